From an optimization exercise on the open Yosys and OpenROAD flow, aimed at small area, a short achievable clock period and few clock cycles per item; shortcuts taken in it are not production practice.
Only simulation tests tie the RTL to the original design; equivalence was not proved.
Runs are listed by start time; runs that overlapped did not see each other's results, and the first one shown may already differ from the original design.
Not every run is shown, and edits may drop behaviour that the tests do not exercise.
Power figures rest on the tool's default switching activity, not on a simulated workload.

**flow/design.v**
```verilog
`default_nettype none
package ffa_pkg;
  localparam int MAX_EXTENTS_DEF = 64;
  localparam logic [1:0] MODE_ALLOC   = 2'd0;
  localparam logic [1:0] MODE_FREE    = 2'd1;
  localparam logic [1:0] MODE_RESERVE = 2'd2;
  localparam logic [1:0] MODE_CLEAR   = 2'd3;
  localparam logic [3:0] ST_OK      = 4'd0;
  localparam logic [3:0] ST_LIMIT   = 4'd1;
  localparam logic [3:0] ST_NOFIT   = 4'd2;
  localparam logic [3:0] ST_HEADER  = 4'd3;
  localparam logic [3:0] ST_TRAIL   = 4'd4;
  localparam logic [3:0] ST_LEAD    = 4'd5;
  localparam logic [3:0] ST_BEFORE  = 4'd6;
  localparam logic [3:0] ST_UNAVAIL = 4'd7;
  localparam logic [3:0] ST_FULL    = 4'd8;
  localparam logic [31:0] OFFSET_LIMIT = 32'h0100_0000;
  localparam logic [31:0] TOP_SECTOR   = 32'hFFFF_FFFF;
  localparam logic [7:0]  HDR_RESET    = 8'd16;
  typedef struct packed {
    logic [31:0] start;
    logic [31:0] len;
  } entry_t;
  typedef struct packed {
    logic accept;
    logic init;
    logic found;
    logic advance;
    logic apply;
    logic read_up;
    logic read_dn;
    logic rem_step;
    logic rem_done;
    logic ins_step;
    logic ins_final;
    logic load_out;
  } cmd_t;
  typedef struct packed {
    logic req_clear;
    logic req_zero;
    logic at_end;
    logic hit;
    logic plan_rem;
    logic plan_ins;
    logic rem_last;
    logic ins_here;
  } sts_t;
endpackage
`default_nettype wire
`default_nettype none
import ffa_pkg::*;
module ffa_ctrl (
  input  wire          clk,
  input  wire          rst,
  input  wire          in_valid,
  output logic         in_ready,
  input  wire          out_ready,
  output logic         out_valid,
  input  ffa_pkg::sts_t sts,
  output ffa_pkg::cmd_t cmd
);
  localparam logic [3:0] S_INIT    = 4'd0;
  localparam logic [3:0] S_IDLE    = 4'd1;
  localparam logic [3:0] S_CLR     = 4'd2;
  localparam logic [3:0] S_SCAN    = 4'd3;
  localparam logic [3:0] S_EVAL    = 4'd4;
  localparam logic [3:0] S_RESOLVE = 4'd5;
  localparam logic [3:0] S_REM     = 4'd6;
  localparam logic [3:0] S_REMW    = 4'd7;
  localparam logic [3:0] S_INS     = 4'd8;
  localparam logic [3:0] S_INSW    = 4'd9;
  localparam logic [3:0] S_DONE    = 4'd10;
  logic [3:0] state, state_next;
  assign in_ready = (state == S_IDLE);
  always_comb begin
    cmd = '0;
    state_next = state;
    unique case (state)
      S_INIT: begin
        cmd.init = 1'b1;
        state_next = S_IDLE;
      end
      S_IDLE: begin
        if (in_valid) begin
          cmd.accept = 1'b1;
          if (sts.req_clear) state_next = S_CLR;
          else if (sts.req_zero) state_next = S_DONE;
          else state_next = S_SCAN;
        end
      end
      S_CLR: begin
        cmd.init = 1'b1;
        state_next = S_DONE;
      end
      S_SCAN: begin
        state_next = sts.at_end ? S_RESOLVE : S_EVAL;
      end
      S_EVAL: begin
        if (sts.hit) begin
          cmd.found = 1'b1;
          state_next = S_RESOLVE;
        end else begin
          cmd.advance = 1'b1;
          state_next = S_SCAN;
        end
      end
      S_RESOLVE: begin
        cmd.apply = 1'b1;
        if (sts.plan_rem) state_next = S_REM;
        else if (sts.plan_ins) state_next = S_INS;
        else state_next = S_DONE;
      end
      S_REM: begin
        if (sts.rem_last) begin
          cmd.rem_done = 1'b1;
          state_next = S_DONE;
        end else begin
          cmd.read_up = 1'b1;
          state_next = S_REMW;
        end
      end
      S_REMW: begin
        cmd.rem_step = 1'b1;
        state_next = S_REM;
      end
      S_INS: begin
        if (sts.ins_here) begin
          cmd.ins_final = 1'b1;
          state_next = S_DONE;
        end else begin
          cmd.read_dn = 1'b1;
          state_next = S_INSW;
        end
      end
      S_INSW: begin
        cmd.ins_step = 1'b1;
        state_next = S_INS;
      end
      S_DONE: begin
        if (!out_valid || out_ready) begin
          cmd.load_out = 1'b1;
          state_next = S_IDLE;
        end
      end
      default: state_next = S_INIT;
    endcase
  end
  always_ff @(posedge clk) begin
    if (rst) begin
      state <= S_INIT;
      out_valid <= 1'b0;
    end else begin
      state <= state_next;
      if (cmd.load_out) out_valid <= 1'b1;
      else if (out_ready) out_valid <= 1'b0;
    end
  end
endmodule
`default_nettype wire
`default_nettype none
import ffa_pkg::*;
module ffa_datapath #(
  parameter int MAX_EXTENTS = ffa_pkg::MAX_EXTENTS_DEF
) (
  input  wire          clk,
  input  wire          rst,
  input  wire          cfg_we,
  input  wire  [7:0]   cfg_wdata,
  input  wire  [1:0]   in_mode,
  input  wire  [23:0]  in_offset,
  input  wire  [7:0]   in_count,
  input  ffa_pkg::cmd_t cmd,
  output ffa_pkg::sts_t sts,
  output logic [3:0]   status,
  output logic [23:0]  result_offset
);
  localparam int AW = (MAX_EXTENTS > 1) ? $clog2(MAX_EXTENTS) : 1;
  localparam int IW = $clog2(MAX_EXTENTS + 1);
  logic [63:0] mem [0:MAX_EXTENTS-1];
  ffa_pkg::entry_t rd_q;
  logic            wr_en;
  logic [AW-1:0]   wr_addr, rd_addr;
  ffa_pkg::entry_t          wr_data;
  logic [7:0]   hdr;
  logic [1:0]   mode_q;
  logic [23:0]  off_q;
  logic [7:0]   cnt_q;
  logic [IW-1:0] idx, total, pos;
  ffa_pkg::entry_t       prv, nxt, ins_d;
  logic         has_next;
  logic [3:0]   st_q;
  logic [23:0]  res_q;
  logic [31:0]  off32, c32;
  logic [32:0]  end33, prv_end;
  logic [IW-1:0] idx_up, idx_dn;
  logic [IW:0]  idx_up_w;
  logic         table_full;
  logic [3:0]    p_st;
  logic [23:0]   p_res;
  logic          p_wr, p_rem, p_ins;
  logic [AW-1:0] p_wa;
  ffa_pkg::entry_t        p_wd, p_ind;
  logic [IW-1:0] p_pos;
  assign off32      = {8'd0, off_q};
  assign c32        = {24'd0, cnt_q};
  assign end33      = {1'b0, off32} + {1'b0, c32};
  assign prv_end    = {1'b0, prv.start} + {1'b0, prv.len};
  assign idx_up     = idx + IW'(1);
  assign idx_dn     = idx - IW'(1);
  assign idx_up_w   = {1'b0, idx} + {{IW{1'b0}}, 1'b1};
  assign table_full = (total >= IW'(MAX_EXTENTS));
  always_comb begin
    p_st  = ST_OK;
    p_res = '0;
    p_wr  = 1'b0;
    p_rem = 1'b0;
    p_ins = 1'b0;
    p_wa  = idx[AW-1:0];
    p_wd  = nxt;
    p_ind = nxt;
    p_pos = idx;
    case (mode_q)
      MODE_ALLOC: begin
        if (!has_next) begin
          p_st = ST_NOFIT;
        end else if (nxt.start >= OFFSET_LIMIT) begin
          p_st = ST_LIMIT;
        end else begin
          p_res = nxt.start[23:0];
          if (nxt.len > c32) begin
            p_wr = 1'b1;
            p_wd.start = nxt.start + c32;
            p_wd.len   = nxt.len - c32;
          end else begin
            p_rem = 1'b1;
          end
        end
      end
      MODE_FREE: begin
        if (off32 < {24'd0, hdr}) begin
          p_st = ST_HEADER;
        end else if (has_next && (end33 > {1'b0, nxt.start})) begin
          p_st = ST_TRAIL;
        end else if ((idx != '0) && (prv_end > {1'b0, off32})) begin
          p_st = ST_LEAD;
        end else if (has_next && (end33 == {1'b0, nxt.start})) begin
          if ((idx != '0) && (prv_end == {1'b0, off32})) begin
            p_wr = 1'b1;
            p_wa = idx_dn[AW-1:0];
            p_wd.start = prv.start;
            p_wd.len   = prv.len + c32 + nxt.len;
            p_rem = 1'b1;
          end else begin
            p_wr = 1'b1;
            p_wd.start = off32;
            p_wd.len   = nxt.len + c32;
          end
        end else if ((idx != '0) && (prv_end == {1'b0, off32})) begin
          p_wr = 1'b1;
          p_wa = idx_dn[AW-1:0];
          p_wd.start = prv.start;
          p_wd.len   = prv.len + c32;
        end else if (table_full) begin
          p_st = ST_FULL;
        end else begin
          p_ins = 1'b1;
          p_ind.start = off32;
          p_ind.len   = c32;
        end
      end
      default: begin
        p_wa = idx_dn[AW-1:0];
        p_wd.start = prv.start;
        p_wd.len   = off32 - prv.start;
        if (idx == '0) begin
          p_st = ST_BEFORE;
        end else if (prv.start == off32) begin
          if (prv.len > c32) begin
            p_wr = 1'b1;
            p_wd.start = off32 + c32;
            p_wd.len   = prv.len - c32;
          end else if (prv.len < c32) begin
            p_st = ST_UNAVAIL;
          end else begin
            p_rem = 1'b1;
            p_pos = idx_dn;
          end
        end else if (prv_end < end33) begin
          p_st = ST_UNAVAIL;
        end else if (prv_end > end33) begin
          if (table_full) begin
            p_st = ST_FULL;
          end else begin
            p_wr = 1'b1;
            p_ins = 1'b1;
            p_ind.start = end33[31:0];
            p_ind.len   = prv_end[31:0] - end33[31:0];
          end
        end else begin
          p_wr = 1'b1;
        end
      end
    endcase
  end
  always_comb begin
    sts.req_clear = (in_mode == MODE_CLEAR);
    sts.req_zero  = (in_count == 8'd0);
    sts.at_end    = (idx == total);
    sts.hit       = (mode_q == MODE_ALLOC) ? (rd_q.len >= c32) : (rd_q.start > off32);
    sts.plan_rem  = p_rem;
    sts.plan_ins  = p_ins;
    sts.rem_last  = (idx_up_w >= {1'b0, total});
    sts.ins_here  = (idx == pos);
  end
  always_comb begin
    wr_en   = 1'b0;
    wr_addr = idx[AW-1:0];
    wr_data = rd_q;
    if (cmd.init) begin
      wr_en = 1'b1;
      wr_addr = '0;
      wr_data.start = {24'd0, hdr};
      wr_data.len   = TOP_SECTOR - {24'd0, hdr};
    end else if (cmd.apply) begin
      wr_en = p_wr;
      wr_addr = p_wa;
      wr_data = p_wd;
    end else if (cmd.rem_step || cmd.ins_step) begin
      wr_en = 1'b1;
    end else if (cmd.ins_final) begin
      wr_en = 1'b1;
      wr_addr = pos[AW-1:0];
      wr_data = ins_d;
    end
  end
  always_comb begin
    if (cmd.read_up) rd_addr = idx_up[AW-1:0];
    else if (cmd.read_dn) rd_addr = idx_dn[AW-1:0];
    else rd_addr = idx[AW-1:0];
  end
  always_ff @(posedge clk) begin
    if (wr_en) mem[wr_addr] <= wr_data;
    rd_q <= mem[rd_addr];
  end
  always_ff @(posedge clk) begin
    if (rst) begin
      hdr <= HDR_RESET;
      total <= IW'(1);
      idx <= '0;
      has_next <= 1'b0;
    end else begin
      if (cfg_we) hdr <= cfg_wdata;
      if (cmd.accept) begin
        idx <= '0;
        has_next <= 1'b0;
      end
      if (cmd.init) total <= IW'(1);
      if (cmd.found) has_next <= 1'b1;
      if (cmd.advance || cmd.rem_step) idx <= idx_up;
      if (cmd.ins_step) idx <= idx_dn;
      if (cmd.apply) idx <= p_rem ? p_pos : total;
      if (cmd.rem_done) total <= total - IW'(1);
      if (cmd.ins_final) total <= total + IW'(1);
    end
  end
  always_ff @(posedge clk) begin
    if (cmd.accept) begin
      mode_q <= in_mode;
      off_q  <= in_offset;
      cnt_q  <= in_count;
      st_q   <= ST_OK;
      res_q  <= '0;
    end
    if (cmd.found) nxt <= rd_q;
    if (cmd.advance) prv <= rd_q;
    if (cmd.apply) begin
      st_q  <= p_st;
      res_q <= p_res;
      pos   <= p_pos;
      ins_d <= p_ind;
    end
    if (cmd.load_out) begin
      status <= st_q;
      result_offset <= res_q;
    end
  end
endmodule
`default_nettype wire
`default_nettype none
import ffa_pkg::*;
module first_fit_extent_allocator_core #(
  parameter int MAX_EXTENTS = ffa_pkg::MAX_EXTENTS_DEF
) (
  input  wire        clk,
  input  wire        rst,
  input  wire        cfg_we,
  input  wire  [7:0] cfg_wdata,
  input  wire        req_valid,
  output wire        req_ready,
  input  wire  [1:0] req_mode,
  input  wire [23:0] req_offset,
  input  wire  [7:0] req_count,
  output wire        rsp_valid,
  input  wire        rsp_ready,
  output wire  [3:0] rsp_status,
  output wire [23:0] rsp_result_offset
);
  ffa_pkg::cmd_t cmd;
  ffa_pkg::sts_t sts;
  ffa_ctrl u_ctrl (
    .clk       (clk),
    .rst       (rst),
    .in_valid  (req_valid),
    .in_ready  (req_ready),
    .out_ready (rsp_ready),
    .out_valid (rsp_valid),
    .sts       (sts),
    .cmd       (cmd)
  );
  ffa_datapath #(.MAX_EXTENTS(MAX_EXTENTS)) u_dp (
    .clk           (clk),
    .rst           (rst),
    .cfg_we        (cfg_we),
    .cfg_wdata     (cfg_wdata),
    .in_mode       (req_mode),
    .in_offset     (req_offset),
    .in_count      (req_count),
    .cmd           (cmd),
    .sts           (sts),
    .status        (rsp_status),
    .result_offset (rsp_result_offset)
  );
endmodule
`default_nettype wire
```
**flow/constraint.sdc**
```tcl
create_clock -name core_clock -period 11.0 [get_ports {clk}]
set_input_delay 2.2000 -clock core_clock [delete_from_list [all_inputs] [get_ports {clk}]]
set_output_delay 2.2000 -clock core_clock [all_outputs]
set_load 0.01 [all_outputs]
```
**flow/config.mk**
```make
export PLATFORM = sky130hd
export DESIGN_NAME = first_fit_extent_allocator_core
export DESIGN_NICKNAME = first_fit_extent_allocator_core
export VERILOG_FILES = /design/flow/design.v
export SDC_FILE = /design/flow/constraint.sdc
export NUM_CORES = 4
export LEC_CHECK = 0
export CAP_MARGIN = 20
export CORE_MARGIN = 2
export CORE_UTILIZATION = 40
export SLEW_MARGIN = 20
export SYNTH_MEMORY_MAX_BITS = 8192
```
**flow/run.sh**
```bash
#!/bin/bash
# synth_recipe.tcl (not shown) runs the flow's synth.tcl, then flattens the netlist and writes it again
# the make line also repeats each setting of config.mk as NAME=value (left out here)
make -C /OpenROAD-flow-scripts/flow DESIGN_CONFIG=/design/flow/config.mk WORK_HOME=/design/flow/orfs CLKGATE_MAP_FILE= SYNTH_SCRIPT=/design/flow/synth_recipe.tcl finish
```
==> tab_implementation.tex, run 1 <==
\begin{tabular}{lr}
\hline
Metric & Value \\
\hline
\multicolumn{2}{l}{\textbf{Route}} \\
Routed WL per cell & 36.4 µm \\
DR vias & about 110k \\
Total routed wirelength & $\sim$630 mm \\
DRC violations left & 0 \\
Pre-antenna DRT Iters & 8 \\
Residual antenna-violating net count after detailed routing & 0 \\
Via count normalized by instance count & 6.30 \\
Initial drt markers & 15500 \\
\multicolumn{2}{l}{\textbf{CTS}} \\
Clock slew at reported path FFs & $\sim$0.060 ns \\
TritonCTS clock tree & built \\
Number of sinks handled by clock tree synthesis & 4477 \\
Clock tree buffer depth & 4 \\
Clock buffers created by TritonCTS & 435 \\
H-tree depth & 5 \\
Worst skew pair latency & 1.06 ns \\
Quantity of gates resized following cts & 0 \\
Count of hold-fix buffers inserted at cts & 0 \\
Post-CTS setup repair buffer count & 0 \\
Clk Tree Root Cell & clkbuf\_16 \\
\multicolumn{2}{l}{\textbf{Synthesis}} \\
Proportion of netlist area held by the largest area contributor & 71.0\% \\
Post-synthesis cell type count & 106 \\
Most used DFF post-synth & edfxtp\_1 \\
Synth Register Bits & 4477 \\
Number of synthesized flops with an enable pin & 4385 \\
Avg Synthesized Cell Area & 17.8 µm² \\
Sequential fraction of the synthesis area & between 70 and 80\% \\
Async set or reset register ratio after synthesis & 0\% \\
Count of warnings emitted by yosys & 2 \\
Mapped Nets & 10800 \\
Synthesized area & about 190000 µm² \\
Cell type contributing the most total cell area after synthesis & edfxtp\_1 \\
Number of instances in the synthesized netlist & 10400 \\
Ranking of synthesized cells by area & edfxtp\_1, mux4\_2, ha\_1 \\
\multicolumn{2}{l}{\textbf{Cells and area}} \\
Fraction of layout instances using a drive strength above 1 & 20.2\% \\
Area grow syn2layout & 14.2\% \\
Filler instances & $\sim$39000 \\
Highest-count cells in the layout ignoring fill and taps & edfxtp\_1, mux4\_2, nand2\_1 \\
Most common cell after layout, fill and taps aside & edfxtp\_1 \\
Net total in the final layout & 11100 \\
\multicolumn{2}{l}{\textbf{STA}} \\
Total Neg Setup Slack & 0 ns \\
Worst Tran Pin Value & between 1 and 1.5 ns \\
Number of setup violations in the final report & 0 \\
Total count of max-transition violations in the final report & 0 \\
Maximum clock rate & 0.0967 GHz \\
Unrepaired setup endpoints after global routing & no \\
Count of final hold-check violations & 0 \\
Clock skew after layout & 0.0878 ns \\
Relative max-transition margin & a little over an eighth \\
Post-layout minimum cycle time & $\sim$10 ns \\
Period utilization & $\sim$94\% \\
\multicolumn{2}{l}{\textbf{Floorplan}} \\
Die width & approximately 700 µm \\
Top-Level Pins & 77 \\
Site Rows & 250 \\
Core Region & roughly 460000 µm² \\
Area enclosed by the die boundary & 469000 µm² \\
Vert. Die Dim & 685 µm \\
Initial core utilization & 40.1\% \\
\multicolumn{2}{l}{\textbf{Pwr}} \\
Cell area power density & 257 nW/µm² \\
Leakage power total & $\sim$0.069 µW \\
Total power consumption of the routed design & about 54000 µW \\
Peak supply drop & 0.000195 V \\
\multicolumn{2}{l}{\textbf{Placed design}} \\
Global placer's final weighted congestion & 0.958 \\
Number of I/O port buffers & 76 \\
Detailed-placement wirelength estimate & 368 mm \\
\multicolumn{2}{l}{\textbf{Worst setup path}} \\
Crit-path max FO & 34 \\
Startpoint types & flop \\
Data arrival time of the critical path & 11.10 ns \\
Data required time of the critical path & about 12 ns \\
Dominant delay contributor by cell family on the critical path & compound AO/OA/AOI/OAI gates \\
Cell at the slowest stage of the critical path & a2111oi\_4 \\
Sum of buffers and inverters on the critical path & 4 \\
Source of the worst register-to-register timing path & u\_dp.prv[1] \\
Largest stage delay, worst path & 0.55 ns \\
CP endpoint kind & flop \\
Setup slack on the worst flop-to-flop path & 0.66 ns \\
Path type of the worst setup path & flop to flop \\
Timing startpoint of the critical path & u\_dp.prv[1] \\
CP most frequent cell & a21oi\_1 \\
\multicolumn{2}{l}{\textbf{Min path}} \\
Class of the worst hold path & flop to flop \\
Startpoint of the lowest-slack hold path & u\_dp.res\_q[10] \\
\multicolumn{2}{l}{\textbf{Global routing}} \\
Maximum number of pins on one net before global-route repair & 97 \\
Global router's overall resource usage & 26.2\% \\
Number of global-route vias before repair & about 110k \\
Wire length of the first global-routing pass & just under 900 mm \\
Antenna violations before repair & 38 \\
Total congestion overflow after global routing & 0 \\
\multicolumn{2}{l}{\textbf{Status}} \\
Result of the run & finished clean \\
\multicolumn{2}{l}{\textbf{Job}} \\
Max Cap Violations & 0 \\
\hline
\end{tabular}
[stage by stage]
step           setup slack (ns)  instances  cell area, µm²  utilization [%]  hold slack, ns
2_1_floorplan             0.998      10400          186000                -           0.400
6_report                  0.658      17300          212000             45.8           0.405
3_3_place_gp            -0.0824      16500          197000             42.6           0.402
3_5_place_dp              0.472      16500          198000             42.7           0.405
5_1_grt                   0.116      17300          212000             45.8           0.414
4_1_cts                   0.382      17300          212000             45.8           0.409
[per-layer routing]
| layer | vias up | GRT usage (%) | share of wire (%) | wire [µm] |
|---|---|---|---|---|
| met5 | - | 0 | 0.014 | 87 |
| met4 | 14 | 9.03 | 3.9 | 24600 |
| met3 | 1107 | 5.02 | 10 | 65300 |
| met2 | 6829 | 41.2 | 46 | 292000 |
| met1 | 58000 | 36.7 | 39 | 248000 |
| li1 | 43200 | - | - | - |
[cell families (layout without fill, tap and decap cells)]
group | Yosys count | in the layout | share of synthesized area, %
flip-flops | 4477 | 4477 | 71.9
AND/OR/NAND/NOR | 2041 | 2041 | 5.00
AO/OA/AOI/OAI | 1486 | 1487 | 5.69
multiplexers | 1153 | 1153 | 12.7
buffers and inverters | 785 | 1474 | 1.70
adder cells (fa/ha/maj) | 263 | 263 | 1.81
XOR/XNOR | 242 | 242 | 1.15
other | 0 | 9 | 0
[final timing paths]
path	endpoint	cells past startpoint
min	u_dp.result_offset[10]	0
max reg2reg	u_dp.mem[35][27]	37
min reg2reg	u_dp.result_offset[10]	0
max	u_dp.mem[35][27]	37
[cell usage after synthesis, drive strengths merged, types with 14 or more instances]
| master | n |
|---|---|
| a22oi | 54 |
| nor2b | 34 |
| xor2 | 94 |
| a211o | 14 |
| buf | 204 |
| nand4 | 54 |
| mux2i | 188 |
| xnor2 | 148 |
| o21ai | 269 |
| o221ai | 62 |
| and3 | 33 |
| a21o | 101 |
| nand3 | 322 |
| nand2b | 48 |
| and2 | 22 |
| a222oi | 128 |
| mux4 | 960 |
| nor4 | 38 |
| nor2 | 508 |
| a32oi | 112 |
| clkbuf | 379 |
| a221o | 19 |
| or2 | 29 |
| a211oi | 35 |
| o22ai | 34 |
| nor3 | 127 |
| or4 | 16 |
| o21bai | 23 |
| a221oi | 35 |
| o31ai | 17 |
| edfxtp | 4385 |
| o21a | 26 |
| a21oi | 323 |
| o211ai | 65 |
| nand2 | 746 |
| or3 | 29 |
| o32a | 31 |
| ha | 254 |
| dfxtp | 92 |
| inv | 201 |
| a31oi | 45 |
[sequential cells by signal (all words and copies together), names as in the netlist, 24 cells and up]
signal / count
u_dp.ins_d: 64
u_dp.mem: 4096
u_dp.nxt: 64
u_dp.off_q: 24
u_dp.prv: 64
u_dp.rd_q: 64
u_dp.res_q: 24
u_dp.result_offset: 24
[power by group]
group | total (µW) | switching [µW] | leakage [µW] | internal [µW]
Clock | 15100 | 6580 | 0.00697 | 8570
Sequential | 22700 | 571 | 0.0402 | 22100
Combinational | 16700 | 11500 | 0.0214 | 5140
Total | 54500 | 18700 | 0.0685 | 35800
[final cells by class]
type	instances	area, µm²	area share (%)
clock inverter	263	2780	1.31
multi-input combinational	5186	50500	23.8
inverter	202	761	0.359
timing repair buffer	472	5110	2.41
sequential	4477	134000	63.0
antenna	9	22.5	0.0106
clock buffer	537	11500	5.44
tap	6174	7720	3.65
Testbench counts, summed over its fixed seeds: cycles 575,298, items 9,600.
==> inputs of run 2 (changes only) <==
==> flow/design.v (replaced) <==
`default_nettype none
package ffa_pkg;
  localparam int MAX_EXTENTS_DEF = 64;
  localparam logic [1:0] MODE_ALLOC   = 2'd0;
  localparam logic [1:0] MODE_FREE    = 2'd1;
  localparam logic [1:0] MODE_RESERVE = 2'd2;
  localparam logic [1:0] MODE_CLEAR   = 2'd3;
  localparam logic [3:0] ST_OK      = 4'd0;
  localparam logic [3:0] ST_LIMIT   = 4'd1;
  localparam logic [3:0] ST_NOFIT   = 4'd2;
  localparam logic [3:0] ST_HEADER  = 4'd3;
  localparam logic [3:0] ST_TRAIL   = 4'd4;
  localparam logic [3:0] ST_LEAD    = 4'd5;
  localparam logic [3:0] ST_BEFORE  = 4'd6;
  localparam logic [3:0] ST_UNAVAIL = 4'd7;
  localparam logic [3:0] ST_FULL    = 4'd8;
  localparam logic [7:0]  HDR_RESET = 8'd16;
endpackage
`default_nettype wire
`default_nettype none
module ffa_ctrl (
  input  wire        clk,
  input  wire        rst,
  input  wire        in_valid,
  output wire        in_ready,
  input  wire  [1:0] in_mode,
  input  wire [23:0] in_offset,
  input  wire  [7:0] in_count,
  input  wire        out_ready,
  output logic       out_valid,
  output logic       cur_v,
  output logic [1:0] cur_mode,
  output logic [23:0] cur_off,
  output logic [7:0] cur_cnt,
  output logic [23:0] nxt_off,    
  output logic [7:0] nxt_cnt,     
  input  wire        step,        
  output wire        proc,        
  input  wire        done         
);
  logic        sk_v;
  logic [1:0]  sk_mode;
  logic [23:0] sk_off;
  logic [7:0]  sk_cnt;
  wire         acc  = in_valid & ~sk_v;
  wire         free = ~cur_v | (proc & done);
  assign in_ready = ~sk_v;
  assign proc     = cur_v & step & (~out_valid | out_ready);
  always_ff @(posedge clk) begin
    if (rst) begin
      cur_v     <= 1'b0;
      sk_v      <= 1'b0;
      out_valid <= 1'b0;
    end else begin
      if (free) begin
        cur_v <= sk_v | acc;
        sk_v  <= 1'b0;
      end else if (acc) begin
        sk_v  <= 1'b1;
      end
      if (proc & done) out_valid <= 1'b1;
      else if (out_ready) out_valid <= 1'b0;
    end
  end
  always_comb begin
    if (!free) begin
      nxt_off = cur_off;
      nxt_cnt = cur_cnt;
    end else if (sk_v) begin
      nxt_off = sk_off;
      nxt_cnt = sk_cnt;
    end else begin
      nxt_off = in_offset;
      nxt_cnt = in_count;
    end
  end
  always_ff @(posedge clk) begin
    cur_off <= nxt_off;
    cur_cnt <= nxt_cnt;
    if (free) cur_mode <= sk_v ? sk_mode : in_mode;
    if (~free & acc) begin
      sk_mode <= in_mode;
      sk_off  <= in_offset;
      sk_cnt  <= in_count;
    end
  end
endmodule
`default_nettype wire
`default_nettype none
module ffa_datapath #(
  parameter int N = 64
) (
  input  wire         clk,
  input  wire         rst,
  input  wire         alloc,      
  input  wire  [23:0] off_n,      
  input  wire  [7:0]  cnt_n,
  input  wire         c_w,        
  input  wire         q_w,        
  input  wire         do_clr,     
  input  wire         do_wa,      
  input  wire         do_wb,      
  input  wire         do_rema,    
  input  wire         do_remb,    
  input  wire         do_ins,     
  input  wire  [24:0] w_s,
  input  wire  [24:0] w_l,
  output logic        a_v,
  output logic        a_gn,       
  output logic [24:0] a_s,
  output logic [24:0] a_l,
  output logic        b_v,
  output logic [24:0] b_s,
  output logic [24:0] b_l,
  output wire         full
);
  function automatic logic gt25(input logic [24:0] x, input logic [24:0] y);
    logic [31:0] g0, l0;
    logic [15:0] g1, l1;
    logic [7:0]  g2, l2;
    logic [3:0]  g3, l3;
    logic [1:0]  g4, l4;
    g0 = '0;
    l0 = '0;
    for (int k = 0; k < 25; k++) begin
      g0[k] = x[k] & ~y[k];
      l0[k] = ~x[k] & y[k];
    end
    for (int k = 0; k < 16; k++) begin
      g1[k] = g0[2*k+1] | (~l0[2*k+1] & g0[2*k]);
      l1[k] = l0[2*k+1] | (~g0[2*k+1] & l0[2*k]);
    end
    for (int k = 0; k < 8; k++) begin
      g2[k] = g1[2*k+1] | (~l1[2*k+1] & g1[2*k]);
      l2[k] = l1[2*k+1] | (~g1[2*k+1] & l1[2*k]);
    end
    for (int k = 0; k < 4; k++) begin
      g3[k] = g2[2*k+1] | (~l2[2*k+1] & g2[2*k]);
      l3[k] = l2[2*k+1] | (~g2[2*k+1] & l2[2*k]);
    end
    for (int k = 0; k < 2; k++) begin
      g4[k] = g3[2*k+1] | (~l3[2*k+1] & g3[2*k]);
      l4[k] = l3[2*k+1] | (~g3[2*k+1] & l3[2*k]);
    end
    gt25 = g4[1] | (~l4[1] & g4[0]);
  endfunction
  logic [24:0] ts [0:N-1];
  logic [24:0] tl [0:N-1];
  logic [N-1:0] tv;
  logic [N-1:0] cq;     
  logic [N-1:0] qq;     
  logic [N:0]   c;      
  logic [N-1:0] q;
  logic [N-1:0] pq;     
  logic [N-1:0] sa, sb;   
  logic [N-1:0] gea;    
  logic [N-1:0] gn;     
  logic [N:0]   cn;     
  logic [N-1:0] qn;     
  assign full = tv[N-1];
  assign c    = {1'b1, cq};
  assign q    = qq;
  assign cn[N] = 1'b1;
  always_comb begin
    logic [N-1:0] p;
    p = q;
    for (int d = 1; d < N; d = d * 2)
      p = p | (p << d);
    pq = p;
  end
  genvar i;
  generate
    for (i = 0; i < N; i++) begin : g_cmp
      assign gn[i] = gt25(ts[i], {1'b0, off_n});
      assign cn[i] = ~tv[i] | gn[i];
      assign qn[i] = tv[i] & ((|tl[i][24:8]) | (tl[i][7:0] >= cnt_n));
      if (i == 0) begin : g_first
        assign sb[i] = c[i];
        assign sa[i] = alloc ? q[i] : (c[i+1] & ~c[i]);
      end else begin : g_rest
        assign sb[i] = c[i] & ~c[i-1];
        assign sa[i] = alloc ? (q[i] & ~pq[i-1]) : (c[i+1] & ~c[i]);
      end
      assign gea[i] = alloc ? pq[i] : c[i+1];
    end
  endgenerate
  always_comb begin
    a_v = 1'b0; a_gn = 1'b0; a_s = '0; a_l = '0;
    b_v = 1'b0; b_s = '0; b_l = '0;
    for (int k = 0; k < N; k++) begin
      a_v = a_v | (sa[k] & tv[k]);
      a_gn = a_gn | (sa[k] & gn[k]);
      a_s = a_s | ({25{sa[k]}} & ts[k]);
      a_l = a_l | ({25{sa[k]}} & tl[k]);
      b_v = b_v | (sb[k] & tv[k]);
      b_s = b_s | ({25{sb[k]}} & ts[k]);
      b_l = b_l | ({25{sb[k]}} & tl[k]);
    end
  end
  generate
    for (i = 0; i < N; i++) begin : g_ent
      wire wr = (do_wa & sa[i]) | (do_wb & sb[i]) | ((i == 0) & do_clr);
      wire sl = ~do_clr & ((do_rema & gea[i]) | (do_remb & c[i]));
      wire sr = (i == 0) ? 1'b0 : (~do_clr & do_ins & c[i-1]);
      wire hd = ~(wr | sl | sr);
      wire [24:0] ns = (i == N-1) ? 25'd0 : ts[(i == N-1) ? i : i+1];
      wire [24:0] nl = (i == N-1) ? 25'd0 : tl[(i == N-1) ? i : i+1];
      wire        nv = (i == N-1) ? 1'b0  : tv[(i == N-1) ? i : i+1];
      wire        nq = (i == N-1) ? 1'b0  : qn[(i == N-1) ? i : i+1];
      wire        pq_ = (i == 0) ? 1'b0  : qn[(i == 0) ? i : i-1];
      wire        pc = (i == 0) ? 1'b1  : cn[(i == 0) ? i : i-1];
      wire [24:0] ps = (i == 0) ? 25'd0 : ts[(i == 0) ? i : i-1];
      wire [24:0] pl = (i == 0) ? 25'd0 : tl[(i == 0) ? i : i-1];
      wire        pv = (i == 0) ? 1'b0  : tv[(i == 0) ? i : i-1];
      wire [24:0] ds = ({25{wr}} & w_s) | ({25{sl}} & ns) | ({25{sr}} & ps) | ({25{hd}} & ts[i]);
      wire [24:0] dl = ({25{wr}} & w_l) | ({25{sl}} & nl) | ({25{sr}} & pl) | ({25{hd}} & tl[i]);
      wire        dv = wr | (sl & nv) | (sr & pv) | (hd & tv[i] & ~do_clr);
      wire        dc = (wr & c_w) | (sl & cn[i+1]) | (sr & pc) | (hd & (cn[i] | do_clr));
      wire        dq = (wr & q_w) | (sl & nq) | (sr & pq_) | (hd & qn[i] & ~do_clr);
      if (i == 0) begin : g_r
        always_ff @(posedge clk) begin
          if (rst) begin
            tv[i] <= 1'b1;
            cq[i] <= {1'b0, off_n} < 25'd16;
            qq[i] <= 1'b1;
            ts[i] <= 25'd16;
            tl[i] <= 25'h1FF_FFFF - 25'd16;
          end else begin
            tv[i] <= dv;
            cq[i] <= dc;
            qq[i] <= dq;
            ts[i] <= ds;
            tl[i] <= dl;
          end
        end
      end else begin : g_n
        always_ff @(posedge clk) begin
          tv[i] <= rst ? 1'b0 : dv;
          cq[i] <= rst | dc;
          qq[i] <= ~rst & dq;
          ts[i] <= ds;
          tl[i] <= dl;
        end
      end
    end
  endgenerate
endmodule
`default_nettype wire
`default_nettype none
import ffa_pkg::*;
module first_fit_extent_allocator_core #(
  parameter int MAX_EXTENTS = 64
) (
  input  wire        clk,
  input  wire        rst,
  input  wire        cfg_we,
  input  wire  [7:0] cfg_wdata,
  input  wire        req_valid,
  output wire        req_ready,
  input  wire  [1:0] req_mode,
  input  wire [23:0] req_offset,
  input  wire  [7:0] req_count,
  output wire        rsp_valid,
  input  wire        rsp_ready,
  output logic [3:0] rsp_status,
  output logic [23:0] rsp_result_offset
);
  logic [7:0]  hdr;
  logic        cur_v;
  logic [1:0]  mode;
  logic [23:0] off;
  logic [7:0]  cnt;
  logic [23:0] off_n;
  logic [7:0]  cnt_n;
  wire         proc;
  wire         done;
  logic        ph2;
  logic        s2;      
  ffa_ctrl u_ctrl (
    .clk       (clk),
    .rst       (rst),
    .in_valid  (req_valid),
    .in_ready  (req_ready),
    .in_mode   (req_mode),
    .in_offset (req_offset),
    .in_count  (req_count),
    .out_ready (rsp_ready),
    .out_valid (rsp_valid),
    .cur_v     (cur_v),
    .cur_mode  (mode),
    .cur_off   (off),
    .cur_cnt   (cnt),
    .nxt_off   (off_n),
    .nxt_cnt   (cnt_n),
    .step      (s2),
    .proc      (proc),
    .done      (done)
  );
  logic        a_v, a_gn, b_v, full;
  wire         c_w, q_w;
  logic [24:0] a_s, a_l, b_s, b_l;
  logic        a_v_c, b_v_c;
  logic [24:0] a_s_c, a_l_c, b_s_c, b_l_c;
  wire         wa, wb, rema, remb, ins, clr;
  wire  [24:0] w_s, w_l;
  logic [3:0]  st;
  logic [23:0] res;
  ffa_datapath #(.N(MAX_EXTENTS)) u_dp (
    .clk     (clk),
    .rst     (rst),
    .alloc   (mode == MODE_ALLOC),
    .off_n   (off_n),
    .cnt_n   (cnt_n),
    .c_w     (c_w),
    .q_w     (q_w),
    .do_clr  (proc & clr),
    .do_wa   (proc & wa),
    .do_wb   (proc & wb),
    .do_rema (proc & rema),
    .do_remb (proc & remb),
    .do_ins  (proc & ins),
    .w_s     (w_s),
    .w_l     (w_l),
    .a_v     (a_v_c),
    .a_gn    (a_gn),
    .a_s     (a_s_c),
    .a_l     (a_l_c),
    .b_v     (b_v_c),
    .b_s     (b_s_c),
    .b_l     (b_l_c),
    .full    (full)
  );
  function automatic logic cout26(input logic [25:0] x, input logic [25:0] y);
    logic [31:0] g0, p0;
    logic [15:0] g1, p1;
    logic [7:0]  g2, p2;
    logic [3:0]  g3, p3;
    logic [1:0]  g4, p4;
    g0 = '0;
    p0 = '1;    
    for (int k = 0; k < 26; k++) begin
      g0[k] = x[k] & y[k];
      p0[k] = x[k] | y[k];
    end
    for (int k = 0; k < 16; k++) begin
      g1[k] = g0[2*k+1] | (p0[2*k+1] & g0[2*k]);
      p1[k] = p0[2*k+1] & p0[2*k];
    end
    for (int k = 0; k < 8; k++) begin
      g2[k] = g1[2*k+1] | (p1[2*k+1] & g1[2*k]);
      p2[k] = p1[2*k+1] & p1[2*k];
    end
    for (int k = 0; k < 4; k++) begin
      g3[k] = g2[2*k+1] | (p2[2*k+1] & g2[2*k]);
      p3[k] = p2[2*k+1] & p2[2*k];
    end
    for (int k = 0; k < 2; k++) begin
      g4[k] = g3[2*k+1] | (p3[2*k+1] & g3[2*k]);
      p4[k] = p3[2*k+1] & p3[2*k];
    end
    cout26 = g4[1] | (p4[1] & g4[0]);
  endfunction
  function automatic logic sum_gt(input logic [24:0] a, input logic [24:0] b,
                                  input logic [24:0] k);
    logic [25:0] x, y, nk, s, c;
    x  = {1'b0, a};
    y  = {1'b0, b};
    nk = ~{1'b0, k};
    s  = x ^ y ^ nk;
    c  = {(x[24:0] & y[24:0]) | (x[24:0] & nk[24:0]) | (y[24:0] & nk[24:0]), 1'b0};
    sum_gt = cout26(s, c);
  endfunction
  function automatic logic sum_eq(input logic [24:0] a, input logic [24:0] b,
                                  input logic [24:0] k);
    logic [25:0] x, y, kk, cin;
    x   = {1'b0, a};
    y   = {1'b0, b};
    kk  = {1'b0, k};
    cin = {(x[24:0] & y[24:0]) | ((x[24:0] ^ y[24:0]) & ~kk[24:0]), 1'b0};
    sum_eq = ((x ^ y ^ kk) == cin);
  endfunction
  function automatic logic [24:0] add25(input logic [24:0] x, input logic [24:0] y,
                                        input logic ci);
    logic [24:0] g, p, pp;
    g  = x & y;
    p  = x ^ y;
    pp = p;
    g[0] = g[0] | (p[0] & ci);
    for (int d = 1; d < 25; d = d * 2) begin
      for (int k = 24; k >= d; k--) begin
        g[k]  = g[k] | (pp[k] & g[k-d]);
        pp[k] = pp[k] & pp[k-d];
      end
    end
    add25 = p ^ {g[23:0], ci};
  endfunction
  function automatic logic [24:0] add3(input logic [24:0] x, input logic [24:0] y,
                                       input logic [24:0] z, input logic ci);
    logic [24:0] s, c;
    s = x ^ y ^ z;
    c = {(x[23:0] & y[23:0]) | (x[23:0] & z[23:0]) | (y[23:0] & z[23:0]), 1'b0};
    add3 = add25(s, c, ci);
  endfunction
  wire [24:0] off25 = {1'b0, off};
  wire [24:0] cnt25 = {17'd0, cnt};
  wire [24:0] e     = off25 + cnt25;
  wire        a_top = a_v & ~b_v;               
  wire        a_big = |a_l[24:8];
  wire        a_gt  = a_big | (a_l[7:0] > cnt);    
  wire        a_lt  = ~a_big & (a_l[7:0] < cnt);
  wire        a_at  = a_s == off25;
  wire        trail = b_v & (e > b_s);
  wire        mn    = b_v & (e == b_s);
  wire        lead  = a_v & (a_top | sum_gt(a_s, a_l, off25));
  wire        mp    = a_v & ~a_top & sum_eq(a_s, a_l, off25);
  wire        pe_gt = a_top | sum_gt(a_s, a_l, e);
  wire        pe_lt = ~pe_gt & ~sum_eq(a_s, a_l, e);
  wire        hdr_lt = off < {16'd0, hdr};
  wire        z  = (cnt == 8'd0);
  wire        mC = (mode == MODE_CLEAR);
  wire        mA = (mode == MODE_ALLOC) & ~z;
  wire        mF = (mode == MODE_FREE) & ~z;
  wire        mR = (mode == MODE_RESERVE) & ~z;
  wire        a_ok   = a_v & ~a_s[24];
  wire        f_go   = ~hdr_lt & ~trail & ~lead;
  wire        f_ins  = f_go & ~mn & ~mp & ~full;
  wire        r_at   = ~ph2 & a_v & a_at;
  wire        r_in   = ~ph2 & a_v & ~a_at;
  wire        r_split = r_in & pe_gt & ~full;
  wire        rh     = ph2 | (r_in & ~pe_lt & ~pe_gt);
  assign clr  = mC;
  assign wa   = (mA & a_ok & a_gt) | (mF & f_go & mp) | (mR & ((r_at & a_gt) | rh));
  assign wb   = (mF & f_go & mn & ~mp) | (mF & f_ins) | (mR & r_split);
  assign rema = (mA & a_ok & ~a_gt) | (mR & r_at & ~a_gt & ~a_lt);
  assign remb = mF & f_go & mn & mp;
  assign ins  = (mF & f_ins) | (mR & r_split);
  assign done = ~(mR & r_split);
  wire [24:0] s_alloc = add25(a_s, cnt25, 1'b0);
  wire [24:0] s_clr   = {17'd0, hdr};
  wire [24:0] l_sub   = add25(a_l, ~cnt25, 1'b1);
  wire [24:0] l_add   = add25(a_l, cnt25, 1'b0);
  wire [24:0] l_both  = add3(a_l, cnt25, b_l, 1'b0);
  wire [24:0] l_mn    = add25(b_l, cnt25, 1'b0);
  wire [24:0] l_tail  = add3(a_s, a_l, ~e, 1'b1);
  wire [24:0] l_head  = add25(off25, ~a_s, 1'b1);
  wire [24:0] l_clr   = 25'h1FF_FFFF - {17'd0, hdr};
  wire ss_as    = (mF & mp) | (mR & rh);
  wire ss_off   = mF & ~mp;
  wire ss_e     = mR & ~rh;
  wire ls_sub   = mA | (mR & ~rh & a_at);
  wire ls_tail  = mR & ~rh & ~a_at;
  wire ls_head  = mR & rh;
  wire ls_both  = mF & mn & mp;
  wire ls_mn    = mF & mn & ~mp;
  wire ls_add   = mF & ~mn & mp;
  wire ls_cnt   = mF & ~mn & ~mp;
  assign w_s = ({25{ss_as}} & a_s) | ({25{ss_off}} & off25) | ({25{ss_e}} & e) |
               ({25{mA}} & s_alloc) | ({25{mC}} & s_clr);
  assign w_l = ({25{ls_sub}} & l_sub) | ({25{ls_tail}} & l_tail) | ({25{ls_head}} & l_head) |
               ({25{ls_both}} & l_both) | ({25{ls_mn}} & l_mn) | ({25{ls_add}} & l_add) |
               ({25{ls_cnt}} & cnt25) | ({25{mC}} & l_clr);
  function automatic logic fits(input logic [24:0] x, input logic [7:0] k);
    fits = (|x[24:8]) | (x[7:0] >= k);
  endfunction
  wire [25:0] kk      = {2'b0, off_n} - {18'd0, cnt};
  wire        g_alloc = kk[25] | (a_s > kk[24:0]);    
  wire        g_off   = off > off_n;
  wire        g_e     = e > {1'b0, off_n};
  wire        g_clr   = hdr > off_n;
  assign c_w = (ss_as & a_gn) | (ss_off & g_off) | (ss_e & g_e) | (mA & g_alloc) | (mC & g_clr);
  assign q_w = (ls_sub & fits(l_sub, cnt_n)) | (ls_tail & fits(l_tail, cnt_n)) |
               (ls_head & fits(l_head, cnt_n)) | (ls_both & fits(l_both, cnt_n)) |
               (ls_mn & fits(l_mn, cnt_n)) | (ls_add & fits(l_add, cnt_n)) |
               (ls_cnt & fits(cnt25, cnt_n)) | (mC & fits(l_clr, cnt_n));
  always_comb begin
    st  = ST_OK;
    res = '0;
    if (mA) begin
      if (!a_v) st = ST_NOFIT;
      else if (a_s[24]) st = ST_LIMIT;
      else res = a_s[23:0];
    end else if (mF) begin
      if (hdr_lt) st = ST_HEADER;
      else if (trail) st = ST_TRAIL;
      else if (lead) st = ST_LEAD;
      else if (!mn && !mp && full) st = ST_FULL;
    end else if (mR && !ph2) begin
      if (!a_v) st = ST_BEFORE;
      else if (a_at) begin
        if (a_lt) st = ST_UNAVAIL;
      end else if (pe_lt) st = ST_UNAVAIL;
      else if (pe_gt && full) st = ST_FULL;
    end
  end
  always_ff @(posedge clk) begin
    if (cur_v & ~s2) begin
      a_v <= a_v_c;
      a_s <= a_s_c;
      a_l <= a_l_c;
      b_v <= b_v_c;
      b_s <= b_s_c;
      b_l <= b_l_c;
    end
  end
  always_ff @(posedge clk) begin
    if (rst) s2 <= 1'b0;
    else if (cur_v & ~s2) s2 <= 1'b1;
    else if (proc & done) s2 <= 1'b0;
  end
  always_ff @(posedge clk) begin
    if (rst) begin
      hdr <= HDR_RESET;
      ph2 <= 1'b0;
    end else begin
      if (cfg_we) hdr <= cfg_wdata;
      if (proc) ph2 <= ~done;
    end
  end
  always_ff @(posedge clk) begin
    if (proc & done) begin
      rsp_status        <= st;
      rsp_result_offset <= res;
    end
  end
endmodule
`default_nettype wire
==> run 2 against run 1 <==
Against the previous run: the run now fails in 5_1_grt; synthesized cell count grew to 3.0 times the previous value; synthesized area grew 35%.
==> tab_implementation.tex, run 2 <==
\begin{tabular}{lr}
\hline
Metric & Value \\
\hline
\multicolumn{2}{l}{\textbf{Synthesis}} \\
Async set or reset register ratio after synthesis & 0\% \\
Avg Synthesized Cell Area & 8.04 µm² \\
Synth Register Bits & 3603 \\
Count of warnings emitted by yosys & 5 \\
Sequential fraction of the synthesis area & 29.4\% \\
Top cells by instance count after synthesis & nand2\_1, dfxtp\_1, o21ai\_0, clkbuf\_1, a221o\_1 \\
Ranking of synthesized cells by area & dfxtp\_1, a221o\_1, o21ai\_0 \\
Cell type contributing the most total cell area after synthesis & dfxtp\_1 \\
Proportion of netlist area held by the largest area contributor & between 20\% and 30\% \\
Number of synthesized flops with an enable pin & 166 \\
Post-synthesis cell type count & 112 \\
Number of instances in the synthesized netlist & 31200 \\
Most used DFF post-synth & dfxtp\_1 \\
Mapped Nets & 32200 \\
Synthesized area & 251000 µm² \\
Cell with the most instances after synthesis & nand2\_1 \\
\multicolumn{2}{l}{\textbf{Placed design}} \\
Worst setup timing slack at the placement stage & -2.49 ns \\
Global placer's final weighted congestion & 1.45 \\
Post-place instance area & 284000 µm² \\
Detailed-placement wirelength estimate & 2180 mm \\
Number of I/O port buffers & 76 \\
\multicolumn{2}{l}{\textbf{Status}} \\
Tool error & [ERROR GRT-0116] Global routing finished with congestion. Check the congestion regions in the DRC Viewer. \\
Terminating stage of the flow & 5\_1\_grt \\
Result of the run & stopped before the end \\
\multicolumn{2}{l}{\textbf{Global routing}} \\
Total congestion overflow after global routing & 33000 \\
Global router's overall resource usage & 101\% \\
Number of global-route vias before repair & 405000 \\
Maximum number of pins on one net before global-route repair & 96 \\
Wire length of the first global-routing pass & 4470 mm \\
\multicolumn{2}{l}{\textbf{Floorplan}} \\
Initial core utilization & between 40\% and 50\% \\
Vert. Die Dim & 796 µm \\
Site Rows & 291 \\
Die width & roughly 800 µm \\
Top-Level Pins & 77 \\
\multicolumn{2}{l}{\textbf{CTS}} \\
Clock tree buffer depth & 4 \\
Clock buffers created by TritonCTS & 443 \\
Clk Tree Root Cell & clkbuf\_16 \\
H-tree depth & 5 \\
Number of sinks handled by clock tree synthesis & 3603 \\
\hline
\end{tabular}
==> run 2: cell count changes after synthesis, sizes merged, moves of 523 or more <==
cell / previous run / this run
edfxtp: 4385 / 166
dfxtp: 92 / 3437
o21ai: 269 / 3390
nand2: 746 / 3497
clkbuf: 379 / 3110
a221o: 19 / 2745
a22o: 3 / 1664
a22oi: 54 / 1227
a21oi: 323 / 1493
a221oi: 35 / 1125
mux4: 960 / 0
ha: 254 / 863
buf: 204 / 727
==> run 2: cell families after synthesis <==
kind of cell,share of synthesized area [%]
and+or+nand+nor,13.1
adders and majority gates,6.21
muxes,0.290
DFF,29.4
buffers and inverters,7.04
AOI/OAI and AO/OA,43.2
xor gates and xnor gates,0.767
==> run 2: power groups by stage <==
stage               combinational (µW)  clock, µW  sequential [µW]
floorplan                         5850          0            14400
global placement                 13700          0            15300
detailed placement               13700          0            15300
CTS                              14000      15900            15000
==> run 2: worst max path at each step <==
| stage | to | startpoint | slack [ns] | cells after the start |
|---|---|---|---|---|
| 2_1_floorplan | u_dp.qq[35] | u_ctrl.cur_cnt[0] | 0.002 | 55 |
| 4_1_cts | u_dp.cq[34] | u_ctrl.cur_cnt[0] | -0.23 | 64 |
| 3_3_place_gp | u_dp.cq[56] | u_ctrl.cur_cnt[1] | -3.01 | 50 |
| 3_5_place_dp | u_dp.cq[56] | u_ctrl.cur_off[1] | -2.49 | 51 |
==> run 2: layer usage <==
metal | GRT usage (%) | GRT overflow
met5 | 89.4 | 480
met4 | 102 | 7735
met3 | 96.7 | 4045
met2 | 109 | 16500
met1 | 98.0 | 4296
==> run 2: through the flow <==
step	cells	util (%)
floorplan	31200	-
global placement	39500	45.3
detailed placement	39500	45.3
CTS	40300	48.0
==> run 2: timing repair <==
item	4_1_cts
endpoints found under the setup margin	126
pin swaps	102
gates cloned	5
setup buffers	35
endpoints found under the hold margin	0
resized for setup	246
hold buffers	0
Testbench counts for the RTL of run 2, summed over its fixed seeds: cycles 19,779, items 9,600.
==> inputs of run 3 (changes only) <==
--- a/flow/design.v
+++ b/flow/design.v
@@ -34,7 +34,6 @@
   output logic [7:0] cur_cnt,
   output logic [23:0] nxt_off,    
   output logic [7:0] nxt_cnt,     
-  input  wire        step,        
   output wire        proc,        
   input  wire        done         
 );
@@ -45,7 +44,7 @@
   wire         acc  = in_valid & ~sk_v;
   wire         free = ~cur_v | (proc & done);
   assign in_ready = ~sk_v;
-  assign proc     = cur_v & step & (~out_valid | out_ready);
+  assign proc     = cur_v & (~out_valid | out_ready);
   always_ff @(posedge clk) begin
     if (rst) begin
       cur_v     <= 1'b0;
@@ -103,8 +102,11 @@
   input  wire         do_rema,    
   input  wire         do_remb,    
   input  wire         do_ins,     
+  input  wire         do_wl2,     
   input  wire  [24:0] w_s,
   input  wire  [24:0] w_l,
+  input  wire  [24:0] w_l2,
+  input  wire         q_w2,       
   output logic        a_v,
   output logic        a_gn,       
   output logic [24:0] a_s,
@@ -202,7 +204,9 @@
       wire wr = (do_wa & sa[i]) | (do_wb & sb[i]) | ((i == 0) & do_clr);
       wire sl = ~do_clr & ((do_rema & gea[i]) | (do_remb & c[i]));
       wire sr = (i == 0) ? 1'b0 : (~do_clr & do_ins & c[i-1]);
+      wire w2 = do_wl2 & sa[i];
       wire hd = ~(wr | sl | sr);
+      wire hl = ~(wr | sl | sr | w2);
       wire [24:0] ns = (i == N-1) ? 25'd0 : ts[(i == N-1) ? i : i+1];
       wire [24:0] nl = (i == N-1) ? 25'd0 : tl[(i == N-1) ? i : i+1];
       wire        nv = (i == N-1) ? 1'b0  : tv[(i == N-1) ? i : i+1];
@@ -213,10 +217,11 @@
       wire [24:0] pl = (i == 0) ? 25'd0 : tl[(i == 0) ? i : i-1];
       wire        pv = (i == 0) ? 1'b0  : tv[(i == 0) ? i : i-1];
       wire [24:0] ds = ({25{wr}} & w_s) | ({25{sl}} & ns) | ({25{sr}} & ps) | ({25{hd}} & ts[i]);
-      wire [24:0] dl = ({25{wr}} & w_l) | ({25{sl}} & nl) | ({25{sr}} & pl) | ({25{hd}} & tl[i]);
+      wire [24:0] dl = ({25{wr}} & w_l) | ({25{sl}} & nl) | ({25{sr}} & pl) | ({25{hl}} & tl[i]) |
+                       ({25{w2}} & w_l2);
       wire        dv = wr | (sl & nv) | (sr & pv) | (hd & tv[i] & ~do_clr);
       wire        dc = (wr & c_w) | (sl & cn[i+1]) | (sr & pc) | (hd & (cn[i] | do_clr));
-      wire        dq = (wr & q_w) | (sl & nq) | (sr & pq_) | (hd & qn[i] & ~do_clr);
+      wire        dq = (wr & q_w) | (w2 & q_w2) | (sl & nq) | (sr & pq_) | (hl & qn[i] & ~do_clr);
       if (i == 0) begin : g_r
         always_ff @(posedge clk) begin
           if (rst) begin
@@ -274,8 +279,6 @@
   logic [7:0]  cnt_n;
   wire         proc;
   wire         done;
-  logic        ph2;
-  logic        s2;      
   ffa_ctrl u_ctrl (
     .clk       (clk),
     .rst       (rst),
@@ -292,16 +295,13 @@
     .cur_cnt   (cnt),
     .nxt_off   (off_n),
     .nxt_cnt   (cnt_n),
-    .step      (s2),
     .proc      (proc),
     .done      (done)
   );
   logic        a_v, a_gn, b_v, full;
   wire         c_w, q_w;
   logic [24:0] a_s, a_l, b_s, b_l;
-  logic        a_v_c, b_v_c;
-  logic [24:0] a_s_c, a_l_c, b_s_c, b_l_c;
-  wire         wa, wb, rema, remb, ins, clr;
+  wire         wa, wb, rema, remb, ins, clr, wl2;
   wire  [24:0] w_s, w_l;
   logic [3:0]  st;
   logic [23:0] res;
@@ -319,15 +319,18 @@
     .do_rema (proc & rema),
     .do_remb (proc & remb),
     .do_ins  (proc & ins),
+    .do_wl2  (proc & wl2),
     .w_s     (w_s),
     .w_l     (w_l),
-    .a_v     (a_v_c),
+    .w_l2    (l_head),
+    .q_w2    (q_head),
+    .a_v     (a_v),
     .a_gn    (a_gn),
-    .a_s     (a_s_c),
-    .a_l     (a_l_c),
-    .b_v     (b_v_c),
-    .b_s     (b_s_c),
-    .b_l     (b_l_c),
+    .a_s     (a_s),
+    .a_l     (a_l),
+    .b_v     (b_v),
+    .b_s     (b_s),
+    .b_l     (b_l),
     .full    (full)
   );
   function automatic logic cout26(input logic [25:0] x, input logic [25:0] y);
@@ -403,7 +406,7 @@
   endfunction
   wire [24:0] off25 = {1'b0, off};
   wire [24:0] cnt25 = {17'd0, cnt};
-  wire [24:0] e     = off25 + cnt25;
+  logic [24:0] e;    
   wire        a_top = a_v & ~b_v;               
   wire        a_big = |a_l[24:8];
   wire        a_gt  = a_big | (a_l[7:0] > cnt);    
@@ -424,17 +427,18 @@
   wire        a_ok   = a_v & ~a_s[24];
   wire        f_go   = ~hdr_lt & ~trail & ~lead;
   wire        f_ins  = f_go & ~mn & ~mp & ~full;
-  wire        r_at   = ~ph2 & a_v & a_at;
-  wire        r_in   = ~ph2 & a_v & ~a_at;
+  wire        r_at   = a_v & a_at;
+  wire        r_in   = a_v & ~a_at;
   wire        r_split = r_in & pe_gt & ~full;
-  wire        rh     = ph2 | (r_in & ~pe_lt & ~pe_gt);
+  wire        rh     = r_in & ~pe_lt & ~pe_gt;
   assign clr  = mC;
   assign wa   = (mA & a_ok & a_gt) | (mF & f_go & mp) | (mR & ((r_at & a_gt) | rh));
   assign wb   = (mF & f_go & mn & ~mp) | (mF & f_ins) | (mR & r_split);
   assign rema = (mA & a_ok & ~a_gt) | (mR & r_at & ~a_gt & ~a_lt);
   assign remb = mF & f_go & mn & mp;
   assign ins  = (mF & f_ins) | (mR & r_split);
-  assign done = ~(mR & r_split);
+  assign wl2  = mR & r_split;    
+  assign done = 1'b1;
   wire [24:0] s_alloc = add25(a_s, cnt25, 1'b0);
   wire [24:0] s_clr   = {17'd0, hdr};
   wire [24:0] l_sub   = add25(a_l, ~cnt25, 1'b1);
@@ -468,10 +472,21 @@
   wire        g_e     = e > {1'b0, off_n};
   wire        g_clr   = hdr > off_n;
   assign c_w = (ss_as & a_gn) | (ss_off & g_off) | (ss_e & g_e) | (mA & g_alloc) | (mC & g_clr);
-  assign q_w = (ls_sub & fits(l_sub, cnt_n)) | (ls_tail & fits(l_tail, cnt_n)) |
-               (ls_head & fits(l_head, cnt_n)) | (ls_both & fits(l_both, cnt_n)) |
-               (ls_mn & fits(l_mn, cnt_n)) | (ls_add & fits(l_add, cnt_n)) |
-               (ls_cnt & fits(cnt25, cnt_n)) | (mC & fits(l_clr, cnt_n));
+  wire [8:0]  cc      = {1'b0, cnt} + {1'b0, cnt_n};           
+  wire [8:0]  dn      = {1'b0, cnt_n} - {1'b0, cnt};           
+  wire [25:0] kt      = {1'b0, e} + {18'd0, cnt_n} - 26'd1;     
+  wire [24:0] kb      = {16'd0, dn} - 25'd1;                    
+  wire [24:0] kh      = off25 - {17'd0, cnt_n};                 
+  wire        q_sub   = (|a_l[24:9]) | (a_l[8:0] >= cc);                
+  wire        q_add   = dn[8] | (dn == 9'd0) | (|a_l[24:8]) | (a_l[7:0] >= dn[7:0]);  
+  wire        q_both  = dn[8] | (dn == 9'd0) | sum_gt(a_l, b_l, kb);   
+  wire        q_mn    = dn[8] | (dn == 9'd0) | (|b_l[24:8]) | (b_l[7:0] >= dn[7:0]);  
+  wire        q_cnt   = dn[8] | (dn == 9'd0);                           
+  wire        q_tail  = ~kt[25] & sum_gt(a_s, a_l, kt[24:0]);            
+  wire        q_head  = ~kh[24] & (a_s <= kh);                          
+  wire        q_clr   = fits(l_clr, cnt_n);
+  assign q_w = (ls_sub & q_sub) | (ls_tail & q_tail) | (ls_head & q_head) | (ls_both & q_both) |
+               (ls_mn & q_mn) | (ls_add & q_add) | (ls_cnt & q_cnt) | (mC & q_clr);
   always_comb begin
     st  = ST_OK;
     res = '0;
@@ -484,7 +499,7 @@
       else if (trail) st = ST_TRAIL;
       else if (lead) st = ST_LEAD;
       else if (!mn && !mp && full) st = ST_FULL;
-    end else if (mR && !ph2) begin
+    end else if (mR) begin
       if (!a_v) st = ST_BEFORE;
       else if (a_at) begin
         if (a_lt) st = ST_UNAVAIL;
@@ -492,28 +507,12 @@
       else if (pe_gt && full) st = ST_FULL;
     end
   end
-  always_ff @(posedge clk) begin
-    if (cur_v & ~s2) begin
-      a_v <= a_v_c;
-      a_s <= a_s_c;
-      a_l <= a_l_c;
-      b_v <= b_v_c;
-      b_s <= b_s_c;
-      b_l <= b_l_c;
-    end
-  end
-  always_ff @(posedge clk) begin
-    if (rst) s2 <= 1'b0;
-    else if (cur_v & ~s2) s2 <= 1'b1;
-    else if (proc & done) s2 <= 1'b0;
-  end
+  always_ff @(posedge clk) e <= {1'b0, off_n} + {17'd0, cnt_n};
   always_ff @(posedge clk) begin
     if (rst) begin
       hdr <= HDR_RESET;
-      ph2 <= 1'b0;
     end else begin
       if (cfg_we) hdr <= cfg_wdata;
-      if (proc) ph2 <= ~done;
     end
   end
   always_ff @(posedge clk) begin
--- a/flow/config.mk
+++ b/flow/config.mk
@@ -7,6 +7,7 @@
 export LEC_CHECK = 0
 export CAP_MARGIN = 20
 export CORE_MARGIN = 2
-export CORE_UTILIZATION = 40
+export CORE_UTILIZATION = 30
+export PLACE_DENSITY = 0.45
 export SLEW_MARGIN = 20
 export SYNTH_MEMORY_MAX_BITS = 8192
==> run 3 against run 2 <==
Against the previous run: the flow again stops in 5_1_grt; synthesized area is 5.6% higher; synthesized cell count increased by 5.4%.
==> tab_implementation.tex, run 3 <==
\begin{tabular}{lr}
\hline
Metric & Value \\
\hline
\multicolumn{2}{l}{\textbf{Synthesis}} \\
Cell type contributing the most total cell area after synthesis & dfxtp\_1 \\
Mapped Nets & 34000 \\
Share of cell area taken by muxes after synthesis & 0.266\% \\
Number of instances in the synthesized netlist & 32900 \\
Avg Synthesized Cell Area & 8.06 µm² \\
Number of synthesized flops with an enable pin & 64 \\
Count of warnings emitted by yosys & 5 \\
Synthesized area & 265000 µm² \\
Synth Register Bits & 3524 \\
Xor and xnor fraction of the mapped netlist area & 0.878\% \\
Top cells by instance count after synthesis & nand2\_1, dfxtp\_1, clkbuf\_1, a221o\_1, o21ai\_0 \\
Most used DFF post-synth & dfxtp\_1 \\
Proportion of netlist area held by the largest area contributor & 26.1\% \\
Async set or reset register ratio after synthesis & 0\% \\
Main combinational cell family by area after synthesis & compound AO/OA/AOI/OAI gates \\
Post-synthesis share of cell area spent on full adders, half adders and majority gates & $\sim$6.7\% \\
Post-synthesis cell type count & 120 \\
Ranking of synthesized cells by area & dfxtp\_1, a221o\_1, a22o\_1 \\
Cell with the most instances after synthesis & nand2\_1 \\
Area fraction in compound gates after synthesis & 43.0\% \\
Sequential fraction of the synthesis area & about 27\% \\
Share of synthesized cell area in and, or, nand and nor gates & 15.0\% \\
\multicolumn{2}{l}{\textbf{Placed design}} \\
Number of I/O port buffers & 76 \\
Global placer's final weighted congestion & 1.41 \\
Detailed-placement wirelength estimate & 2820 mm \\
\multicolumn{2}{l}{\textbf{Status}} \\
Tool error & [ERROR GRT-0116] Global routing finished with congestion. Check the congestion regions in the DRC Viewer. \\
Terminating stage of the flow & 5\_1\_grt \\
Result of the run & stopped before the end \\
\multicolumn{2}{l}{\textbf{CTS}} \\
Clock tree buffer depth & 4 \\
Clock buffers created by TritonCTS & roughly 470 \\
Number of sinks handled by clock tree synthesis & 3524 \\
Clk Tree Root Cell & clkbuf\_16 \\
H-tree depth & 5 \\
\multicolumn{2}{l}{\textbf{Global routing}} \\
Global router's overall resource usage & 89.9\% \\
Wire length of the first global-routing pass & 5560 mm \\
Number of global-route vias before repair & 450000 \\
Maximum number of pins on one net before global-route repair & 107 \\
Total congestion overflow after global routing & 34300 \\
\multicolumn{2}{l}{\textbf{Floorplan}} \\
Vert. Die Dim & 944 µm \\
Site Rows & about 350 \\
Die width & 944 µm \\
Initial core utilization & 30.1\% \\
Top-Level Pins & 77 \\
\hline
\end{tabular}
==> run 3: cell count changes after synthesis, sizes merged, moves of 202 or more <==
cell	previous run	this run
clkbuf	3110	2647
a221o	2745	2268
nor2	938	1565
o211ai	173	914
buf	727	1450
a221oi	1125	1376
a222oi	453	655
o2111ai	44	253
a22oi	1227	1793
o21ai	3390	2291
==> run 3: worst max path at each step <==
stage	from	end	slack (ns)
after floorplan	rsp_ready	u_dp.qq[61]	0.01
after global placement	req_count[0]	u_dp.qq[39]	-2.10
after detailed placement	req_count[0]	u_dp.qq[44]	-1.44
after CTS	u_dp.qq[0]	u_dp.tl[25][18]	-0.005
==> run 3: routing by layer <==
layer	GRT usage, %	GRT overflow
met5	57.1	77
met4	86.5	6827
met3	77.0	768
met2	106	25600
met1	88.9	968
==> run 3: kinds of logic after synthesis <==
group / Yosys count
compound gates: 14800
simple gates: 8246
buf+inv: 4676
flops: 3524
fa+ha+maj: 1381
xor+xnor: 266
mux: 67
==> run 3: metrics by stage <==
stage / hold WS (ns) / setup slack [ns] / cell area [µm²] / std cells
CTS: 0.489 / -0.00546 / 348000 / 47900
detailed placement: 0.475 / -1.44 / 331000 / 47000
global placement: 0.465 / -2.10 / 330000 / 47000
floorplan: 0.456 / 0.0118 / 266000 / 32900
==> run 3: power groups by stage <==
stage	registers, µW	clock network [µW]	logic (µW)
after CTS	24200	17400	39900
after detailed placement	24400	0	39700
after floorplan	19200	0	13400
after global placement	24400	0	39500
==> run 3: timing repair <==
item	4_1_cts
pin swaps	18
setup buffers	3
cloned	0
endpoints found under the setup margin	3392
hold buffers	0
gates resized for setup	46
Testbench counts for the RTL of run 3, summed over its fixed seeds: cycles 9,616, items 9,600.
==> inputs of run 4 (changes only) <==
--- a/flow/design.v
+++ b/flow/design.v
@@ -34,6 +34,7 @@
   output logic [7:0] cur_cnt,
   output logic [23:0] nxt_off,    
   output logic [7:0] nxt_cnt,     
+  input  wire        step,        
   output wire        proc,        
   input  wire        done         
 );
@@ -44,7 +45,7 @@
   wire         acc  = in_valid & ~sk_v;
   wire         free = ~cur_v | (proc & done);
   assign in_ready = ~sk_v;
-  assign proc     = cur_v & (~out_valid | out_ready);
+  assign proc     = cur_v & step & (~out_valid | out_ready);
   always_ff @(posedge clk) begin
     if (rst) begin
       cur_v     <= 1'b0;
@@ -279,6 +280,7 @@
   logic [7:0]  cnt_n;
   wire         proc;
   wire         done;
+  logic        s2;      
   ffa_ctrl u_ctrl (
     .clk       (clk),
     .rst       (rst),
@@ -295,12 +297,15 @@
     .cur_cnt   (cnt),
     .nxt_off   (off_n),
     .nxt_cnt   (cnt_n),
+    .step      (s2),
     .proc      (proc),
     .done      (done)
   );
   logic        a_v, a_gn, b_v, full;
   wire         c_w, q_w;
   logic [24:0] a_s, a_l, b_s, b_l;
+  logic        a_v_c, b_v_c;
+  logic [24:0] a_s_c, a_l_c, b_s_c, b_l_c;
   wire         wa, wb, rema, remb, ins, clr, wl2;
   wire  [24:0] w_s, w_l;
   logic [3:0]  st;
@@ -324,13 +329,13 @@
     .w_l     (w_l),
     .w_l2    (l_head),
     .q_w2    (q_head),
-    .a_v     (a_v),
+    .a_v     (a_v_c),
     .a_gn    (a_gn),
-    .a_s     (a_s),
-    .a_l     (a_l),
-    .b_v     (b_v),
-    .b_s     (b_s),
-    .b_l     (b_l),
+    .a_s     (a_s_c),
+    .a_l     (a_l_c),
+    .b_v     (b_v_c),
+    .b_s     (b_s_c),
+    .b_l     (b_l_c),
     .full    (full)
   );
   function automatic logic cout26(input logic [25:0] x, input logic [25:0] y);
@@ -509,6 +514,21 @@
   end
   always_ff @(posedge clk) e <= {1'b0, off_n} + {17'd0, cnt_n};
   always_ff @(posedge clk) begin
+    if (cur_v & ~s2) begin
+      a_v <= a_v_c;
+      a_s <= a_s_c;
+      a_l <= a_l_c;
+      b_v <= b_v_c;
+      b_s <= b_s_c;
+      b_l <= b_l_c;
+    end
+  end
+  always_ff @(posedge clk) begin
+    if (rst) s2 <= 1'b0;
+    else if (cur_v & ~s2) s2 <= 1'b1;
+    else if (proc & done) s2 <= 1'b0;
+  end
+  always_ff @(posedge clk) begin
     if (rst) begin
       hdr <= HDR_RESET;
     end else begin
--- a/flow/config.mk
+++ b/flow/config.mk
@@ -7,7 +7,7 @@
 export LEC_CHECK = 0
 export CAP_MARGIN = 20
 export CORE_MARGIN = 2
-export CORE_UTILIZATION = 30
-export PLACE_DENSITY = 0.45
+export CORE_UTILIZATION = 20
+export PLACE_DENSITY = 0.32
 export SLEW_MARGIN = 20
 export SYNTH_MEMORY_MAX_BITS = 8192
==> run 4 against run 3 <==
Against the previous run: the run again fails in 5_1_grt; synthesized cell count increased by 1.1%; synthesized area decreased by 0.85%.
==> tab_implementation.tex, run 4 <==
\begin{tabular}{lr}
\hline
Metric & Value \\
\hline
\multicolumn{2}{l}{\textbf{Status}} \\
Result of the run & stopped before the end \\
Terminating stage of the flow & 5\_1\_grt \\
Tool error & [ERROR GRT-0116] Global routing finished with congestion. Check the congestion regions in the DRC Viewer. \\
\multicolumn{2}{l}{\textbf{Global routing}} \\
Global router's overall resource usage & 62.2\% \\
Maximum number of pins on one net before global-route repair & 92 \\
Total congestion overflow after global routing & about 990 \\
Wire length of the first global-routing pass & 5370 mm \\
Number of global-route vias before repair & 385000 \\
\multicolumn{2}{l}{\textbf{Synthesis}} \\
Number of synthesized flops with an enable pin & 166 \\
Async set or reset register ratio after synthesis & 0\% \\
Most used DFF post-synth & dfxtp\_1 \\
Mapped Nets & between 30000 and 40000 \\
Post-synthesis cell type count & 106 \\
Ranking of synthesized cells by area & dfxtp\_1, a22o\_1, o21ai\_0 \\
Proportion of netlist area held by the largest area contributor & between 20\% and 30\% \\
Count of warnings emitted by yosys & 5 \\
Number of instances in the synthesized netlist & 33300 \\
Cell type contributing the most total cell area after synthesis & dfxtp\_1 \\
Synthesized area & about 260000 µm² \\
Top cells by instance count after synthesis & nand2\_1, dfxtp\_1, clkbuf\_1, o21ai\_0, a21oi\_1 \\
Avg Synthesized Cell Area & 7.91 µm² \\
Synth Register Bits & between 3000 and 4000 \\
Cell with the most instances after synthesis & nand2\_1 \\
Sequential fraction of the synthesis area & 28.2\% \\
\multicolumn{2}{l}{\textbf{Floorplan}} \\
Top-Level Pins & 77 \\
Initial core utilization & 20.0\% \\
Vert. Die Dim & 1.15 mm \\
Site Rows & 421 \\
Die width & roughly 1.2 mm \\
\multicolumn{2}{l}{\textbf{Placed design}} \\
Detailed-placement wirelength estimate & 3000 mm \\
Post-place instance area & 307000 µm² \\
Number of I/O port buffers & 76 \\
Global placer's final weighted congestion & 1.17 \\
\multicolumn{2}{l}{\textbf{CTS}} \\
Post-CTS setup repair buffer count & 0 \\
Quantity of gates resized following cts & 0 \\
Clk Tree Root Cell & clkbuf\_16 \\
H-tree depth & 6 \\
Clock tree buffer depth & 5 \\
Clock buffers created by TritonCTS & 576 \\
Number of sinks handled by clock tree synthesis & 3627 \\
Count of hold-fix buffers inserted at cts & 0 \\
\hline
\end{tabular}
## run 4: kinds of logic after synthesis
group,share of synthesized area [%]
buffers and inverters,6.95
AND/OR/NAND/NOR,13.6
XOR/XNOR,0.919
AO/OA/AOI/OAI,43.7
flip-flops,28.2
multiplexers,0.291
adder cells (fa/ha/maj),6.29
## run 4: worst max path at each step
stage,start,to,cells after the start
floorplan,rsp_ready,u_dp.qq[13],37
detailed placement,rsp_ready,u_dp.cq[10],27
CTS,rsp_ready,u_dp.cq[10],27
global placement,rsp_ready,u_dp.cq[58],26
## run 4: routing by layer
| metal | GRT overflow | track usage [%] |
|---|---|---|
| met1 | 3 | 68.7 |
| met2 | 521 | 79.7 |
| met3 | 10 | 37.1 |
| met4 | 449 | 58.7 |
| met5 | 2 | 16.3 |
## run 4: per-stage QoR
step / setup TNS (ns) / worst slack (ns) / cells / total power (µW) / hold slack (ns)
2_1_floorplan: 0 / 0.00359 / 33300 / 21900 / 0.456
3_3_place_gp: -70.42 / -0.815 / 50600 / 35200 / 0.427
3_5_place_dp: -15.82 / -0.337 / 50600 / 35100 / 0.430
4_1_cts: 0 / 0.872 / 51600 / 55200 / 0.438
## run 4: power by group through the flow
stage / combinational [µW] / sequential, µW / clock, µW
after detailed placement: 19300 / 15800 / 0
after CTS: 19400 / 15500 / 20300
after global placement: 19400 / 15800 / 0
after floorplan: 7120 / 14700 / 0
Testbench counts for the RTL of run 4, summed over its fixed seeds: cycles 19,216, items 9,600.

[re-timing with driven ports]
The flow's constraints put no driver on any port. The routed layout listed below was extracted and timed again, unchanged, in two steps. Step 1 (the two cells are an assumption about what drives the block):
set clk [get_ports {clk}]
set_driving_cell -lib_cell sky130_fd_sc_hd__clkbuf_16 $clk
set_driving_cell -lib_cell sky130_fd_sc_hd__buf_2 [delete_from_list [all_inputs] $clk]
Step 2 adds t to the input delays and takes it off the output delays; t is the mean of the earliest and latest rising clock arrival at the registers after step 1. Input paths then give back, and output paths get back, about the clock's delay inside the block. a / b / c = ideal / step 1 / step 2; a / b = the first two.
run: run 1
shift t [ns]: 1.133
slack for setup (ns): 0.658 / 0.658 / 0.658
slew at the worst register clock pin (ns): 0.07 / 0.07
cell pins on the clock port's net: 1
After both steps run 1 still meets setup and hold. The setup slack of run 1 moves by 0.000 ns with the drivers and by 0.000 ns with both steps.
